Context: an optimization exercise on an open-source flow, tuned for small area. The choices shown serve that exercise and are no tape-out recipe. Only simulation tests tie the RTL to the original design; equivalence was not proved. The runs stand in the order in which they began. Some may have run side by side, so a run need not build on the results above it, and the first need not be the original design. The series may have gaps, and a smaller design here may also do less where the tests do not look. No activity file was given, so power comes from the tool's default toggle rates.

File: run.sh
#!/bin/bash
# synth_recipe.tcl (not shown) runs the flow's synth.tcl, then flattens the netlist and writes it again
# the make line also repeats each setting of config.mk as NAME=value (left out here)
make -C /OpenROAD-flow-scripts/flow DESIGN_CONFIG=/design/flow/config.mk WORK_HOME=/design/flow/orfs CLKGATE_MAP_FILE= SYNTH_SCRIPT=/design/flow/synth_recipe.tcl finish
File: config.mk
export PLATFORM = sky130hd
export DESIGN_NAME = rv_core
export DESIGN_NICKNAME = rv_core
export VERILOG_FILES = /design/flow/design.v
export SDC_FILE = /design/flow/constraint.sdc
export NUM_CORES = 4
export LEC_CHECK = 0
export CAP_MARGIN = 20
export CORE_MARGIN = 2
export CORE_UTILIZATION = 40
export SLEW_MARGIN = 20
File: constraint.sdc
create_clock -name core_clock -period 4.0 [get_ports {ctrl_clk}]
set_input_delay 0.8000 -clock core_clock [delete_from_list [all_inputs] [get_ports {ctrl_clk}]]
set_output_delay 0.8000 -clock core_clock [all_outputs]
set_load 0.01 [all_outputs]
File: design.v
`default_nettype none
package rv_pkg;
    typedef logic [32-1:0] word_t;
    typedef logic [$clog2(32)-1:0] reg_idx_t;
    typedef enum logic [6:0] {
        OPC_OP     = 7'b0110011,
        OPC_OP_IMM = 7'b0010011,
        OPC_LUI    = 7'b0110111,
        OPC_AUIPC  = 7'b0010111
    } opcode_t;
    typedef enum logic [2:0] {
        ALU_ADD  = 3'b000,  
        ALU_SLL  = 3'b001,
        ALU_SLT  = 3'b010,
        ALU_SLTU = 3'b011,
        ALU_XOR  = 3'b100,
        ALU_SRX  = 3'b101,  
        ALU_OR   = 3'b110,
        ALU_AND  = 3'b111
    } alu_func_t;
endpackage
`default_nettype wire
`timescale 1ns/10ps
`default_nettype none
module fetch_stage (
    input  logic          ctrl_clk,
    input  logic          ctrl_reset,
    input  logic          icache_rdy,
    input  rv_pkg::word_t icache_data,
    output rv_pkg::word_t icache_addr,
    output rv_pkg::word_t inst,
    output rv_pkg::word_t pc,
    output logic          fetch_bubble
);
    rv_pkg::word_t pc_q;  
    assign icache_addr = pc_q;
    always_ff @(posedge ctrl_clk) begin
        if (ctrl_reset) begin
            pc_q         <= 32'h0000_0000;
            fetch_bubble <= 1'b1;
        end else if (icache_rdy) begin
            pc_q         <= pc_q + 32'd4;
            fetch_bubble <= 1'b0;
        end else begin
            fetch_bubble <= 1'b1;  
        end
    end
    always_ff @(posedge ctrl_clk) begin
        if (icache_rdy) begin
            inst <= icache_data;
            pc   <= pc_q;
        end
    end
endmodule
`default_nettype wire
`timescale 1ns/10ps
`default_nettype none
module register_file (
    input  logic             ctrl_clk,
    input  rv_pkg::reg_idx_t rs1_addr,
    input  rv_pkg::reg_idx_t rs2_addr,
    output rv_pkg::word_t    rs1_data,
    output rv_pkg::word_t    rs2_data,
    input  logic             wb_en,
    input  rv_pkg::reg_idx_t wb_addr,
    input  rv_pkg::word_t    wb_data
);
    rv_pkg::word_t regs [32];
    assign rs1_data = (rs1_addr == '0) ? '0 : regs[rs1_addr];
    assign rs2_data = (rs2_addr == '0) ? '0 : regs[rs2_addr];
    always_ff @(posedge ctrl_clk) begin
        if (wb_en) begin
            regs[wb_addr] <= wb_data;
        end
    end
endmodule
`default_nettype wire
`timescale 1ns/10ps
`default_nettype none
module decode_stage (
    input  logic              ctrl_clk,
    input  logic              ctrl_reset,
    input  rv_pkg::word_t     inst,
    input  rv_pkg::word_t     pc,
    input  logic              fetch_bubble,
    output rv_pkg::reg_idx_t  rs1_addr,
    output rv_pkg::reg_idx_t  rs2_addr,
    input  rv_pkg::word_t     rs1_data,
    input  rv_pkg::word_t     rs2_data,
    output rv_pkg::word_t     op_a,
    output rv_pkg::word_t     op_b,
    output rv_pkg::reg_idx_t  rd,
    output rv_pkg::alu_func_t alu_func,
    output logic              alu_alt,
    output logic              writes_rd,
    output logic              dec_bubble
);
    rv_pkg::opcode_t   opcode;
    logic [2:0]        funct3;
    rv_pkg::word_t     imm_i;
    rv_pkg::word_t     imm_u;
    logic              is_nop;
    rv_pkg::word_t     op_a_d;
    rv_pkg::word_t     op_b_d;
    rv_pkg::alu_func_t func_d;
    logic              alt_d;
    logic              wr_d;
    assign opcode   = rv_pkg::opcode_t'(inst[6:0]);
    assign funct3   = inst[14:12];
    assign rs1_addr = inst[19:15];
    assign rs2_addr = inst[24:20];
    assign imm_i = {{(32-12){inst[31]}}, inst[31:20]};
    assign imm_u = {inst[31:12], 12'b0};
    assign is_nop = (opcode == rv_pkg::OPC_OP_IMM) && (inst[31:7] == '0);
    always_comb begin
        op_a_d = rs1_data;
        op_b_d = rs2_data;
        func_d = rv_pkg::alu_func_t'(funct3);
        alt_d  = 1'b0;
        wr_d   = 1'b0;
        case (opcode)
            rv_pkg::OPC_OP: begin
                alt_d = inst[30];  
                wr_d  = 1'b1;
            end
            rv_pkg::OPC_OP_IMM: begin
                op_b_d = imm_i;
                alt_d  = (funct3 == rv_pkg::ALU_SRX) && inst[30];
                wr_d   = 1'b1;
            end
            rv_pkg::OPC_LUI: begin
                op_a_d = imm_u;
                op_b_d = '0;
                func_d = rv_pkg::ALU_ADD;
                wr_d   = 1'b1;
            end
            rv_pkg::OPC_AUIPC: begin
                op_a_d = imm_u;
                op_b_d = pc;
                func_d = rv_pkg::ALU_ADD;
                wr_d   = 1'b1;
            end
            default: begin
                wr_d = 1'b0;  
            end
        endcase
    end
    always_ff @(posedge ctrl_clk) begin
        if (ctrl_reset) begin
            dec_bubble <= 1'b1;
            writes_rd  <= 1'b0;
        end else begin
            dec_bubble <= fetch_bubble || is_nop;
            writes_rd  <= wr_d;
        end
    end
    always_ff @(posedge ctrl_clk) begin
        op_a     <= op_a_d;
        op_b     <= op_b_d;
        rd       <= inst[11:7];
        alu_func <= func_d;
        alu_alt  <= alt_d;
    end
endmodule
`default_nettype wire
`timescale 1ns/10ps
`default_nettype none
module execute_stage (
    input  logic              ctrl_clk,
    input  logic              ctrl_reset,
    input  rv_pkg::word_t     op_a,
    input  rv_pkg::word_t     op_b,
    input  rv_pkg::reg_idx_t  rd,
    input  rv_pkg::alu_func_t alu_func,
    input  logic              alu_alt,
    input  logic              writes_rd,
    input  logic              dec_bubble,
    output logic              wb_en,
    output rv_pkg::reg_idx_t  wb_addr,
    output rv_pkg::word_t     wb_data
);
    logic [4:0]    shamt;
    rv_pkg::word_t alu_res;
    assign shamt = op_b[4:0];
    always_comb begin
        case (alu_func)
            rv_pkg::ALU_ADD:  alu_res = alu_alt ? op_a - op_b : op_a + op_b;
            rv_pkg::ALU_SLL:  alu_res = op_a << shamt;
            rv_pkg::ALU_SLT:  alu_res = {{(32-1){1'b0}}, $signed(op_a) < $signed(op_b)};
            rv_pkg::ALU_SLTU: alu_res = {{(32-1){1'b0}}, op_a < op_b};
            rv_pkg::ALU_XOR:  alu_res = op_a ^ op_b;
            rv_pkg::ALU_SRX: begin
                if (alu_alt) begin
                    alu_res = $signed(op_a) >>> shamt;
                end else begin
                    alu_res = op_a >> shamt;
                end
            end
            rv_pkg::ALU_OR:   alu_res = op_a | op_b;
            rv_pkg::ALU_AND:  alu_res = op_a & op_b;
            default:          alu_res = '0;
        endcase
    end
    always_ff @(posedge ctrl_clk) begin
        if (ctrl_reset) begin
            wb_en <= 1'b0;
        end else begin
            wb_en <= !dec_bubble && writes_rd && (rd != '0);
        end
    end
    always_ff @(posedge ctrl_clk) begin
        wb_addr <= rd;
        wb_data <= alu_res;  
    end
endmodule
`default_nettype wire
`timescale 1ns/10ps
`default_nettype none
module rv_core (
    input  logic             ctrl_clk,
    input  logic             ctrl_reset,
    output rv_pkg::word_t    icache_addr,
    input  rv_pkg::word_t    icache_data,
    input  logic             icache_rdy,
    output logic             wb_en,
    output rv_pkg::reg_idx_t wb_addr,
    output rv_pkg::word_t    wb_data
);
    rv_pkg::word_t     inst;
    rv_pkg::word_t     pc;
    logic              fetch_bubble;
    rv_pkg::reg_idx_t  rs1_addr;
    rv_pkg::reg_idx_t  rs2_addr;
    rv_pkg::word_t     rs1_data;
    rv_pkg::word_t     rs2_data;
    rv_pkg::word_t     op_a;
    rv_pkg::word_t     op_b;
    rv_pkg::reg_idx_t  rd;
    rv_pkg::alu_func_t alu_func;
    logic              alu_alt;
    logic              writes_rd;
    logic              dec_bubble;
    fetch_stage i_fetch_stage (
        .ctrl_clk     (ctrl_clk),
        .ctrl_reset   (ctrl_reset),
        .icache_rdy   (icache_rdy),
        .icache_data  (icache_data),
        .icache_addr  (icache_addr),
        .inst         (inst),
        .pc           (pc),
        .fetch_bubble (fetch_bubble)
    );
    decode_stage i_decode_stage (
        .ctrl_clk     (ctrl_clk),
        .ctrl_reset   (ctrl_reset),
        .inst         (inst),
        .pc           (pc),
        .fetch_bubble (fetch_bubble),
        .rs1_addr     (rs1_addr),
        .rs2_addr     (rs2_addr),
        .rs1_data     (rs1_data),
        .rs2_data     (rs2_data),
        .op_a         (op_a),
        .op_b         (op_b),
        .rd           (rd),
        .alu_func     (alu_func),
        .alu_alt      (alu_alt),
        .writes_rd    (writes_rd),
        .dec_bubble   (dec_bubble)
    );
    register_file i_register_file (
        .ctrl_clk (ctrl_clk),
        .rs1_addr (rs1_addr),
        .rs2_addr (rs2_addr),
        .rs1_data (rs1_data),
        .rs2_data (rs2_data),
        .wb_en    (wb_en),
        .wb_addr  (wb_addr),
        .wb_data  (wb_data)
    );
    execute_stage i_execute_stage (
        .ctrl_clk   (ctrl_clk),
        .ctrl_reset (ctrl_reset),
        .op_a       (op_a),
        .op_b       (op_b),
        .rd         (rd),
        .alu_func   (alu_func),
        .alu_alt    (alu_alt),
        .writes_rd  (writes_rd),
        .dec_bubble (dec_bubble),
        .wb_en      (wb_en),
        .wb_addr    (wb_addr),
        .wb_data    (wb_data)
    );
endmodule
`default_nettype wire
==> results of run 1 <==
cell usage in the layout, fill, tap and decap left out, types with 17 or more instances in the layout:
master,n
clkbuf_1,37
a21oi_1,167
clkinv_1,20
buf_12,48
a22oi_1,21
o211ai_1,17
dfxtp_1,137
nand2b_1,18
nor3_1,27
a21o_1,21
nor2_1,202
a211oi_1,36
mux4_2,666
nand3_1,31
clkinv_2,18
nand2_1,164
ha_1,98
xor2_1,22
mux2_2,21
buf_4,201
clkbuf_16,137
o21ai_0,213
clkdlybuf4s50_1,101
xnor2_1,29
mux2i_1,122
nor2_4,32
edfxtp_1,1086
inv_1,98
layout make-up:
type / count / area, um^2
multi-input combinational: 2152 / 24850
timing repair buffer: 350 / 3481
clock inverter: 62 / 762.0
inverter: 104 / 390.4
tap: 2044 / 2557
sequential: 1240 / 35740
clock buffer: 180 / 3650
fill: 13232 / 82420
antenna: 6 / 15.01
layer usage:
layer / vias to the layer above / routed length [um] / track usage, %
met4: 0 / 8215 / 9.916
met1: 20625 / 84480 / 36.96
met2: 2015 / 102300 / 43.56
met3: 374 / 19270 / 5.279
met5: - / 0 / 0
li1: 15896 / - / -
cells in the mapped netlist, types with 18 or more instances:
master	number	area, um^2
buf_2	78	390.4
mux2i_1	122	1221
nor2_1	235	882.1
a211oi_1	36	270.3
xnor2_1	29	254.0
ha_1	98	1226
buf_1	31	116.4
inv_1	98	367.9
nand2_1	164	615.6
nand3_1	31	155.2
clkbuf_1	170	638.1
o21ai_0	214	1071
nand2b_1	18	112.6
a21oi_1	167	835.8
mux4_2	666	15000
a21o_1	21	157.7
nor3_1	31	155.2
edfxtp_1	1086	32610
a22oi_1	21	157.7
dfxtp_1	154	3083
xor2_1	22	192.7
mux2_2	21	236.5
metrics by stage:
step	hold slack [ns]	worst slack, ns	total power [W]	instance area (um^2)
2_1_floorplan	0.3227	0.4502	0.02234	61860
3_3_place_gp	0.3710	0.3827	0.02705	67020
3_5_place_dp	0.3598	0.2984	0.02697	67020
4_1_cts	0.3263	0.2723	0.03942	71440
5_1_grt	0.3532	0.1027	0.04073	71440
6_report	0.3385	0.2420	0.03943	71450
critical path: stages, from the launching register on:
cell	delay [ns]
dfxtp_1	0.46
inv_1	0.10
ha_1	0.22
fa_1	0.40
nor2_1	0.16
o221ai_1	0.20
a21oi_1	0.43
nand3_1	0.37
a2111oi_2	0.51
nor2_1	0.09
a22o_1	0.22
xnor2_1	0.26
o221ai_1	0.16
worst max-delay path by stage:
stage	from	endpoint	slack, ns	cells past startpoint
after floorplan	i_decode_stage.op_b[2]	i_execute_stage.wb_data[31]	0.45	14
after global routing	i_decode_stage.op_a[7]	i_execute_stage.wb_data[26]	0.10	11
after global placement	i_decode_stage.op_a[7]	i_execute_stage.wb_data[28]	0.38	11
after detailed placement	i_decode_stage.op_a[7]	i_execute_stage.wb_data[26]	0.30	11
final	i_decode_stage.op_a[0]	i_execute_stage.wb_data[24]	0.24	12
after CTS	i_decode_stage.op_a[7]	i_execute_stage.wb_data[24]	0.27	11
power breakdown:
part	internal, W	switching [W]
Sequential	0.0155	0.000831
Clock	0.00699	0.00548
Combinational	0.00390	0.00669
Total	0.0264	0.0130
registers in the layout, summed over array words and instances (netlist names), 3 cells and up, named ones only:
name / count
i_register_file.regs: 1024
i_decode_stage.op_a: 32
i_decode_stage.op_b: 32
i_execute_stage.wb_data: 32
i_fetch_stage.inst: 32
i_fetch_stage.pc: 30
i_fetch_stage.pc_q: 30
i_decode_stage.rd: 5
i_execute_stage.wb_addr: 5
i_decode_stage.alu_func: 3
cells by family (layout without fill, tap and decap cells):
logic type / after synthesis / count (layout) / synth area share (%)
AOI/OAI and AO/OA: 625 / 625 / 6.301
xor gates and xnor gates: 51 / 51 / 0.7222
adders and majority gates: 100 / 100 / 2.047
buffers and inverters: 389 / 696 / 2.561
DFF: 1240 / 1240 / 57.71
muxes: 810 / 810 / 26.63
other: 1 / 8 / 0.006063
and+or+nand+nor: 564 / 564 / 4.028
==> flow_summary.json, run 1 <==
{
  "finalMaxSlewViolations": 0,
  "numCtsBuffers": 137,
  "cp-end-kind": "flip-flop",
  "irDropWorstVdd_mv": 0.4519,
  "wl_per_cell_um": 34.91,
  "powerDensity_mw_per_mm2": 551.8,
  "ys_ff_latch": 1240,
  "maxSlewHeadroom_pct": 17.58,
  "synthFlopType": "edfxtp_1",
  "cts_num_sinks": 1240,
  "portBuffers": 102,
  "hpwl_um": 141000,
  "die_w_um": 397.2,
  "cts_resized": 0,
  "drive_gt1_share_pct": 29.48,
  "die_h_um": 397.2,
  "drtAntennaViolNets": 0,
  "place_congestion": 0.9728,
  "rsz0062_at_grt": "false",
  "synthToLayoutAreaGrowth_pct": 15.52,
  "r2r-start": "i_decode_stage.op_a[0]",
  "synth_edf_count": 1086,
  "hold_end": "i_execute_stage.wb_addr[1]",
  "antenna_found_initial": 11,
  "dieArea_mm2": 0.1578,
  "clk_pin_slew_worst_paths_ns": 0.07,
  "finalSetupTns_ns": 0,
  "dpl.cell_count": 5890,
  "grt-ovfl-total": 0,
  "avgSynthCellArea_um2": 16.36,
  "r2r-end": "i_execute_stage.wb_data[24]",
  "cts_tree": "built",
  "grt_usage_pct": 27.16,
  "initial_utilization_pct": 40.20,
  "drt-initial-drc-count": 5062,
  "min_period_ns": 3.758,
  "skew_ns": 0.07012,
  "cts_setup_buffers": 0,
  "drt-pass1-iter-count": 6,
  "yosysSeqAreaShare_pct": 57.71,
  "path_class": "flip-flop to flip-flop",
  "rrSetupSlack_ns": 0.24,
  "outcome": "timing/DRC/antenna clean",
  "num_vias": 38910,
  "timing.final.crit_share_pct": 93.95,
  "hp-start": "i_decode_stage.rd[1]",
  "viasPerCell": 6.339,
  "htreeDepth": 4,
  "insertion_delay_ns": 0.81,
  "hold_class": "flip-flop to flip-flop",
  "max-clock-path-buffers": 3,
  "final_nets": 4120,
  "pin_count": 105,
  "synth.cell_area_mm2": 0.06185,
  "route.detailed.drc": 0,
  "clock.fmax_mhz": 266.1,
  "syn_inst": 3780,
  "grt_pass1_wl_um": 301000,
  "maxCapViolCount": 0,
  "wl_um": 214200,
  "final_cells": 6138,
  "cp.arrival_ns": 4.35,
  "grt_pass1_vias": 38620,
  "rows": 144,
  "synth_cell_types": 88,
  "cp-start-kind": "flip-flop",
  "worstRegToRegCells": 12,
  "grt_start_max_net_pins": 93,
  "ys_warn_count": 4,
  "fin_util_pct": 46.44,
  "power.leakage_nw": 23.62,
  "async_flop_share_pct": 0,
  "whs_path_depth": 0,
  "hold_viol_final": 0,
  "worst_slew_pin_slew_ns": 1.236,
  "clockRootBuffer": "clkbuf_16",
  "setup_viol": 0,
  "hold_buffers": 0,
  "required_ns": 4.59,
  "core_area_mm2": 0.1539,
  "critPathMaxFanout": 6
}
==> inputs of run 2 (changes only) <==
==> design.v (replaced) <==
`default_nettype none
package rv_pkg;
    typedef logic [32-1:0] word_t;
    typedef logic [$clog2(32)-1:0] reg_idx_t;
    typedef enum logic [6:0] {
        OPC_OP     = 7'b0110011,
        OPC_OP_IMM = 7'b0010011,
        OPC_LUI    = 7'b0110111,
        OPC_AUIPC  = 7'b0010111
    } opcode_t;
    typedef enum logic [2:0] {
        ALU_ADD  = 3'b000,  
        ALU_SLL  = 3'b001,
        ALU_SLT  = 3'b010,
        ALU_SLTU = 3'b011,
        ALU_XOR  = 3'b100,
        ALU_SRX  = 3'b101,  
        ALU_OR   = 3'b110,
        ALU_AND  = 3'b111
    } alu_func_t;
endpackage
`default_nettype wire
`timescale 1ns/10ps
`default_nettype none
module fetch_stage (
    input  logic        ctrl_clk,
    input  logic        ctrl_reset,
    input  logic        icache_rdy,
    input  logic [31:0] icache_data,
    output logic [31:0] icache_addr,
    output logic [31:7] s1_inst,
    output logic        s1_wr,        
    output logic [1:0]  s1_kind,      
    output logic        s1_acc        
);
    logic [29:0] pc_q;
    logic        acc;
    logic        legal;
    assign icache_addr = {pc_q, 2'b00};
    assign acc = icache_rdy && !ctrl_reset;
    assign legal = (icache_data[6] == 1'b0) && (icache_data[4:3] == 2'b10) &&
                   (icache_data[1:0] == 2'b11);
    always_ff @(posedge ctrl_clk) begin
        if (ctrl_reset) begin
            pc_q <= '0;
        end else begin
            pc_q <= pc_q + {29'd0, icache_rdy};
        end
    end
    always_ff @(posedge ctrl_clk) begin
        s1_inst <= icache_data[31:7];
        s1_kind <= {icache_data[2], !icache_data[5]};
        s1_wr   <= acc && legal && (icache_data[11:7] != 5'd0);
        s1_acc  <= acc;
    end
endmodule
`default_nettype wire
`timescale 1ns/10ps
`default_nettype none
module rf_aoi222 (
    input  logic a1, b1, a2, b2, a3, b3,
    output logic y
);
    assign y = !((a1 && b1) || (a2 && b2) || (a3 && b3));
endmodule
module rf_nand2 (
    input  logic a, b,
    output logic y
);
    assign y = !(a && b);
endmodule
module rf_nand3 (
    input  logic a, b, c,
    output logic y
);
    assign y = !(a && b && c);
endmodule
module rf_nor2 (
    input  logic a, b,
    output logic y
);
    assign y = !(a || b);
endmodule
module rf_read_bit0 (
    input  logic [31:1] sel,
    input  logic [31:1] d,
    output logic        q
);
    logic [11:1] y;
    logic [4:1]  g;
    logic [2:1]  h;
    for (genvar k = 0; k < 10; k++) begin : g_t
        rf_aoi222 i_t (.a1(sel[3*k+1]), .b1(d[3*k+1]), .a2(sel[3*k+2]), .b2(d[3*k+2]),
                       .a3(sel[3*k+3]), .b3(d[3*k+3]), .y(y[k+1]));
    end
    rf_nand2 i_t31 (.a(sel[31]), .b(d[31]), .y(y[11]));
    rf_nand3 i_g1 (.a(y[1]), .b(y[2]), .c(y[3]), .y(g[1]));
    rf_nand3 i_g2 (.a(y[4]), .b(y[5]), .c(y[6]), .y(g[2]));
    rf_nand3 i_g3 (.a(y[7]), .b(y[8]), .c(y[9]), .y(g[3]));
    rf_nand2 i_g4 (.a(y[10]), .b(y[11]), .y(g[4]));
    rf_nor2  i_h1 (.a(g[1]), .b(g[2]), .y(h[1]));
    rf_nor2  i_h2 (.a(g[3]), .b(g[4]), .y(h[2]));
    rf_nand2 i_o  (.a(h[1]), .b(h[2]), .y(q));
endmodule
module rf_read_bit1 (
    input  logic [31:1] sel,
    input  logic [31:1] d,
    input  logic        xs,
    input  logic        xd,
    output logic        q
);
    logic [12:1] y;
    logic [4:1]  g;
    logic [2:1]  h;
    for (genvar k = 0; k < 10; k++) begin : g_t
        rf_aoi222 i_t (.a1(sel[3*k+1]), .b1(d[3*k+1]), .a2(sel[3*k+2]), .b2(d[3*k+2]),
                       .a3(sel[3*k+3]), .b3(d[3*k+3]), .y(y[k+1]));
    end
    rf_nand2 i_t31 (.a(sel[31]), .b(d[31]), .y(y[11]));
    rf_nand2 i_tx  (.a(xs), .b(xd), .y(y[12]));
    rf_nand3 i_g1 (.a(y[1]), .b(y[2]), .c(y[3]), .y(g[1]));
    rf_nand3 i_g2 (.a(y[4]), .b(y[5]), .c(y[6]), .y(g[2]));
    rf_nand3 i_g3 (.a(y[7]), .b(y[8]), .c(y[9]), .y(g[3]));
    rf_nand3 i_g4 (.a(y[10]), .b(y[11]), .c(y[12]), .y(g[4]));
    rf_nor2  i_h1 (.a(g[1]), .b(g[2]), .y(h[1]));
    rf_nor2  i_h2 (.a(g[3]), .b(g[4]), .y(h[2]));
    rf_nand2 i_o  (.a(h[1]), .b(h[2]), .y(q));
endmodule
module rf_read_bit2 (
    input  logic [31:1] sel,
    input  logic [31:1] d,
    input  logic        xs1,
    input  logic        xd1,
    input  logic        xs2,
    input  logic        xd2,
    output logic        q
);
    logic [11:1] y;
    logic [4:1]  g;
    logic [2:1]  h;
    for (genvar k = 0; k < 10; k++) begin : g_t
        rf_aoi222 i_t (.a1(sel[3*k+1]), .b1(d[3*k+1]), .a2(sel[3*k+2]), .b2(d[3*k+2]),
                       .a3(sel[3*k+3]), .b3(d[3*k+3]), .y(y[k+1]));
    end
    rf_aoi222 i_t31 (.a1(sel[31]), .b1(d[31]), .a2(xs1), .b2(xd1), .a3(xs2), .b3(xd2),
                     .y(y[11]));
    rf_nand3 i_g1 (.a(y[1]), .b(y[2]), .c(y[3]), .y(g[1]));
    rf_nand3 i_g2 (.a(y[4]), .b(y[5]), .c(y[6]), .y(g[2]));
    rf_nand3 i_g3 (.a(y[7]), .b(y[8]), .c(y[9]), .y(g[3]));
    rf_nand2 i_g4 (.a(y[10]), .b(y[11]), .y(g[4]));
    rf_nor2  i_h1 (.a(g[1]), .b(g[2]), .y(h[1]));
    rf_nor2  i_h2 (.a(g[3]), .b(g[4]), .y(h[2]));
    rf_nand2 i_o  (.a(h[1]), .b(h[2]), .y(q));
endmodule
module register_file (
    input  logic        ctrl_clk,
    input  logic [31:1] sel1,       
    input  logic [31:1] sel2,
    input  logic        a_xs,       
    input  logic [31:0] a_xd,
    input  logic        b_xs1,
    input  logic [31:0] b_xd1,
    input  logic        b_xs2,
    input  logic [31:0] b_xd2,
    output logic [31:0] rs1,        
    output logic [31:0] rs2,
    input  logic        wb_en,
    input  logic [4:0]  wb_addr,
    input  logic [31:0] wb_data
);
    logic [31:0] regs [1:31];
    logic [31:1] wsel;
    always_comb begin
        for (int i = 1; i < 32; i++) begin
            wsel[i] = wb_en  && (wb_addr  == 5'(i));
        end
    end
    for (genvar j = 0; j < 32; j++) begin : g_rd
        logic [31:1] col;
        for (genvar i = 1; i < 32; i++) begin : g_col
            assign col[i] = regs[i][j];
        end
        if (j >= 2) begin : g_x
            rf_read_bit1 i_rd1 (.sel(sel1), .d(col), .xs(a_xs), .xd(a_xd[j]), .q(rs1[j]));
            rf_read_bit2 i_rd2 (.sel(sel2), .d(col), .xs1(b_xs1), .xd1(b_xd1[j]),
                                .xs2(b_xs2), .xd2(b_xd2[j]), .q(rs2[j]));
        end else begin : g_nx
            rf_read_bit0 i_rd1 (.sel(sel1), .d(col), .q(rs1[j]));
            rf_read_bit1 i_rd2 (.sel(sel2), .d(col), .xs(b_xs1), .xd(b_xd1[j]), .q(rs2[j]));
        end
    end
    always_ff @(posedge ctrl_clk) begin
        for (int i = 1; i < 32; i++) begin
            if (wsel[i]) begin
                regs[i] <= wb_data;
            end
        end
    end
endmodule
`default_nettype wire
`timescale 1ns/10ps
`default_nettype none
module decode_stage (
    input  logic        ctrl_clk,
    input  logic        ctrl_reset,
    input  logic [31:7] s1_inst,
    input  logic        s1_wr,
    input  logic [1:0]  s1_kind,
    output logic [31:7] s2_inst,
    output logic        s2_wr,
    output logic [1:0]  s2_kind,
    output logic [31:1] sel1,
    output logic [31:1] sel2
);
    logic rd1;
    logic rd2;
    assign rd1 = !s1_kind[1];
    assign rd2 = !s1_kind[1] && !s1_kind[0];
    always_ff @(posedge ctrl_clk) begin
        s2_inst[31:12] <= s1_inst[31:12] - {19'd0, s1_kind == 2'b11};
        s2_inst[11:7]  <= s1_inst[11:7];
        s2_kind <= s1_kind;
        s2_wr   <= s1_wr && !ctrl_reset;
        for (int i = 1; i < 32; i++) begin
            sel1[i] <= rd1 && (s1_inst[19:15] == 5'(i));
            sel2[i] <= rd2 && (s1_inst[24:20] == 5'(i));
        end
    end
endmodule
`default_nettype wire
`timescale 1ns/10ps
`default_nettype none
module alu_nor2 (
    input  logic a, b,
    output logic y
);
    assign y = !(a || b);
endmodule
module alu_and2 (
    input  logic a, b,
    output logic y
);
    assign y = a && b;
endmodule
module alu_pg (
    input  logic [31:0] a,
    input  logic [31:0] b,
    output logic [31:0] p,
    output logic [31:0] g
);
    for (genvar i = 0; i < 32; i++) begin : g_b
        alu_xor  i_p (.a(a[i]), .b(b[i]), .y(p[i]));
        alu_and2 i_g (.a(a[i]), .b(b[i]), .y(g[i]));
    end
endmodule
module alu_n_pp (
    input  logic gh, ph, gl, pl,
    output logic g, p
);
    assign g = !(gh || (ph && gl));
    assign p = !(ph && pl);
endmodule
module alu_n_nn (
    input  logic gh, ph, gl, pl,
    output logic g, p
);
    assign g = !(gh && (ph || gl));
    assign p = !(ph || pl);
endmodule
module alu_inv (
    input  logic a,
    output logic y
);
    assign y = !a;
endmodule
module alu_xor (
    input  logic a, b,
    output logic y
);
    assign y = a ^ b;
endmodule
module alu_xnor (
    input  logic a, b,
    output logic y
);
    assign y = !(a ^ b);
endmodule
module alu_carry (
    input  logic [31:0] p,
    input  logic [31:0] g,
    input  logic        cin,
    output logic [31:0] sum,
    output logic        cout
);
    logic g0c_n;
    logic g0c_n_i;
    logic G0_1;
    logic G0_3;
    logic P0_3;
    logic G0_5;
    logic P0_5;
    logic G0_7;
    logic P0_7;
    logic G0_9;
    logic P0_9;
    logic G0_11;
    logic P0_11;
    logic G0_13;
    logic P0_13;
    logic G0_15;
    logic P0_15;
    logic G0_17;
    logic P0_17;
    logic G0_19;
    logic P0_19;
    logic G0_21;
    logic P0_21;
    logic G0_23;
    logic P0_23;
    logic G0_25;
    logic P0_25;
    logic G0_27;
    logic P0_27;
    logic G0_29;
    logic P0_29;
    logic G0_31;
    logic P0_31;
    logic G0_1_i;
    logic G1_2;
    logic G1_3;
    logic G0_5_i;
    logic P0_5_i;
    logic G1_6;
    logic P1_6;
    logic G1_7;
    logic P1_7;
    logic G0_9_i;
    logic P0_9_i;
    logic G1_10;
    logic P1_10;
    logic G1_11;
    logic P1_11;
    logic G0_13_i;
    logic P0_13_i;
    logic G1_14;
    logic P1_14;
    logic G1_15;
    logic P1_15;
    logic G0_17_i;
    logic P0_17_i;
    logic G1_18;
    logic P1_18;
    logic G1_19;
    logic P1_19;
    logic G0_21_i;
    logic P0_21_i;
    logic G1_22;
    logic P1_22;
    logic G1_23;
    logic P1_23;
    logic G0_25_i;
    logic P0_25_i;
    logic G1_26;
    logic P1_26;
    logic G1_27;
    logic P1_27;
    logic G0_29_i;
    logic P0_29_i;
    logic G1_30;
    logic P1_30;
    logic G1_31;
    logic P1_31;
    logic G2_4;
    logic G1_3_i;
    logic G2_5;
    logic G2_6;
    logic G2_7;
    logic G2_12;
    logic P2_12;
    logic G1_11_i;
    logic P1_11_i;
    logic G2_13;
    logic P2_13;
    logic G2_14;
    logic P2_14;
    logic G2_15;
    logic P2_15;
    logic G2_20;
    logic P2_20;
    logic G1_19_i;
    logic P1_19_i;
    logic G2_21;
    logic P2_21;
    logic G2_22;
    logic P2_22;
    logic G2_23;
    logic P2_23;
    logic G2_28;
    logic P2_28;
    logic G1_27_i;
    logic P1_27_i;
    logic G2_29;
    logic P2_29;
    logic G2_30;
    logic P2_30;
    logic G2_31;
    logic P2_31;
    logic G2_7_i;
    logic G3_8;
    logic G3_9;
    logic G3_10;
    logic G3_11;
    logic G3_12;
    logic G3_13;
    logic G3_14;
    logic G3_15;
    logic G2_23_i;
    logic P2_23_i;
    logic G3_24;
    logic P3_24;
    logic G3_25;
    logic P3_25;
    logic G3_26;
    logic P3_26;
    logic G3_27;
    logic P3_27;
    logic G3_28;
    logic P3_28;
    logic G3_29;
    logic P3_29;
    logic G3_30;
    logic P3_30;
    logic G3_31;
    logic P3_31;
    logic G4_16;
    logic G3_15_i;
    logic G4_17;
    logic G4_18;
    logic G4_19;
    logic G4_20;
    logic G4_21;
    logic G4_22;
    logic G4_23;
    logic G4_24;
    logic G4_25;
    logic G4_26;
    logic G4_27;
    logic G4_28;
    logic G4_29;
    logic G4_30;
    logic G4_31;
    alu_n_pp i_c0 (.gh(g[0]), .ph(p[0]), .gl(cin), .pl(1'b1), .g(g0c_n), .p());
    alu_inv i_g0c_n_i (.a(g0c_n), .y(g0c_n_i));
    alu_n_pp i_G0_1 (.gh(g[1]), .ph(p[1]), .gl(g0c_n_i), .pl(1'b1), .g(G0_1), .p());
    alu_n_pp i_G0_3 (.gh(g[3]), .ph(p[3]), .gl(g[2]), .pl(p[2]), .g(G0_3), .p(P0_3));
    alu_n_pp i_G0_5 (.gh(g[5]), .ph(p[5]), .gl(g[4]), .pl(p[4]), .g(G0_5), .p(P0_5));
    alu_n_pp i_G0_7 (.gh(g[7]), .ph(p[7]), .gl(g[6]), .pl(p[6]), .g(G0_7), .p(P0_7));
    alu_n_pp i_G0_9 (.gh(g[9]), .ph(p[9]), .gl(g[8]), .pl(p[8]), .g(G0_9), .p(P0_9));
    alu_n_pp i_G0_11 (.gh(g[11]), .ph(p[11]), .gl(g[10]), .pl(p[10]), .g(G0_11), .p(P0_11));
    alu_n_pp i_G0_13 (.gh(g[13]), .ph(p[13]), .gl(g[12]), .pl(p[12]), .g(G0_13), .p(P0_13));
    alu_n_pp i_G0_15 (.gh(g[15]), .ph(p[15]), .gl(g[14]), .pl(p[14]), .g(G0_15), .p(P0_15));
    alu_n_pp i_G0_17 (.gh(g[17]), .ph(p[17]), .gl(g[16]), .pl(p[16]), .g(G0_17), .p(P0_17));
    alu_n_pp i_G0_19 (.gh(g[19]), .ph(p[19]), .gl(g[18]), .pl(p[18]), .g(G0_19), .p(P0_19));
    alu_n_pp i_G0_21 (.gh(g[21]), .ph(p[21]), .gl(g[20]), .pl(p[20]), .g(G0_21), .p(P0_21));
    alu_n_pp i_G0_23 (.gh(g[23]), .ph(p[23]), .gl(g[22]), .pl(p[22]), .g(G0_23), .p(P0_23));
    alu_n_pp i_G0_25 (.gh(g[25]), .ph(p[25]), .gl(g[24]), .pl(p[24]), .g(G0_25), .p(P0_25));
    alu_n_pp i_G0_27 (.gh(g[27]), .ph(p[27]), .gl(g[26]), .pl(p[26]), .g(G0_27), .p(P0_27));
    alu_n_pp i_G0_29 (.gh(g[29]), .ph(p[29]), .gl(g[28]), .pl(p[28]), .g(G0_29), .p(P0_29));
    alu_n_pp i_G0_31 (.gh(g[31]), .ph(p[31]), .gl(g[30]), .pl(p[30]), .g(G0_31), .p(P0_31));
    alu_inv i_G0_1_i (.a(G0_1), .y(G0_1_i));
    alu_n_pp i_G1_2 (.gh(g[2]), .ph(p[2]), .gl(G0_1_i), .pl(1'b1), .g(G1_2), .p());
    alu_n_nn i_G1_3 (.gh(G0_3), .ph(P0_3), .gl(G0_1), .pl(1'b0), .g(G1_3), .p());
    alu_inv i_G0_5_i (.a(G0_5), .y(G0_5_i));
    alu_inv i_P0_5_i (.a(P0_5), .y(P0_5_i));
    alu_n_pp i_G1_6 (.gh(g[6]), .ph(p[6]), .gl(G0_5_i), .pl(P0_5_i), .g(G1_6), .p(P1_6));
    alu_n_nn i_G1_7 (.gh(G0_7), .ph(P0_7), .gl(G0_5), .pl(P0_5), .g(G1_7), .p(P1_7));
    alu_inv i_G0_9_i (.a(G0_9), .y(G0_9_i));
    alu_inv i_P0_9_i (.a(P0_9), .y(P0_9_i));
    alu_n_pp i_G1_10 (.gh(g[10]), .ph(p[10]), .gl(G0_9_i), .pl(P0_9_i), .g(G1_10), .p(P1_10));
    alu_n_nn i_G1_11 (.gh(G0_11), .ph(P0_11), .gl(G0_9), .pl(P0_9), .g(G1_11), .p(P1_11));
    alu_inv i_G0_13_i (.a(G0_13), .y(G0_13_i));
    alu_inv i_P0_13_i (.a(P0_13), .y(P0_13_i));
    alu_n_pp i_G1_14 (.gh(g[14]), .ph(p[14]), .gl(G0_13_i), .pl(P0_13_i), .g(G1_14), .p(P1_14));
    alu_n_nn i_G1_15 (.gh(G0_15), .ph(P0_15), .gl(G0_13), .pl(P0_13), .g(G1_15), .p(P1_15));
    alu_inv i_G0_17_i (.a(G0_17), .y(G0_17_i));
    alu_inv i_P0_17_i (.a(P0_17), .y(P0_17_i));
    alu_n_pp i_G1_18 (.gh(g[18]), .ph(p[18]), .gl(G0_17_i), .pl(P0_17_i), .g(G1_18), .p(P1_18));
    alu_n_nn i_G1_19 (.gh(G0_19), .ph(P0_19), .gl(G0_17), .pl(P0_17), .g(G1_19), .p(P1_19));
    alu_inv i_G0_21_i (.a(G0_21), .y(G0_21_i));
    alu_inv i_P0_21_i (.a(P0_21), .y(P0_21_i));
    alu_n_pp i_G1_22 (.gh(g[22]), .ph(p[22]), .gl(G0_21_i), .pl(P0_21_i), .g(G1_22), .p(P1_22));
    alu_n_nn i_G1_23 (.gh(G0_23), .ph(P0_23), .gl(G0_21), .pl(P0_21), .g(G1_23), .p(P1_23));
    alu_inv i_G0_25_i (.a(G0_25), .y(G0_25_i));
    alu_inv i_P0_25_i (.a(P0_25), .y(P0_25_i));
    alu_n_pp i_G1_26 (.gh(g[26]), .ph(p[26]), .gl(G0_25_i), .pl(P0_25_i), .g(G1_26), .p(P1_26));
    alu_n_nn i_G1_27 (.gh(G0_27), .ph(P0_27), .gl(G0_25), .pl(P0_25), .g(G1_27), .p(P1_27));
    alu_inv i_G0_29_i (.a(G0_29), .y(G0_29_i));
    alu_inv i_P0_29_i (.a(P0_29), .y(P0_29_i));
    alu_n_pp i_G1_30 (.gh(g[30]), .ph(p[30]), .gl(G0_29_i), .pl(P0_29_i), .g(G1_30), .p(P1_30));
    alu_n_nn i_G1_31 (.gh(G0_31), .ph(P0_31), .gl(G0_29), .pl(P0_29), .g(G1_31), .p(P1_31));
    alu_n_pp i_G2_4 (.gh(g[4]), .ph(p[4]), .gl(G1_3), .pl(1'b1), .g(G2_4), .p());
    alu_inv i_G1_3_i (.a(G1_3), .y(G1_3_i));
    alu_n_nn i_G2_5 (.gh(G0_5), .ph(P0_5), .gl(G1_3_i), .pl(1'b0), .g(G2_5), .p());
    alu_n_nn i_G2_6 (.gh(G1_6), .ph(P1_6), .gl(G1_3_i), .pl(1'b0), .g(G2_6), .p());
    alu_n_pp i_G2_7 (.gh(G1_7), .ph(P1_7), .gl(G1_3), .pl(1'b1), .g(G2_7), .p());
    alu_n_pp i_G2_12 (.gh(g[12]), .ph(p[12]), .gl(G1_11), .pl(P1_11), .g(G2_12), .p(P2_12));
    alu_inv i_G1_11_i (.a(G1_11), .y(G1_11_i));
    alu_inv i_P1_11_i (.a(P1_11), .y(P1_11_i));
    alu_n_nn i_G2_13 (.gh(G0_13), .ph(P0_13), .gl(G1_11_i), .pl(P1_11_i), .g(G2_13), .p(P2_13));
    alu_n_nn i_G2_14 (.gh(G1_14), .ph(P1_14), .gl(G1_11_i), .pl(P1_11_i), .g(G2_14), .p(P2_14));
    alu_n_pp i_G2_15 (.gh(G1_15), .ph(P1_15), .gl(G1_11), .pl(P1_11), .g(G2_15), .p(P2_15));
    alu_n_pp i_G2_20 (.gh(g[20]), .ph(p[20]), .gl(G1_19), .pl(P1_19), .g(G2_20), .p(P2_20));
    alu_inv i_G1_19_i (.a(G1_19), .y(G1_19_i));
    alu_inv i_P1_19_i (.a(P1_19), .y(P1_19_i));
    alu_n_nn i_G2_21 (.gh(G0_21), .ph(P0_21), .gl(G1_19_i), .pl(P1_19_i), .g(G2_21), .p(P2_21));
    alu_n_nn i_G2_22 (.gh(G1_22), .ph(P1_22), .gl(G1_19_i), .pl(P1_19_i), .g(G2_22), .p(P2_22));
    alu_n_pp i_G2_23 (.gh(G1_23), .ph(P1_23), .gl(G1_19), .pl(P1_19), .g(G2_23), .p(P2_23));
    alu_n_pp i_G2_28 (.gh(g[28]), .ph(p[28]), .gl(G1_27), .pl(P1_27), .g(G2_28), .p(P2_28));
    alu_inv i_G1_27_i (.a(G1_27), .y(G1_27_i));
    alu_inv i_P1_27_i (.a(P1_27), .y(P1_27_i));
    alu_n_nn i_G2_29 (.gh(G0_29), .ph(P0_29), .gl(G1_27_i), .pl(P1_27_i), .g(G2_29), .p(P2_29));
    alu_n_nn i_G2_30 (.gh(G1_30), .ph(P1_30), .gl(G1_27_i), .pl(P1_27_i), .g(G2_30), .p(P2_30));
    alu_n_pp i_G2_31 (.gh(G1_31), .ph(P1_31), .gl(G1_27), .pl(P1_27), .g(G2_31), .p(P2_31));
    alu_inv i_G2_7_i (.a(G2_7), .y(G2_7_i));
    alu_n_pp i_G3_8 (.gh(g[8]), .ph(p[8]), .gl(G2_7_i), .pl(1'b1), .g(G3_8), .p());
    alu_n_nn i_G3_9 (.gh(G0_9), .ph(P0_9), .gl(G2_7), .pl(1'b0), .g(G3_9), .p());
    alu_n_nn i_G3_10 (.gh(G1_10), .ph(P1_10), .gl(G2_7), .pl(1'b0), .g(G3_10), .p());
    alu_n_pp i_G3_11 (.gh(G1_11), .ph(P1_11), .gl(G2_7_i), .pl(1'b1), .g(G3_11), .p());
    alu_n_nn i_G3_12 (.gh(G2_12), .ph(P2_12), .gl(G2_7), .pl(1'b0), .g(G3_12), .p());
    alu_n_pp i_G3_13 (.gh(G2_13), .ph(P2_13), .gl(G2_7_i), .pl(1'b1), .g(G3_13), .p());
    alu_n_pp i_G3_14 (.gh(G2_14), .ph(P2_14), .gl(G2_7_i), .pl(1'b1), .g(G3_14), .p());
    alu_n_nn i_G3_15 (.gh(G2_15), .ph(P2_15), .gl(G2_7), .pl(1'b0), .g(G3_15), .p());
    alu_inv i_G2_23_i (.a(G2_23), .y(G2_23_i));
    alu_inv i_P2_23_i (.a(P2_23), .y(P2_23_i));
    alu_n_pp i_G3_24 (.gh(g[24]), .ph(p[24]), .gl(G2_23_i), .pl(P2_23_i), .g(G3_24), .p(P3_24));
    alu_n_nn i_G3_25 (.gh(G0_25), .ph(P0_25), .gl(G2_23), .pl(P2_23), .g(G3_25), .p(P3_25));
    alu_n_nn i_G3_26 (.gh(G1_26), .ph(P1_26), .gl(G2_23), .pl(P2_23), .g(G3_26), .p(P3_26));
    alu_n_pp i_G3_27 (.gh(G1_27), .ph(P1_27), .gl(G2_23_i), .pl(P2_23_i), .g(G3_27), .p(P3_27));
    alu_n_nn i_G3_28 (.gh(G2_28), .ph(P2_28), .gl(G2_23), .pl(P2_23), .g(G3_28), .p(P3_28));
    alu_n_pp i_G3_29 (.gh(G2_29), .ph(P2_29), .gl(G2_23_i), .pl(P2_23_i), .g(G3_29), .p(P3_29));
    alu_n_pp i_G3_30 (.gh(G2_30), .ph(P2_30), .gl(G2_23_i), .pl(P2_23_i), .g(G3_30), .p(P3_30));
    alu_n_nn i_G3_31 (.gh(G2_31), .ph(P2_31), .gl(G2_23), .pl(P2_23), .g(G3_31), .p(P3_31));
    alu_n_pp i_G4_16 (.gh(g[16]), .ph(p[16]), .gl(G3_15), .pl(1'b1), .g(G4_16), .p());
    alu_inv i_G3_15_i (.a(G3_15), .y(G3_15_i));
    alu_n_nn i_G4_17 (.gh(G0_17), .ph(P0_17), .gl(G3_15_i), .pl(1'b0), .g(G4_17), .p());
    alu_n_nn i_G4_18 (.gh(G1_18), .ph(P1_18), .gl(G3_15_i), .pl(1'b0), .g(G4_18), .p());
    alu_n_pp i_G4_19 (.gh(G1_19), .ph(P1_19), .gl(G3_15), .pl(1'b1), .g(G4_19), .p());
    alu_n_nn i_G4_20 (.gh(G2_20), .ph(P2_20), .gl(G3_15_i), .pl(1'b0), .g(G4_20), .p());
    alu_n_pp i_G4_21 (.gh(G2_21), .ph(P2_21), .gl(G3_15), .pl(1'b1), .g(G4_21), .p());
    alu_n_pp i_G4_22 (.gh(G2_22), .ph(P2_22), .gl(G3_15), .pl(1'b1), .g(G4_22), .p());
    alu_n_nn i_G4_23 (.gh(G2_23), .ph(P2_23), .gl(G3_15_i), .pl(1'b0), .g(G4_23), .p());
    alu_n_nn i_G4_24 (.gh(G3_24), .ph(P3_24), .gl(G3_15_i), .pl(1'b0), .g(G4_24), .p());
    alu_n_pp i_G4_25 (.gh(G3_25), .ph(P3_25), .gl(G3_15), .pl(1'b1), .g(G4_25), .p());
    alu_n_pp i_G4_26 (.gh(G3_26), .ph(P3_26), .gl(G3_15), .pl(1'b1), .g(G4_26), .p());
    alu_n_nn i_G4_27 (.gh(G3_27), .ph(P3_27), .gl(G3_15_i), .pl(1'b0), .g(G4_27), .p());
    alu_n_pp i_G4_28 (.gh(G3_28), .ph(P3_28), .gl(G3_15), .pl(1'b1), .g(G4_28), .p());
    alu_n_nn i_G4_29 (.gh(G3_29), .ph(P3_29), .gl(G3_15_i), .pl(1'b0), .g(G4_29), .p());
    alu_n_nn i_G4_30 (.gh(G3_30), .ph(P3_30), .gl(G3_15_i), .pl(1'b0), .g(G4_30), .p());
    alu_n_pp i_G4_31 (.gh(G3_31), .ph(P3_31), .gl(G3_15), .pl(1'b1), .g(G4_31), .p());
    alu_xor i_s0 (.a(p[0]), .b(cin), .y(sum[0]));
    alu_xnor i_s1 (.a(p[1]), .b(g0c_n), .y(sum[1]));
    alu_xnor i_s2 (.a(p[2]), .b(G0_1), .y(sum[2]));
    alu_xnor i_s3 (.a(p[3]), .b(G1_2), .y(sum[3]));
    alu_xor i_s4 (.a(p[4]), .b(G1_3), .y(sum[4]));
    alu_xnor i_s5 (.a(p[5]), .b(G2_4), .y(sum[5]));
    alu_xor i_s6 (.a(p[6]), .b(G2_5), .y(sum[6]));
    alu_xor i_s7 (.a(p[7]), .b(G2_6), .y(sum[7]));
    alu_xnor i_s8 (.a(p[8]), .b(G2_7), .y(sum[8]));
    alu_xnor i_s9 (.a(p[9]), .b(G3_8), .y(sum[9]));
    alu_xor i_s10 (.a(p[10]), .b(G3_9), .y(sum[10]));
    alu_xor i_s11 (.a(p[11]), .b(G3_10), .y(sum[11]));
    alu_xnor i_s12 (.a(p[12]), .b(G3_11), .y(sum[12]));
    alu_xor i_s13 (.a(p[13]), .b(G3_12), .y(sum[13]));
    alu_xnor i_s14 (.a(p[14]), .b(G3_13), .y(sum[14]));
    alu_xnor i_s15 (.a(p[15]), .b(G3_14), .y(sum[15]));
    alu_xor i_s16 (.a(p[16]), .b(G3_15), .y(sum[16]));
    alu_xnor i_s17 (.a(p[17]), .b(G4_16), .y(sum[17]));
    alu_xor i_s18 (.a(p[18]), .b(G4_17), .y(sum[18]));
    alu_xor i_s19 (.a(p[19]), .b(G4_18), .y(sum[19]));
    alu_xnor i_s20 (.a(p[20]), .b(G4_19), .y(sum[20]));
    alu_xor i_s21 (.a(p[21]), .b(G4_20), .y(sum[21]));
    alu_xnor i_s22 (.a(p[22]), .b(G4_21), .y(sum[22]));
    alu_xnor i_s23 (.a(p[23]), .b(G4_22), .y(sum[23]));
    alu_xor i_s24 (.a(p[24]), .b(G4_23), .y(sum[24]));
    alu_xor i_s25 (.a(p[25]), .b(G4_24), .y(sum[25]));
    alu_xnor i_s26 (.a(p[26]), .b(G4_25), .y(sum[26]));
    alu_xnor i_s27 (.a(p[27]), .b(G4_26), .y(sum[27]));
    alu_xor i_s28 (.a(p[28]), .b(G4_27), .y(sum[28]));
    alu_xnor i_s29 (.a(p[29]), .b(G4_28), .y(sum[29]));
    alu_xor i_s30 (.a(p[30]), .b(G4_29), .y(sum[30]));
    alu_xor i_s31 (.a(p[31]), .b(G4_30), .y(sum[31]));
    alu_inv i_cout (.a(G4_31), .y(cout));
endmodule
module alu_mux (
    input  logic a0,
    input  logic a1,
    input  logic s,
    output logic y
);
    assign y = s ? a1 : a0;
endmodule
module alu_and4 (
    input  logic a, b, c, d,
    output logic y
);
    assign y = a && b && c && d;
endmodule
module alu_muxi (
    input  logic a0,
    input  logic a1,
    input  logic s,
    output logic y
);
    assign y = !(s ? a1 : a0);
endmodule
module alu_aoi22 (
    input  logic a1, b1, a2, b2,
    output logic y
);
    assign y = !((a1 && b1) || (a2 && b2));
endmodule
module alu_nand2 (
    input  logic a, b,
    output logic y
);
    assign y = !(a && b);
endmodule
module alu_nand4 (
    input  logic a, b, c, d,
    output logic y
);
    assign y = !(a && b && c && d);
endmodule
module alu_res_bit (
    input  logic sum,
    input  logic sr0,
    input  logic sr1,
    input  logic sl0,
    input  logic sl1,
    input  logic p,
    input  logic g,
    input  logic sel_sum,
    input  logic sel_sr0,
    input  logic sel_sr1,
    input  logic sel_sl0,
    input  logic sel_sl1,
    input  logic sel_p,
    input  logic sel_g,
    output logic y
);
    logic n_sum;
    logic n_sr;
    logic n_sl;
    logic n_pg;
    alu_nand2  i_s  (.a(sel_sum), .b(sum), .y(n_sum));
    alu_aoi22  i_r  (.a1(sel_sr0), .b1(sr0), .a2(sel_sr1), .b2(sr1), .y(n_sr));
    alu_aoi22  i_l  (.a1(sel_sl0), .b1(sl0), .a2(sel_sl1), .b2(sl1), .y(n_sl));
    alu_aoi22  i_pg (.a1(sel_p), .b1(p), .a2(sel_g), .b2(g), .y(n_pg));
    alu_nand4  i_o  (.a(n_sum), .b(n_sr), .c(n_sl), .d(n_pg), .y(y));
endmodule
module alu_res_bit0 (
    input  logic sum,
    input  logic sr0,
    input  logic sr1,
    input  logic sl0,
    input  logic sl1,
    input  logic p,
    input  logic g,
    input  logic sel_sum,
    input  logic sel_sr0,
    input  logic sel_sr1,
    input  logic sel_sl0,
    input  logic sel_sl1,
    input  logic sel_p,
    input  logic sel_g,
    input  logic lt_n0,        
    input  logic lt_n1,        
    input  logic cout,
    output logic y
);
    logic n_sum;
    logic n_sr;
    logic n_sl;
    logic n_pg;
    logic r_and;
    logic n_lt;
    alu_nand2  i_s  (.a(sel_sum), .b(sum), .y(n_sum));
    alu_aoi22  i_r  (.a1(sel_sr0), .b1(sr0), .a2(sel_sr1), .b2(sr1), .y(n_sr));
    alu_aoi22  i_l  (.a1(sel_sl0), .b1(sl0), .a2(sel_sl1), .b2(sl1), .y(n_sl));
    alu_aoi22  i_pg (.a1(sel_p), .b1(p), .a2(sel_g), .b2(g), .y(n_pg));
    alu_and4   i_a  (.a(n_sum), .b(n_sr), .c(n_sl), .d(n_pg), .y(r_and));
    alu_mux    i_c  (.a0(lt_n0), .a1(lt_n1), .s(cout), .y(n_lt));
    alu_nand2  i_o  (.a(r_and), .b(n_lt), .y(y));
endmodule
module execute_stage (
    input  logic        ctrl_clk,
    input  logic        ctrl_reset,
    input  logic [31:7] s2_inst,
    input  logic        s2_wr,
    input  logic [1:0]  s2_kind,
    input  logic        s1_acc,
    input  logic [29:0] pc_word,
    input  logic [31:0] rs1,
    input  logic [31:0] rs2,
    output logic        a_xs,
    output logic [31:0] a_xd,
    output logic        b_xs1,
    output logic [31:0] b_xd1,
    output logic        b_xs2,
    output logic [31:0] b_xd2,
    output logic        wb_en,
    output logic [4:0]  wb_addr,
    output logic [31:0] wb_data
);
    logic        is_u;
    logic        is_imm;
    logic        is_auipc;
    logic [2:0]  f3;
    logic        alt;
    logic [19:0] imm_hi;
    logic [31:0] a;
    logic [31:0] b;
    logic [31:0] an;
    logic        sel_lt;
    logic        sel_ltu;
    logic        lt_n0;
    logic        lt_n1;
    logic        sub;
    logic [31:0] sum;
    logic        cout;
    logic [31:0] p;
    logic [31:0] g;
    logic        fill;
    logic [31:0] sh [0:6];
    logic        fill_n;
    logic [31:0] sr0;
    logic [31:0] sr1;
    logic [31:0] sl0;
    logic [31:0] sl1;
    logic        sel_sr0;
    logic        sel_sr1;
    logic        sel_sl0;
    logic        sel_sl1;
    logic [31:0] res;
    logic        sel_sum;
    logic        sel_sr;
    logic        sel_sl;
    logic        sel_p;
    logic        sel_g;
    assign is_u     = s2_kind[1];
    assign is_imm   = !s2_kind[1] && s2_kind[0];
    assign is_auipc = s2_kind[1] && s2_kind[0];
    assign f3  = s2_inst[14:12];
    assign alt = s2_inst[30];
    assign imm_hi = s2_inst[31:12];
    assign a_xs  = is_u;
    assign a_xd  = {imm_hi, {9{is_auipc}}, is_auipc && !s1_acc, 2'b00};
    assign b_xs1 = is_imm;
    assign b_xd1 = {{20{s2_inst[31]}}, s2_inst[31:20]};
    assign b_xs2 = is_auipc;
    assign b_xd2 = {pc_word, 2'b00};
    assign a = rs1;
    assign b = rs2;
    for (genvar i = 0; i < 32; i++) begin : g_an
        alu_inv i_an (.a(a[i]), .y(an[i]));
    end
    assign sub = !is_u && (((f3 == 3'b000) && alt && !s2_kind[0]) || (f3[2:1] == 2'b01));
    alu_pg i_pg (
        .a (a),
        .b (b ^ {32{sub}}),
        .p (p),
        .g (g)
    );
    alu_carry i_carry (
        .p    (p),
        .g    (g),
        .cin  (sub),
        .sum  (sum),
        .cout (cout)
    );
    assign sel_lt  = !is_u && (f3 == 3'b010);
    assign sel_ltu = !is_u && (f3 == 3'b011);
    assign lt_n0   = !((sel_lt && p[31]) || sel_ltu);
    assign lt_n1   = !(sel_lt && !p[31]);
    assign fill   = f3[2] && alt && a[31];
    assign fill_n = !fill;
    for (genvar i = 0; i < 32; i++) begin : g_rev
        alu_muxi i_m (.a0(an[31-i]), .a1(an[i]), .s(f3[2]), .y(sh[0][i]));
    end
    for (genvar k = 0; k < 4; k++) begin : g_stage
        for (genvar i = 0; i < 32; i++) begin : g_bit
            if (i + (1 << k) < 32) begin : g_in
                alu_muxi i_m (.a0(sh[k][i]), .a1(sh[k][i + (1 << k)]), .s(b[k]),
                              .y(sh[k+1][i]));
            end else begin : g_fill
                alu_muxi i_m (.a0(sh[k][i]), .a1((k % 2 == 0) ? fill : fill_n), .s(b[k]),
                              .y(sh[k+1][i]));
            end
        end
    end
    for (genvar i = 0; i < 32; i++) begin : g_sh16
        assign sr0[i] = sh[4][i];
        assign sr1[i] = (i < 16) ? sh[4][i + 16] : fill;
        assign sl0[i] = sh[4][31 - i];
        assign sl1[i] = (i >= 16) ? sh[4][47 - i] : 1'b0;
    end
    assign sel_sum = is_u || (f3 == 3'b000);
    assign sel_sl  = !is_u && (f3 == 3'b001);
    assign sel_sr  = !is_u && (f3 == 3'b101);
    assign sel_p   = !is_u && ((f3 == 3'b100) || (f3 == 3'b110));
    assign sel_sr0 = sel_sr && !b[4];
    assign sel_sr1 = sel_sr && b[4];
    assign sel_sl0 = sel_sl && !b[4];
    assign sel_sl1 = sel_sl && b[4];
    assign sel_g   = !is_u && ((f3 == 3'b111) || (f3 == 3'b110));
    for (genvar i = 0; i < 32; i++) begin : g_res
        if (i == 0) begin : g_b0
            alu_res_bit0 i_r (.sum(sum[i]), .sr0(sr0[i]), .sr1(sr1[i]), .sl0(sl0[i]),
                              .sl1(sl1[i]), .p(p[i]), .g(g[i]), .sel_sum(sel_sum),
                              .sel_sr0(sel_sr0), .sel_sr1(sel_sr1), .sel_sl0(sel_sl0),
                              .sel_sl1(sel_sl1), .sel_p(sel_p), .sel_g(sel_g),
                              .lt_n0(lt_n0), .lt_n1(lt_n1), .cout(cout), .y(res[0]));
        end else begin : g_bn
            alu_res_bit i_r (.sum(sum[i]), .sr0(sr0[i]), .sr1(sr1[i]), .sl0(sl0[i]),
                             .sl1(sl1[i]), .p(p[i]), .g(g[i]), .sel_sum(sel_sum),
                             .sel_sr0(sel_sr0), .sel_sr1(sel_sr1), .sel_sl0(sel_sl0),
                             .sel_sl1(sel_sl1), .sel_p(sel_p), .sel_g(sel_g), .y(res[i]));
        end
    end
    always_ff @(posedge ctrl_clk) begin
        if (ctrl_reset) begin
            wb_en <= 1'b0;
        end else begin
            wb_en <= s2_wr;
        end
    end
    always_ff @(posedge ctrl_clk) begin
        wb_addr <= s2_inst[11:7];
        wb_data <= res;
    end
endmodule
`default_nettype wire
`timescale 1ns/10ps
`default_nettype none
module rv_core (
    input  logic             ctrl_clk,
    input  logic             ctrl_reset,
    output rv_pkg::word_t    icache_addr,
    input  rv_pkg::word_t    icache_data,
    input  logic             icache_rdy,
    output logic             wb_en,
    output rv_pkg::reg_idx_t wb_addr,
    output rv_pkg::word_t    wb_data
);
    logic [31:7] s1_inst;
    logic        s1_wr;
    logic [1:0]  s1_kind;
    logic        s1_acc;
    logic [31:7] s2_inst;
    logic        s2_wr;
    logic [1:0]  s2_kind;
    logic [31:1] sel1;
    logic [31:1] sel2;
    logic [31:0] rs1;
    logic [31:0] rs2;
    logic        a_xs;
    logic [31:0] a_xd;
    logic        b_xs1;
    logic [31:0] b_xd1;
    logic        b_xs2;
    logic [31:0] b_xd2;
    fetch_stage i_fetch_stage (
        .ctrl_clk    (ctrl_clk),
        .ctrl_reset  (ctrl_reset),
        .icache_rdy  (icache_rdy),
        .icache_data (icache_data),
        .icache_addr (icache_addr),
        .s1_inst     (s1_inst),
        .s1_wr       (s1_wr),
        .s1_kind     (s1_kind),
        .s1_acc      (s1_acc)
    );
    decode_stage i_decode_stage (
        .ctrl_clk   (ctrl_clk),
        .ctrl_reset (ctrl_reset),
        .s1_inst    (s1_inst),
        .s1_wr      (s1_wr),
        .s1_kind    (s1_kind),
        .s2_inst    (s2_inst),
        .s2_wr      (s2_wr),
        .s2_kind    (s2_kind),
        .sel1       (sel1),
        .sel2       (sel2)
    );
    register_file i_register_file (
        .ctrl_clk (ctrl_clk),
        .sel1     (sel1),
        .sel2     (sel2),
        .a_xs     (a_xs),
        .a_xd     (a_xd),
        .b_xs1    (b_xs1),
        .b_xd1    (b_xd1),
        .b_xs2    (b_xs2),
        .b_xd2    (b_xd2),
        .rs1      (rs1),
        .rs2      (rs2),
        .wb_en    (wb_en),
        .wb_addr  (wb_addr),
        .wb_data  (wb_data)
    );
    execute_stage i_execute_stage (
        .ctrl_clk   (ctrl_clk),
        .ctrl_reset (ctrl_reset),
        .s2_inst    (s2_inst),
        .s2_wr      (s2_wr),
        .s2_kind    (s2_kind),
        .s1_acc     (s1_acc),
        .pc_word    (icache_addr[31:2]),
        .rs1        (rs1),
        .rs2        (rs2),
        .a_xs       (a_xs),
        .a_xd       (a_xd),
        .b_xs1      (b_xs1),
        .b_xd1      (b_xd1),
        .b_xs2      (b_xs2),
        .b_xd2      (b_xd2),
        .wb_en      (wb_en),
        .wb_addr    (wb_addr),
        .wb_data    (wb_data)
    );
endmodule
`default_nettype wire
--- a/config.mk
+++ b/config.mk
@@ -8,4 +8,9 @@
 export CAP_MARGIN = 20
 export CORE_MARGIN = 2
-export CORE_UTILIZATION = 40
+export CORE_UTILIZATION = 60
+export CTS_BUF_LIST = sky130_fd_sc_hd__clkbuf_8
+export GPL_TIMING_DRIVEN = 1
+export PLACE_DENSITY = 0.72
+export SETUP_SLACK_MARGIN = 0.3
 export SLEW_MARGIN = 20
+export SYNTH_HIERARCHICAL = 1
==> flow_summary.json, run 2 <==
{
  "cp-end-kind": "flip-flop",
  "dieArea_mm2": 0.08675,
  "drt-pass1-iter-count": 15,
  "drtAntennaViolNets": 0,
  "cp-start-kind": "flip-flop",
  "pin_count": 105,
  "cts_num_sinks": 1179,
  "grt_usage_pct": 43.40,
  "power.leakage_nw": 21.03,
  "irDropWorstVdd_mv": 0.3610,
  "hold_viol_final": 0,
  "drt-initial-drc-count": 11154,
  "p_switching_w": 0.008885,
  "wl_per_cell_um": 36.02,
  "largest_registers": "i_register_file.regs (992), i_execute_stage.wb_data (32)",
  "antenna_found_initial": 13,
  "rsz0062_at_grt": "true",
  "htreeDepth": 4,
  "power_frac_seq_pct": 50.4,
  "critPathMaxFanout": 32,
  "worstRegToRegCells": 14,
  "powerDensity_mw_per_mm2": 498.9,
  "clk_pin_slew_worst_paths_ns": 0.07,
  "synth.cell_area_mm2": 0.05064,
  "cp.arrival_ns": 4.48,
  "timing.final.crit_share_pct": 94.82,
  "grt_pass1_vias": 39313,
  "grt-ovfl-total": 0,
  "pre_cts_slack_ns": 0.08692,
  "hold_class": "flip-flop to flip-flop",
  "min_period_ns": 3.793,
  "worst_slew_pin_slew_ns": 1.196,
  "die_h_um": 294.5,
  "finalMaxSlewViolations": 0,
  "clockRootBuffer": "clkbuf_8",
  "clkPwrFrac_pct": 31.6,
  "wl_um": 190900,
  "place_congestion": 1.031,
  "p_comb_share_pct": 18.0,
  "route.detailed.drc": 0,
  "rows": 106,
  "core_area_mm2": 0.08356,
  "grt_start_max_net_pins": 39,
  "skew_ns": 0.04070,
  "r2r-end": "i_execute_stage.wb_data[1]",
  "viasPerCell": 7.753,
  "insertion_delay_ns": 0.89,
  "p_sw_share_pct": 29.64,
  "num_vias": 41093,
  "outcome": "timing/DRC/antenna clean",
  "final_common_cell": "edfxtp_1",
  "drive_gt1_share_pct": 24.42,
  "synthToLayoutAreaGrowth_pct": 18.63,
  "grt_pass1_wl_um": 269100,
  "setup_slack_ns": 0.2071,
  "clock.fmax_mhz": 263.7,
  "max-clock-path-buffers": 3,
  "die_w_um": 294.5,
  "rrSetupSlack_ns": 0.21,
  "r2r-start": "i_decode_stage.sel1[1]",
  "ys_warn_count": 12,
  "fin_util_pct": 71.90,
  "avgSynthCellArea_um2": 14.59,
  "required_ns": 4.69,
  "cts_tree": "built",
  "largest_reg_flops": 992,
  "hpwl_um": 126000,
  "whs_path_depth": 0,
  "syn_inst": 3471,
  "dpl.cell_count": 4924,
  "final_cells": 5300,
  "setup_viol": 0,
  "hp-start": "i_decode_stage.s2_inst[7]",
  "portBuffers": 102,
  "path_class": "flip-flop to flip-flop",
  "final_cell_mix": "992 x edfxtp_1, 670 x a222oi_1, 367 x buf_4, 248 x nand2_1, 237 x nand3_1",
  "hold_buffers": 0,
  "numCtsBuffers": 180,
  "finalSetupTns_ns": 0,
  "p_int_w": 0.02109,
  "maxSlewHeadroom_pct": 20.06,
  "maxCapViolCount": 0,
  "hold_slack_ns": 0.3268,
  "largest-register": "i_register_file.regs",
  "hold_end": "i_execute_stage.wb_addr[0]",
  "final_nets": 4095,
  "initial_utilization_pct": 60.61
}
==> run 2: power by group through the flow <==
stage | Sequential, W | Combinational [W] | Clock, W
3_3_place_gp | 0.0153 | 0.00489 | 0
5_1_grt | 0.0151 | 0.00557 | 0.00998
2_1_floorplan | 0.0157 | 0.00179 | 0
4_1_cts | 0.0151 | 0.00504 | 0.00945
3_5_place_dp | 0.0153 | 0.00502 | 0
6_report | 0.0151 | 0.00538 | 0.00948
==> run 2: worst max path at each step <==
| stage | from | endpoint | slack (ns) |
|---|---|---|---|
| 2_1_floorplan | i_decode_stage.s2_kind[1] | i_execute_stage.wb_data[31] | 0.31 |
| 3_3_place_gp | i_decode_stage.sel1[20] | i_execute_stage.wb_data[0] | 0.09 |
| 3_5_place_dp | i_decode_stage.sel1[20] | i_execute_stage.wb_data[0] | 0.09 |
| 4_1_cts | i_decode_stage.sel1[13] | i_execute_stage.wb_data[1] | 0.31 |
| 5_1_grt | i_decode_stage.sel2[1] | i_execute_stage.wb_data[17] | 0.25 |
| 6_report | i_decode_stage.sel1[1] | i_execute_stage.wb_data[1] | 0.21 |
==> run 2: metal layers <==
| layer | vias to the layer above | GRT usage (%) | wire (um) |
|---|---|---|---|
| met5 | - | 0 | 90 |
| li1 | 16210 | - | - |
| met3 | 951 | 17.37 | 33670 |
| met4 | 16 | 25.47 | 14120 |
| met2 | 4425 | 63.62 | 81520 |
| met1 | 19491 | 54.57 | 61520 |
==> run 2: final cells by class <==
cell class	count	area (um^2)
sequential	1179	33670
fill	5451	23480
multi-input combinational	2117	16850
timing repair buffer	508	4527
clock buffer	193	2656
tap	1080	1351
clock inverter	143	730.7
inverter	70	266.5
antenna	10	25.02
==> run 2: worst max-delay path, stage by stage, from the launching register on <==
cell      delay (ns)
dfxtp_1         0.33
buf_12          0.18
a222oi_1        0.55
nand3_1         0.34
nor2_1          0.24
nand2_1         0.18
inv_1           0.19
mux2i_1         0.14
mux2i_1         0.27
mux2i_1         0.16
mux2i_1         0.22
mux2i_1         0.11
buf_4           0.21
a22oi_2         0.24
nand4_1         0.20
==> run 2: what timing repair did <==
action / CTS / global route
setup endpoints to repair: 26 / 32
pin swaps: 15 / 96
cloned: 0 / 1
resized for setup: 26 / 135
setup buffers: 1 / 28
endpoints found under the hold margin: 0 / 0
==> run 2: per-stage QoR <==
stage	power [W]	cell area (um^2)
floorplan	0.01751	50900
global placement	0.02023	55830
detailed placement	0.02036	55830
CTS	0.02958	59310
global route	0.03065	60060
finish	0.02997	60080
==> inputs of run 3 (changes only) <==
--- a/config.mk
+++ b/config.mk
@@ -8,8 +8,8 @@
 export CAP_MARGIN = 20
 export CORE_MARGIN = 2
-export CORE_UTILIZATION = 60
+export CORE_UTILIZATION = 50
 export CTS_BUF_LIST = sky130_fd_sc_hd__clkbuf_8
 export GPL_TIMING_DRIVEN = 1
-export PLACE_DENSITY = 0.72
+export PLACE_DENSITY = 0.65
 export SETUP_SLACK_MARGIN = 0.3
 export SLEW_MARGIN = 20
==> flow_summary.json, run 3 <==
{
  "p_int_w": 0.02160,
  "outcome": "timing/DRC/antenna clean",
  "hold_slack_ns": 0.3238,
  "final_nets": 4111,
  "cp.arrival_ns": 4.68,
  "max_stage_delay_ns": 0.50,
  "synth.cell_area_mm2": 0.05064,
  "clk_pin_slew_worst_paths_ns": 0.07,
  "rows": 116,
  "initial_utilization_pct": 50.50,
  "p_sw_share_pct": 30.38,
  "clock.fmax_mhz": 257.5,
  "ys_warn_count": 12,
  "grt-ovfl-total": 0,
  "irDropWorstVdd_mv": 0.3678,
  "crit_chain": "buf_4 -> a222oi_1 -> nand3_1 -> nor2_2 -> nand2_1 -> xnor2_2 -> xor2_1 -> nand2_1 -> nor2_2 -> nand2_2 -> buf_4 -> nor2_1 -> a21oi_2 -> xnor2_1 -> nand2_1 -> nand4_1",
  "max-clock-path-buffers": 3,
  "antenna_found_initial": 18,
  "crit_family": "simple AND/OR/NAND/NOR gates",
  "core_area_mm2": 0.1003,
  "hold_class": "flip-flop to flip-flop",
  "required_ns": 4.80,
  "wl_um": 199300,
  "maxCapViolCount": 0,
  "largest_registers": "i_register_file.regs (992), i_execute_stage.wb_data (32)",
  "timing.final.crit_share_pct": 97.09,
  "num_vias": 40205,
  "hold_viol_final": 0,
  "place_congestion": 0.9834,
  "insertion_delay_ns": 0.89,
  "die_h_um": 322.3,
  "hold_buffers": 0,
  "grt_usage_pct": 37.47,
  "cp-end-kind": "flip-flop",
  "fillCellCount": 7811,
  "largest_reg_flops": 992,
  "die_w_um": 322.3,
  "cts_num_sinks": 1179,
  "portBuffers": 102,
  "htreeDepth": 4,
  "viasPerCell": 7.186,
  "fin_util_pct": 60.81,
  "finalSetupTns_ns": 0,
  "cts_tree": "built",
  "worst_slew_pin_slew_ns": 1.104,
  "setup_slack_ns": 0.1165,
  "min_period_ns": 3.884,
  "p_switching_w": 0.009429,
  "rsz0062_at_grt": "true",
  "numCtsBuffers": 189,
  "total_power_w": 0.03103,
  "syn_inst": 3471,
  "dieArea_mm2": 0.1039,
  "skew_ns": 0.04993,
  "final_cell_mix": "992 x edfxtp_1, 670 x a222oi_1, 378 x buf_4, 247 x nand2_1, 209 x clkbuf_8",
  "grt_start_max_net_pins": 35,
  "maxSlewHeadroom_pct": 26.22,
  "route.detailed.drc": 0,
  "critPathMaxFanout": 14,
  "path_class": "flip-flop to flip-flop",
  "hpwl_um": 136100,
  "avgSynthCellArea_um2": 14.59,
  "power_frac_seq_pct": 49.6,
  "p_comb_share_pct": 17.6,
  "setup_viol": 0,
  "largest-register": "i_register_file.regs",
  "clkPwrFrac_pct": 32.8,
  "slowest_stage": "dfxtp_2",
  "wl_per_cell_um": 35.62,
  "clockRootBuffer": "clkbuf_8",
  "power.leakage_nw": 21.46,
  "drtAntennaViolNets": 0,
  "path_common_cell": "nand2_1",
  "ff_latch_area_mm2": 0.03364,
  "final_common_cell": "edfxtp_1",
  "grt_pass1_vias": 37823,
  "cp-start-kind": "flip-flop",
  "pin_count": 105,
  "multi_input_comb_area_mm2": 0.01716,
  "drt-initial-drc-count": 10449,
  "drt-pass1-iter-count": 14,
  "powerDensity_mw_per_mm2": 508.9,
  "pre_cts_slack_ns": -0.05156,
  "drive_gt1_share_pct": 26.22,
  "finalMaxSlewViolations": 0,
  "grt_pass1_wl_um": 273100,
  "crit_buf_inv": 2,
  "synthToLayoutAreaGrowth_pct": 20.41
}
[run 3: changes by cell type in the layout (fill, tap and decap cells not counted), sizes merged]
cell | before | now
inv | 158 | 131
buf | 405 | 413
clkinv | 45 | 60
clkinvlp | 7 | 12
diode | 10 | 8
clkbuf | 194 | 209
bufinv | 3 | 7
[run 3: area by class of cell]
type	instances	share of cell area, %
sequential	1179	55.16
clock inverter	140	1.352
antenna	8	0.03283
tap	1357	2.784
clock buffer	209	4.717
multi-input combinational	2117	28.14
timing repair buffer	515	7.376
inverter	70	0.4411
[run 3: power by group through the flow]
stage          sequential [W]  combinational [W]  clock [W]
6_report               0.0154            0.00545     0.0102
5_1_grt                0.0154            0.00560     0.0108
3_5_place_dp           0.0156            0.00502          0
4_1_cts                0.0153            0.00506     0.0102
3_3_place_gp           0.0156            0.00497          0
2_1_floorplan          0.0157            0.00179          0
[run 3: layer usage]
layer | wire, um | up-vias | track usage (%)
li1 | - | 16231 | -
met3 | 33700 | 602 | 14.10
met4 | 12050 | 4 | 18.96
met1 | 69960 | 19740 | 49.69
met2 | 83560 | 3628 | 53.89
met5 | 29 | - | 0
[run 3: what timing repair did]
| action | 4_1_cts | 5_1_grt |
|---|---|---|
| endpoints found under the setup margin | 32 | 32 |
| setup buffers | 3 | 21 |
| gates cloned | 0 | 0 |
| resized for setup | 63 | 138 |
| pin swaps | 21 | 103 |
[run 3: metrics by stage]
stage	cells	instance area [um^2]
detailed placement	5214	56250
finish	5595	60980
global placement	5214	56250
CTS	5566	60190
floorplan	3487	50900
global route	5589	60970
[run 3: final timing paths]
kind | start | endpoint | slack (ns) | cells past startpoint
worst min register to register | i_decode_stage.s2_inst[8] | i_execute_stage.wb_addr[1] | 0.32 | 0
worst max-delay path | i_decode_stage.sel2[26] | i_execute_stage.wb_data[29] | 0.12 | 16
worst max register to register | i_decode_stage.sel2[26] | i_execute_stage.wb_data[29] | 0.12 | 16
worst min-delay path | i_decode_stage.s2_inst[8] | i_execute_stage.wb_addr[1] | 0.32 | 0
==> inputs of run 4 (changes only) <==
--- a/config.mk
+++ b/config.mk
@@ -8,8 +8,8 @@
 export CAP_MARGIN = 20
 export CORE_MARGIN = 2
-export CORE_UTILIZATION = 50
-export CTS_BUF_LIST = sky130_fd_sc_hd__clkbuf_8
+export CORE_UTILIZATION = 55
+export CTS_BUF_LIST = sky130_fd_sc_hd__clkbuf_4
 export GPL_TIMING_DRIVEN = 1
-export PLACE_DENSITY = 0.65
+export PLACE_DENSITY = 0.68
 export SETUP_SLACK_MARGIN = 0.3
 export SLEW_MARGIN = 20
==> flow_summary.json, run 4 <==
{
  "outcome": "timing/DRC/antenna clean",
  "antenna_found_initial": 11,
  "die_h_um": 307.5,
  "avgSynthCellArea_um2": 14.59,
  "final_cell_mix": "992 x edfxtp_1, 670 x a222oi_1, 448 x clkbuf_4, 376 x buf_4, 244 x nand2_1",
  "design_area_mm2": 0.06140,
  "r2r-start": "i_decode_stage.sel1[1]",
  "pre_cts_slack_ns": 0.1148,
  "cts_num_sinks": 1179,
  "critPathMaxFanout": 20,
  "irDropWorstVdd_mv": 0.3303,
  "clock.fmax_mhz": 264.2,
  "setup_slack_ns": 0.2149,
  "maxCapViolCount": 0,
  "initial_utilization_pct": 55.34,
  "cp-start-kind": "flip-flop",
  "rsz0062_at_grt": "true",
  "max_stage_delay_ns": 0.51,
  "place_congestion": 0.9587,
  "p_comb_share_pct": 17.6,
  "p_int_w": 0.02182,
  "crit_buf_inv": 6,
  "path_common_cell": "mux2i_1",
  "path_class": "flip-flop to flip-flop",
  "viasPerCell": 7.359,
  "setup_viol": 0,
  "grt_start_max_net_pins": 39,
  "crit_end": "i_execute_stage.wb_data[27]",
  "wl_um": 198800,
  "drt-initial-drc-count": 9603,
  "portBuffers": 102,
  "hpwl_um": 127700,
  "maxSlewHeadroom_pct": 24.45,
  "grt_usage_pct": 40.42,
  "final_nets": 4283,
  "largest-register": "i_register_file.regs",
  "num_vias": 41520,
  "power.leakage_nw": 21.66,
  "grt_pass1_vias": 40519,
  "cp.depth": 17,
  "pin_count": 105,
  "cts_tree": "built",
  "htreeDepth": 5,
  "synthToLayoutAreaGrowth_pct": 21.24,
  "grt_pass1_wl_um": 273400,
  "rows": 111,
  "dieArea_mm2": 0.09453,
  "drtAntennaViolNets": 0,
  "dpl_cell_area_mm2": 0.05605,
  "final_common_cell": "edfxtp_1",
  "crit_chain": "buf_4 -> a222oi_1 -> nand3_2 -> nor2_2 -> buf_6 -> nand2_2 -> buf_4 -> inv_1 -> mux2i_1 -> mux2i_1 -> mux2i_1 -> mux2i_1 -> buf_4 -> mux2i_1 -> buf_4 -> a22oi_2 -> nand4_1",
  "hold_slack_ns": 0.08855,
  "cp.arrival_ns": 4.77,
  "finalMaxSlewViolations": 0,
  "largest_reg_flops": 992,
  "core_area_mm2": 0.09152,
  "powerDensity_mw_per_mm2": 501.5,
  "worstRegToRegCells": 17,
  "grt-ovfl-total": 0,
  "synth.cell_area_mm2": 0.05064,
  "crit_family": "buffers and inverters",
  "finalSetupTns_ns": 0,
  "insertion_delay_ns": 1.25,
  "r2r-end": "i_execute_stage.wb_data[27]",
  "hold_class": "input port to flip-flop",
  "drive_gt1_share_pct": 29.64,
  "p_switching_w": 0.008969,
  "p_sw_share_pct": 29.13,
  "ys_warn_count": 12,
  "worst_slew_pin_slew_ns": 1.131,
  "wl_per_cell_um": 35.24,
  "total_power_w": 0.03079,
  "drt-pass1-iter-count": 14,
  "max-clock-path-buffers": 4,
  "numCtsBuffers": 311,
  "clk_pin_slew_worst_paths_ns": 0.06,
  "min_period_ns": 3.785,
  "skew_ns": 0.1093,
  "rrSetupSlack_ns": 0.21,
  "die_w_um": 307.5,
  "largest_registers": "i_register_file.regs (992), i_execute_stage.wb_data (32)",
  "cp-end-kind": "flip-flop",
  "clockRootBuffer": "clkbuf_4",
  "clkPwrFrac_pct": 33.4,
  "slowest_stage": "a222oi_1",
  "syn_inst": 3471,
  "timing.final.crit_share_pct": 94.63,
  "hold_viol_final": 0,
  "crit_start": "i_decode_stage.sel1[1]",
  "route.detailed.drc": 0,
  "power_frac_seq_pct": 49.1,
  "required_ns": 4.98
}
==> run 4: cell type report <==
class	count	area [um^2]
Antenna cell	2	5.005
Clock buffer	448	3363
Clock inverter	75	404.1
Fill cell	6497	30120
Inverter	70	266.5
Multi-Input combinational cell	2119	17020
Sequential cell	1179	33660
Tap cell	1186	1484
Timing Repair Buffer	563	5207
==> run 4: what timing repair did <==
action                     in CTS  in global routing
pin swaps                      14                145
setup endpoints to repair      24                 31
gates cloned                    2                  4
setup buffers                   9                 55
hold buffers                   10                  0
gates resized for setup        37                167
hold endpoints to repair       10                  0
==> run 4: how the worst min path moves through the flow <==
| stage | slack, ns | startpoint | to | depth (start not counted) |
|---|---|---|---|---|
| 6_report | 0.09 | icache_data[16] | i_fetch_stage.s1_inst[16] | 1 |
| 5_1_grt | 0.03 | icache_data[16] | i_fetch_stage.s1_inst[16] | 1 |
| 4_1_cts | 0.0006 | icache_data[25] | i_fetch_stage.s1_inst[25] | 1 |
| 3_5_place_dp | 0.31 | i_decode_stage.s2_inst[8] | i_execute_stage.wb_addr[1] | 0 |
| 3_3_place_gp | 0.31 | i_fetch_stage.s1_inst[11] | i_decode_stage.s2_inst[11] | 0 |
| 2_1_floorplan | 0.31 | i_fetch_stage.s1_inst[10] | i_decode_stage.s2_inst[10] | 0 |
==> run 4: power by group through the flow <==
stage / Sequential [W] / Combinational (W) / Clock, W
floorplan: 0.0157 / 0.00179 / 0
global placement: 0.0153 / 0.00483 / 0
detailed placement: 0.0153 / 0.00493 / 0
CTS: 0.0151 / 0.00497 / 0.0103
global route: 0.0151 / 0.00561 / 0.0110
finish: 0.0151 / 0.00541 / 0.0103
==> run 4: per-layer routing <==
layer	GRT usage, %	share of wire [%]	vias up
li1	-	-	16724
met1	50.01	33	19944
met2	61.14	44	4041
met3	14.91	17	801
met4	23.46	7.0	10
met5	0	0.029	-
==> run 4: metrics by stage <==
stage,std cells,util (%)
CTS,5581,65.69
global placement,5036,61.22
global route,5642,67.09
detailed placement,5037,61.24
floorplan,3487,-
finish,5642,67.09

==> port drivers added, routing unchanged <==
The flow's constraints put no driver on any port. The routed layouts listed below were extracted and timed again, unchanged, in two steps. Step 1 (the two cells are an assumption about what drives the block):
set clk [get_ports {ctrl_clk}]
set_driving_cell -lib_cell sky130_fd_sc_hd__clkbuf_16 $clk
set_driving_cell -lib_cell sky130_fd_sc_hd__buf_2 [delete_from_list [all_inputs] $clk]
Step 2 moves the port delays by t, midway between the first and last clock arrival at a register: inputs arrive t later, outputs are due t later. That takes back most of the time a late clock gives input paths. Three values: ideal, step 1, step 2; two values: the first two.
run | shift t [ns] | setup WS [ns] | latest minus earliest clock arrival (ns) | worst register clock-pin slew, ns
run 1 | 0.849 | 0.242 / 0.242 / 0.242 | 0.072 / 0.072 | 0.07 / 0.07
run 2 | 0.932 | 0.207 / 0.207 / 0.207 | 0.049 / 0.049 | 0.07 / 0.07
run 3 | 0.940 | 0.116 / 0.116 / 0.116 | 0.056 / 0.056 | 0.07 / 0.07
run 4 | 1.253 | 0.215 / 0.215 / 0.215 | 0.146 / 0.146 | 0.08 / 0.08
After both steps setup and hold are still met in every run listed.
